This design comes from an exercise in tuning for small area on the open sky130 flow, not from production work. RTL that was checked went through simulation tests only; none was proved equivalent to the original. Runs are listed by start time; runs that overlapped did not see each other's results, and the first one shown may already differ from the original design. Some runs may be left out. An edit can pass the tests and still lose a function that they never use. Function not checked in run 2: the RTL went through the layout flow alone. No activity file was given, so power comes from the tool's default toggle rates.

[flow/run.sh]
#!/bin/bash
# synth_recipe.tcl (not shown) runs the flow's synth.tcl, then flattens the netlist and writes it again
# the make line also repeats each setting of config.mk as NAME=value (left out here)
make -C /OpenROAD-flow-scripts/flow DESIGN_CONFIG=/design/flow/config.mk WORK_HOME=/design/flow/orfs CLKGATE_MAP_FILE= SYNTH_SCRIPT=/design/flow/synth_recipe.tcl finish
[flow/config.mk]
export PLATFORM = sky130hd
export DESIGN_NAME = writeback_regfile
export DESIGN_NICKNAME = writeback_regfile
export VERILOG_FILES = /design/flow/design.v
export SDC_FILE = /design/flow/constraint.sdc
export NUM_CORES = 4
export LEC_CHECK = 0
export CAP_MARGIN = 20
export CORE_MARGIN = 2
export CORE_UTILIZATION = 30
export SLEW_MARGIN = 20
[flow/constraint.sdc]
create_clock -name core_clock -period 7.5 [get_ports {clk}]
set_input_delay 1.5000 -clock core_clock [delete_from_list [all_inputs] [get_ports {clk}]]
set_output_delay 1.5000 -clock core_clock [all_outputs]
set_load 0.01 [all_outputs]
[flow/design.v]
package cpu_pkg;
  localparam int DATA_W     = 32;
  localparam int REG_ADDR_W = 5;
  localparam int NREGS      = 32;
  localparam int LINK_REG   = 31;
  localparam int REG_ZERO   = 0;
  typedef logic [REG_ADDR_W-1:0] reg_addr_t;
endpackage
import cpu_pkg::*;
module wb_select #(
  parameter int DATA_W   = cpu_pkg::DATA_W,
  parameter int LINK_REG = cpu_pkg::LINK_REG
) (
  input  logic              wb_reg_write,
  input  logic              wb_mem_to_reg,
  input  logic [DATA_W-1:0] wb_data,
  input  logic [DATA_W-1:0] wb_result,
  input  cpu_pkg::reg_addr_t         wb_reg_address,
  input  logic              wb_jump_reg,
  input  logic              wb_link,
  input  logic              wb_link_to_rd,
  input  logic [DATA_W-1:0] wb_pc_plus8,
  output logic [DATA_W-1:0] wr_value,
  output cpu_pkg::reg_addr_t         wr_dest,
  output logic              wr_en
);
  always_comb begin
    if (wb_link) begin
      wr_value = wb_pc_plus8;
    end else if (wb_mem_to_reg) begin
      wr_value = wb_data;
    end else begin
      wr_value = wb_result;
    end
  end
  assign wr_dest = (wb_link && !wb_link_to_rd) ? cpu_pkg::reg_addr_t'(LINK_REG) : wb_reg_address;
  assign wr_en = (wb_reg_write | wb_link) & ~wb_jump_reg
               & (wr_dest != cpu_pkg::reg_addr_t'(REG_ZERO));
endmodule
import cpu_pkg::*;
module writeback_regfile #(
  parameter int DATA_W   = cpu_pkg::DATA_W,
  parameter int NREGS    = cpu_pkg::NREGS,
  parameter int LINK_REG = cpu_pkg::LINK_REG
) (
  input  logic              clk,
  input  logic              reset_n,
  input  logic              wb_reg_write,
  input  logic              wb_mem_to_reg,
  input  logic [DATA_W-1:0] wb_data,
  input  logic [DATA_W-1:0] wb_result,
  input  cpu_pkg::reg_addr_t         wb_reg_address,
  input  logic              wb_jump_reg,
  input  logic              wb_link,
  input  logic              wb_link_to_rd,
  input  logic [DATA_W-1:0] wb_pc_plus8,
  input  cpu_pkg::reg_addr_t         rd_addr_a,
  input  cpu_pkg::reg_addr_t         rd_addr_b,
  output logic [DATA_W-1:0] rd_data_a,
  output logic [DATA_W-1:0] rd_data_b,
  input  cpu_pkg::reg_addr_t         dbg_addr,
  output logic [DATA_W-1:0] dbg_data,
  output cpu_pkg::reg_addr_t         dbg_last_dest,
  output logic [31:0]       commit_count
);
  logic [DATA_W-1:0] regs [NREGS];
  logic [DATA_W-1:0] wr_value;
  cpu_pkg::reg_addr_t         wr_dest;
  logic              wr_en;
  logic              bypass_en;
  wb_select #(
    .DATA_W   (DATA_W),
    .LINK_REG (LINK_REG)
  ) u_wb_select (
    .wb_reg_write   (wb_reg_write),
    .wb_mem_to_reg  (wb_mem_to_reg),
    .wb_data        (wb_data),
    .wb_result      (wb_result),
    .wb_reg_address (wb_reg_address),
    .wb_jump_reg    (wb_jump_reg),
    .wb_link        (wb_link),
    .wb_link_to_rd  (wb_link_to_rd),
    .wb_pc_plus8    (wb_pc_plus8),
    .wr_value       (wr_value),
    .wr_dest        (wr_dest),
    .wr_en          (wr_en)
  );
  assign bypass_en = reset_n & wr_en;
  always_ff @(posedge clk) begin
    if (!reset_n) begin
      for (int i = 0; i < NREGS; i++) begin
        regs[i] <= '0;
      end
      commit_count <= '0;
    end else if (wr_en) begin
      regs[wr_dest] <= wr_value;
      commit_count  <= commit_count + 32'd1;
    end
  end
  always_comb begin
    if (rd_addr_a == cpu_pkg::reg_addr_t'(REG_ZERO)) begin
      rd_data_a = '0;
    end else if (bypass_en && (rd_addr_a == wr_dest)) begin
      rd_data_a = wr_value;
    end else begin
      rd_data_a = regs[rd_addr_a];
    end
  end
  always_comb begin
    if (rd_addr_b == cpu_pkg::reg_addr_t'(REG_ZERO)) begin
      rd_data_b = '0;
    end else if (bypass_en && (rd_addr_b == wr_dest)) begin
      rd_data_b = wr_value;
    end else begin
      rd_data_b = regs[rd_addr_b];
    end
  end
  assign dbg_data = (dbg_addr == cpu_pkg::reg_addr_t'(REG_ZERO)) ? '0 : regs[dbg_addr];
  always_ff @(posedge clk) begin
    if (!reset_n) begin
      dbg_last_dest <= '0;
    end else if (wr_en) begin
      dbg_last_dest <= wr_dest;
    end
  end
endmodule
==> results of run 1 <==
==> state kept, by name, indices dropped and copies added, names as in the netlist <==
name	count
regs	1024
commit_count	32
dbg_last_dest	5
==> synthesized netlist by cell type (all sizes together) (29+ instances only) <==
master,count
dfxtp,37
nor2,1105
nor3,32
mux2i,438
nand2,194
nand3,85
a22oi,115
edfxtp,1024
clkbuf,325
nand4,36
a21oi,98
xor2,32
o21ai,47
mux4,651
a211oi,58
inv,36
buf,197
o22ai,78
mux2,29
==> power by group <==
part | switching (mW) | internal, mW
clock | 2.54 | 2.97
combinational | 1.90 | 1.23
sequential | 0.231 | 6.82
==> metal layers <==
metal	vias to the layer above	wire (um)	part of all wire [%]	track usage [%]
li1	19091	-	-	-
met1	25349	93700	32	30.1
met2	4590	129000	44	40.1
met3	1282	40100	14	8.26
met4	20	29100	9.9	22.0
met5	-	140	0.048	0.0891
==> layout make-up <==
type / instances / area, um2 / share of cell area, %
antenna: 11 / 27.5 / 0.0373
clock buffer: 137 / 2930 / 3.97
clock inverter: 63 / 512 / 0.693
inverter: 36 / 138 / 0.186
multi-input combinational: 3253 / 30300 / 41.0
sequential: 1061 / 31500 / 42.6
tap: 2805 / 3510 / 4.75
timing repair buffer: 535 / 4980 / 6.73
==> metrics by stage <==
stage	setup WS (ns)	power, mW	TNS [ns]	util [%]
finish	0.111	15.7	0	35.2
global route	0.175	15.9	0	35.2
CTS	0.318	15.5	0	35.2
detailed placement	-0.0130	10.2	-0.0130	33.5
global placement	0.0864	10.1	0	33.5
floorplan	2.59	8.73	0	-
==> how the worst max path moves through the flow <==
stage	from	to	slack, ns	depth (start not counted)
6_report	rd_addr_a[4]	rd_data_a[17]	0.11	10
5_1_grt	wb_reg_address[4]	rd_data_a[16]	0.18	9
4_1_cts	wb_reg_address[4]	rd_data_a[16]	0.32	9
3_5_place_dp	wb_reg_address[4]	rd_data_a[17]	-0.01	9
3_3_place_gp	wb_reg_address[4]	rd_data_a[17]	0.09	9
2_1_floorplan	dbg_addr[0]	dbg_data[10]	2.59	7
==> kinds of logic after synthesis <==
kind of cell	synth area share [%]
buffers and inverters	3.87
flip-flops	49.6
other	0.00590
XOR/XNOR	0.510
AND/OR/NAND/NOR	10.1
multiplexers	30.5
AO/OA/AOI/OAI	5.44
adder cells (fa/ha/maj)	0.0197
==> tightest hold or removal path, cell delays in order, from the launching register on <==
cell and delay (ns):
dfxtp_1 0.31, o21ai_0 0.07, a21oi_1 0.07
==> placed cells by master (no fill, tap or decap), drive strengths merged, types with 47 or more instances in the layout <==
cell type / instances
a211oi: 58
a21oi: 98
a22oi: 115
buf: 293
clkbuf: 140
clkdlybuf4s50: 239
clkinv: 49
edfxtp: 1024
mux2i: 438
mux4: 651
nand2: 194
nand3: 85
nor2: 1105
o21ai: 47
o22ai: 78
==> impl_metrics.yaml, run 1 <==
setup_path:
  crit_arrival_ns: 5.89
  r2r_slack_ns: 5.21
  cp-start-kind: "input pin"
  r2r_start: "commit_count[0]$_SDFFE_PN0P_"
  rr_endpoint: "commit_count[9]$_SDFFE_PN0P_"
  path_buf_inv: 4
  crit_fanout: 16
  worstSetupPathType: "input pin to primary output"
  cp.required_ns: 6.00
  cpLargestDelayFamily: "buffers and inverters"
  crit_path_end_kind: "primary output"
  cp_slowest_stage_delay_ns: 0.87
  reg2reg_depth: 5
  cp_slowest_cell: "a2111oi_4"
  path_common_cell: "buf_4"
  path_cells: "buf_2, buf_4, xor2_1, nor4_1, a311oi_2, a2111oi_4, buf_4, nor3_1, a211oi_2, clkdlybuf4s50_1"
clocking:
  holdBufCountCts: 0
  cts_resized: 1
  cts.path.max_buffers: 3
  root_buffer: "clkbuf_16"
  insertion_delay_ns: 0.76
  cts_tree: "built"
  cts_buffers: 110
  postCtsSetupBuffers: 0
  clock-sinks: 1061
  clk_pin_slew_worst_paths_ns: 0.06
  htree_num_levels: 3
placement:
  place_area_um2: 70400
  gp_congestion: 1.04
  numPlacedInstances: 7689
  hpwl_mm: 186
  port_buffers: 255
synth:
  synth_warnings: 2
  synth_edf_count: 1024
  synth_top_area_share_pct: 48.4
  synth_top_cells_by_area: "edfxtp_1 48%, mux4_2 23%, mux2i_1 6.9%"
  synthArstFlopShare_pct: 0
  ys_types: 69
  avgSynthCellArea_um2: 13.1
  ys_seq_area_share_pct: 49.6
  syn_inst: 4841
  netlist_area_um2: 63500
  synth_flop_cell: "edfxtp_1"
  synth_top_area_cell: "edfxtp_1"
  ys_ff_latch: 1061
grt:
  grt_overflow_total: 0
  grt_max_degree: 68
  grt_pass1_wl_mm: 394
  first_global_vias: 47910
  groute.usage.overall_pct: 26.3
  antenna_found_initial: 25
floorplan:
  die_h_um: 464
  ioPinCount: 256
  die-width_um: 464
  die_area_um2: 216000
  core-area_um2: 210000
  placementRows: 168
  initial_core_util_pct: 30.3
timing:
  max_freq_mhz: 135
  tightest_slew_ns: 1.32
  fin_crit_ns: 7.39
  fin_skew_ns: 0.0237
  maxSlewHeadroom_pct: 11.6
  fin_crit_sh_pct: 98.5
  drv_slew: 0
  finalHoldWorstSlack_ns: 0.496
  rsz0062_at_grt: "no"
  setup_viol: 0
  finalHoldViolCount: 0
detailed_routing:
  drt-vias-per-instance: 6.37
  wirelength_mm: 292
  detail-route-antenna-nets: 0
  drc: 0
  drtIter0Drc: 9531
  vias: 50332
  wl_per_cell_um: 37.0
  firstDrtPassIters: 6
power:
  p_per_area_nw_per_um2: 212
  power_leakage_nw: 25.3
  irDropWorstVdd_mv: 0.172
cells_and_area:
  final_design_area_no_fill_um2: 73900
  fillers: 20363
  area_delta_synth_final_pct: 16.3
  fin_nets: 5121
  drive_above_1_share_pct: 24.7
  finalNonFillerCells: 7901
min_path:
  worstHoldEndpoint: "dbg_last_dest[1]$_SDFFE_PN0P_"
  holdCritPathClass: "flip-flop to flip-flop"
  holdPathStages: 2
  hold_path_startpoint: "dbg_last_dest[1]$_SDFFE_PN0P_"
outcome:
  status: "complete, no violations"
run:
  maxCapViolCount: 0
==> run 2: changes to the inputs <==
--- a/flow/design.v
+++ b/flow/design.v
@@ -63,7 +63,6 @@
   output cpu_pkg::reg_addr_t         dbg_last_dest,
   output logic [31:0]       commit_count
 );
-  logic [DATA_W-1:0] regs [NREGS];
   logic [DATA_W-1:0] wr_value;
   cpu_pkg::reg_addr_t         wr_dest;
   logic              wr_en;
@@ -86,36 +85,34 @@
     .wr_en          (wr_en)
   );
   assign bypass_en = reset_n & wr_en;
+  logic [DATA_W-1:0] term [32];
+  logic [NREGS-1:1]  valid;
+  logic [NREGS-1:1]  wr_sel;
+  for (genvar i = 1; i < NREGS; i++) begin : g_reg
+    logic [DATA_W-1:0] q;
+    assign wr_sel[i] = wr_en & (wr_dest == cpu_pkg::reg_addr_t'(i));
+    always_ff @(posedge clk) begin
+      if (wr_sel[i]) begin
+        q <= wr_value;
+      end
+    end
+    always_ff @(posedge clk) begin
+      if (!reset_n) begin
+        valid[i] <= 1'b0;
+      end else if (wr_sel[i]) begin
+        valid[i] <= 1'b1;
+      end
+    end
+    assign term[i-1] = q;
+  end
+  assign term[31] = wr_value;
   always_ff @(posedge clk) begin
     if (!reset_n) begin
-      for (int i = 0; i < NREGS; i++) begin
-        regs[i] <= '0;
-      end
       commit_count <= '0;
     end else if (wr_en) begin
-      regs[wr_dest] <= wr_value;
-      commit_count  <= commit_count + 32'd1;
-    end
-  end
-  always_comb begin
-    if (rd_addr_a == cpu_pkg::reg_addr_t'(REG_ZERO)) begin
-      rd_data_a = '0;
-    end else if (bypass_en && (rd_addr_a == wr_dest)) begin
-      rd_data_a = wr_value;
-    end else begin
-      rd_data_a = regs[rd_addr_a];
-    end
-  end
-  always_comb begin
-    if (rd_addr_b == cpu_pkg::reg_addr_t'(REG_ZERO)) begin
-      rd_data_b = '0;
-    end else if (bypass_en && (rd_addr_b == wr_dest)) begin
-      rd_data_b = wr_value;
-    end else begin
-      rd_data_b = regs[rd_addr_b];
-    end
-  end
-  assign dbg_data = (dbg_addr == cpu_pkg::reg_addr_t'(REG_ZERO)) ? '0 : regs[dbg_addr];
+      commit_count <= commit_count + 32'd1;
+    end
+  end
   always_ff @(posedge clk) begin
     if (!reset_n) begin
       dbg_last_dest <= '0;
@@ -123,4 +120,95 @@
       dbg_last_dest <= wr_dest;
     end
   end
-endmodule
+  logic        hit_a, hit_b;
+  logic [31:0] sel_a, sel_b, sel_d;
+  assign hit_a = bypass_en & (rd_addr_a == wr_dest);
+  assign hit_b = bypass_en & (rd_addr_b == wr_dest);
+  for (genvar i = 1; i < NREGS; i++) begin : g_sel
+    assign sel_a[i-1] = ~hit_a & valid[i] & (rd_addr_a == cpu_pkg::reg_addr_t'(i));
+    assign sel_b[i-1] = ~hit_b & valid[i] & (rd_addr_b == cpu_pkg::reg_addr_t'(i));
+    assign sel_d[i-1] = valid[i] & (dbg_addr == cpu_pkg::reg_addr_t'(i));
+  end
+  assign sel_a[31] = hit_a;
+  assign sel_b[31] = hit_b;
+  assign sel_d[31] = 1'b0;
+  for (genvar b = 0; b < DATA_W; b++) begin : g_bit
+    logic [31:0] ta;
+    for (genvar t = 0; t < 32; t++) begin : g_t
+      assign ta[t] = term[t][b];
+    end
+    wbr_andor32 u_a (.d(ta),       .s(sel_a),       .y(rd_data_a[b]));
+    wbr_andor32 u_b (.d(ta),       .s(sel_b),       .y(rd_data_b[b]));
+    wbr_andor31 u_d (.d(ta[30:0]), .s(sel_d[30:0]), .y(dbg_data[b]));
+  end
+endmodule
+module wbr_andor32 (
+  input  logic [31:0] d,
+  input  logic [31:0] s,
+  output logic        y
+);
+  logic [10:0] n;
+  logic [2:0]  o;
+  for (genvar k = 0; k < 10; k++) begin : g_k
+    wbr_aoi222 u (.a1(d[3*k]), .a2(s[3*k]), .b1(d[3*k+1]), .b2(s[3*k+1]),
+                  .c1(d[3*k+2]), .c2(s[3*k+2]), .y(n[k]));
+  end
+  wbr_aoi22 u_l (.a1(d[30]), .a2(s[30]), .b1(d[31]), .b2(s[31]), .y(n[10]));
+  wbr_nand4 u_o0 (.a(n[0]), .b(n[1]), .c(n[2]), .d(n[3]), .y(o[0]));
+  wbr_nand4 u_o1 (.a(n[4]), .b(n[5]), .c(n[6]), .d(n[7]), .y(o[1]));
+  wbr_nand3 u_o2 (.a(n[8]), .b(n[9]), .c(n[10]), .y(o[2]));
+  wbr_or3   u_y  (.a(o[0]), .b(o[1]), .c(o[2]), .y(y));
+endmodule
+module wbr_andor31 (
+  input  logic [30:0] d,
+  input  logic [30:0] s,
+  output logic        y
+);
+  logic [10:0] n;
+  logic [2:0]  o;
+  for (genvar k = 0; k < 10; k++) begin : g_k
+    wbr_aoi222 u (.a1(d[3*k]), .a2(s[3*k]), .b1(d[3*k+1]), .b2(s[3*k+1]),
+                  .c1(d[3*k+2]), .c2(s[3*k+2]), .y(n[k]));
+  end
+  wbr_nand2 u_l (.a(d[30]), .b(s[30]), .y(n[10]));
+  wbr_nand4 u_o0 (.a(n[0]), .b(n[1]), .c(n[2]), .d(n[3]), .y(o[0]));
+  wbr_nand4 u_o1 (.a(n[4]), .b(n[5]), .c(n[6]), .d(n[7]), .y(o[1]));
+  wbr_nand3 u_o2 (.a(n[8]), .b(n[9]), .c(n[10]), .y(o[2]));
+  wbr_or3   u_y  (.a(o[0]), .b(o[1]), .c(o[2]), .y(y));
+endmodule
+module wbr_aoi222 (
+  input  logic a1, a2, b1, b2, c1, c2,
+  output logic y
+);
+  assign y = ~((a1 & a2) | (b1 & b2) | (c1 & c2));
+endmodule
+module wbr_aoi22 (
+  input  logic a1, a2, b1, b2,
+  output logic y
+);
+  assign y = ~((a1 & a2) | (b1 & b2));
+endmodule
+module wbr_nand4 (
+  input  logic a, b, c, d,
+  output logic y
+);
+  assign y = ~(a & b & c & d);
+endmodule
+module wbr_nand3 (
+  input  logic a, b, c,
+  output logic y
+);
+  assign y = ~(a & b & c);
+endmodule
+module wbr_nand2 (
+  input  logic a, b,
+  output logic y
+);
+  assign y = ~(a & b);
+endmodule
+module wbr_or3 (
+  input  logic a, b, c,
+  output logic y
+);
+  assign y = a | b | c;
+endmodule
--- a/flow/config.mk
+++ b/flow/config.mk
@@ -9,3 +9,5 @@
 export CORE_MARGIN = 2
 export CORE_UTILIZATION = 30
 export SLEW_MARGIN = 20
+export SYNTH_HIERARCHICAL = 1
+export SYNTH_MINIMUM_KEEP_SIZE = 0
==> impl_metrics.yaml, run 2 <==
detailed_routing:
  wirelength_mm: 220
  vias: 42740
  drt-vias-per-instance: 7.42
  wl_per_cell_um: 38.3
  drc: 0
  drtIter0Drc: 13716
  detail-route-antenna-nets: 0
  firstDrtPassIters: 23
cells_and_area:
  drive_above_1_share_pct: 16.5
  layout_commonest_cell: "edfxtp_1"
  regMostFlops: "g.q"
  final_design_area_no_fill_um2: 58800
  top_regs: "g.q (992), commit_count (32), valid (31)"
  fin_nets: 3728
  largest_reg_flops: 992
  area_delta_synth_final_pct: 24.4
  mostFrequentLayoutCells: "992 x edfxtp_1, 960 x a222oi_1, 253 x clkdlybuf4s50_1"
synth:
  synth_most_common_cell: "edfxtp_1"
  ys_types: 46
  synth_top_area_cell: "edfxtp_1"
  netlist_area_um2: 47200
  yosys-top-cells-count: "992 x edfxtp_1, 960 x a222oi_1, 202 x nand4_1"
  synth_top_area_share_pct: 63.1
  syn_inst: 3044
  synth_edf_count: 992
  synthArstFlopShare_pct: 0
  synth_flop_cell: "edfxtp_1"
  synth_top_cells_by_area: "edfxtp_1 63%, a222oi_1 20%, dfxtp_1 2.9%"
  synth_warnings: 9
  ys_seq_area_share_pct: 65.9
  ys_ff_latch: 1060
  avgSynthCellArea_um2: 15.5
placement:
  hpwl_mm: 138
  place_area_um2: 55200
  port_buffers: 255
  gp_congestion: 0.965
  post-place-ws_ns: 0.106
clocking:
  insertion_delay_ns: 0.73
  htree_num_levels: 3
  clock-sinks: 1060
  cts_tree: "built"
  clk_pin_slew_worst_paths_ns: 0.06
  cts.path.max_buffers: 3
  postCtsSetupBuffers: 0
  cts_buffers: 106
  holdBufCountCts: 0
  cts_resized: 0
  root_buffer: "clkbuf_16"
grt:
  first_global_vias: 40032
  grt_pass1_wl_mm: 303
  grt_max_degree: 65
  antenna_found_initial: 13
  groute.usage.overall_pct: 26.0
  grt_overflow_total: 0
setup_path:
  worstSetupPathType: "input pin to primary output"
  crit_fanout: 15
  cp_slowest_stage_delay_ns: 0.70
  path_buf_inv: 4
  crit_path_end_kind: "primary output"
  cp.required_ns: 6.00
  crit_arrival_ns: 6.02
  path_cells: "clkdlybuf4s50_1, or3_4, a2111oi_4, nor3_2, nand2_1, a211oi_1, buf_4, a211oi_1, and3_2, buf_4, a222oi_1, nand4_1, or3_1, clkdlybuf4s50_1"
  cpLargestDelayFamily: "simple AND/OR/NAND/NOR gates"
  cp_slowest_cell: "and3_2"
  cp-start-kind: "input pin"
power:
  power.switching_mw: 2.84
  pwr-share-seq_pct: 52.8
  intPower_mw: 9.77
  irDropWorstVdd_mv: 0.201
  p_per_area_nw_per_um2: 215
  p_sw_share_pct: 22.5
  power_leakage_nw: 18.6
  pwr-share-clk_pct: 43.1
  comb_power_share_pct: 4.2
floorplan:
  placementRows: 145
  die-width_um: 401
  die_h_um: 401
  initial_core_util_pct: 30.2
  die_area_um2: 161000
  core-area_um2: 156000
  ioPinCount: 256
timing:
  drv_slew: 0
  max_freq_mhz: 133
  setup_slack_ns: -0.0244
  finalHoldWorstSlack_ns: 0.498
  setup_viol: 1
  finalHoldViolCount: 0
  rsz0062_at_grt: "no"
  fin_skew_ns: 0.0171
  maxSlewHeadroom_pct: 20.7
  fin_crit_ns: 7.52
  fin_crit_sh_pct: 100
  tightest_slew_ns: 1.19
min_path:
  holdCritPathClass: "flip-flop to flip-flop"
outcome:
  status: "failed layout checks"
  violations: "negative setup slack"
run:
  maxCapViolCount: 0
run 2: cell count changes in the layout (fill, tap and decap cells not counted), moves of 115 or more:
cell / delta
mux4_2: -651
a22oi_1: -115
mux2i_1: -396
nand4_1: +166
a222oi_1: +960
nor2_1: -1066
run 2: modules after synthesis, one instance, submodules excluded, a selection:
module	flops+latches	cells
wbr_nand2	0	1
wbr_nand4	0	1
wbr_aoi222	0	1
wbr_aoi22	0	1
wbr_nand3	0	1
writeback_regfile	1060	1486
run 2: cell families after synthesis:
group | count (synthesis) | synth area share (%)
buffers and inverters | 45 | 0.461
adder cells (fa/ha/maj) | 1 | 0.0265
XOR/XNOR | 20 | 0.371
multiplexers | 42 | 0.890
AND/OR/NAND/NOR | 746 | 8.81
flip-flops | 1060 | 65.9
AO/OA/AOI/OAI | 1130 | 23.5
run 2: worst paths after layout:
path / startpoint / to / slack, ns / cells after the start
max: wb_reg_address[2] / rd_data_b[6] / -0.02 / 14
min: commit_count[31]$_SDFFE_PN0P_ / commit_count[31]$_SDFFE_PN0P_ / 0.50 / 2
max reg2reg: commit_count[0]$_SDFFE_PN0P_ / commit_count[22]$_SDFFE_PN0P_ / 5.25 / 5
min reg2reg: commit_count[31]$_SDFFE_PN0P_ / commit_count[31]$_SDFFE_PN0P_ / 0.50 / 2
run 2: layout make-up:
type	instances	area [um2]
Fill cell	14665	97600
Timing Repair Buffer	489	5060
Inverter	8	30.0
Sequential cell	1060	31100
Clock inverter	65	661
Tap cell	2058	2570
Antenna cell	4	10.0
Clock buffer	136	2830
Multi-Input combinational cell	1939	16500
run 2: power by group through the flow:
| stage | Sequential [mW] | Combinational (mW) | Clock (mW) |
|---|---|---|---|
| after floorplan | 6.78 | 0.187 | 0 |
| after global placement | 6.78 | 0.505 | 0 |
| after detailed placement | 6.78 | 0.513 | 0 |
| after CTS | 6.65 | 0.513 | 5.44 |
| after global routing | 6.66 | 0.545 | 5.67 |
| final | 6.66 | 0.525 | 5.43 |
run 2: worst reg2reg max path: stages (launching register included):
cell     delay [ns]
dfxtp_1        0.45
ha_1           0.23
nand4_2        0.20
or3_1          0.59
or4_1          0.55
a21oi_1        0.15
run 2: layer usage:
layer / up-vias / share of wire, % / wire [um] / GRT usage [%]
li1: 16334 / - / - / -
met1: 20782 / 34 / 75900 / 34.2
met2: 4773 / 41 / 89800 / 36.7
met3: 843 / 18 / 39300 / 9.88
met4: 8 / 7.0 / 15500 / 14.2
met5: - / 0.019 / 41 / 0.0892
run 2: metrics by stage:
step	TNS [ns]	utilization, %	cells	power, mW
after floorplan	0	-	3044	6.97
after global placement	0	35.3	5554	7.28
after detailed placement	0	35.3	5554	7.29
after CTS	0	37.5	5755	12.6
after global routing	0	37.6	5755	12.9
final	-0.0244	37.6	5759	12.6
==> run 3: changes to the inputs <==
--- a/flow/design.v
+++ b/flow/design.v
@@ -24,14 +24,15 @@
   output cpu_pkg::reg_addr_t         wr_dest,
   output logic              wr_en
 );
-  always_comb begin
-    if (wb_link) begin
-      wr_value = wb_pc_plus8;
-    end else if (wb_mem_to_reg) begin
-      wr_value = wb_data;
-    end else begin
-      wr_value = wb_result;
-    end
+  logic sel_link, sel_mem, sel_alu;
+  assign sel_link = wb_link;
+  assign sel_mem  = ~wb_link & wb_mem_to_reg;
+  assign sel_alu  = ~wb_link & ~wb_mem_to_reg;
+  for (genvar b = 0; b < DATA_W; b++) begin : g_bit
+    logic n;
+    wbr_aoi222 u_sel (.a1(wb_pc_plus8[b]), .a2(sel_link), .b1(wb_data[b]), .b2(sel_mem),
+                      .c1(wb_result[b]), .c2(sel_alu), .y(n));
+    wbr_inv    u_inv (.a(n), .y(wr_value[b]));
   end
   assign wr_dest = (wb_link && !wb_link_to_rd) ? cpu_pkg::reg_addr_t'(LINK_REG) : wb_reg_address;
   assign wr_en = (wb_reg_write | wb_link) & ~wb_jump_reg
@@ -147,29 +148,30 @@
   input  logic [31:0] s,
   output logic        y
 );
+  logic [11:0] n;
+  logic [2:0]  o;
+  for (genvar k = 0; k < 10; k++) begin : g_k
+    wbr_aoi222 u (.a1(d[3*k]), .a2(s[3*k]), .b1(d[3*k+1]), .b2(s[3*k+1]),
+                  .c1(d[3*k+2]), .c2(s[3*k+2]), .y(n[k]));
+  end
+  wbr_nand2 u_l0 (.a(d[30]), .b(s[30]), .y(n[10]));
+  wbr_nand2 u_l1 (.a(d[31]), .b(s[31]), .y(n[11]));
+  wbr_nand4 u_o0 (.a(n[0]), .b(n[1]), .c(n[2]), .d(n[3]), .y(o[0]));
+  wbr_nand4 u_o1 (.a(n[4]), .b(n[5]), .c(n[6]), .d(n[7]), .y(o[1]));
+  wbr_nand4 u_o2 (.a(n[8]), .b(n[9]), .c(n[10]), .d(n[11]), .y(o[2]));
+  wbr_or3   u_y  (.a(o[0]), .b(o[1]), .c(o[2]), .y(y));
+endmodule
+module wbr_andor31 (
+  input  logic [30:0] d,
+  input  logic [30:0] s,
+  output logic        y
+);
   logic [10:0] n;
   logic [2:0]  o;
   for (genvar k = 0; k < 10; k++) begin : g_k
     wbr_aoi222 u (.a1(d[3*k]), .a2(s[3*k]), .b1(d[3*k+1]), .b2(s[3*k+1]),
                   .c1(d[3*k+2]), .c2(s[3*k+2]), .y(n[k]));
   end
-  wbr_aoi22 u_l (.a1(d[30]), .a2(s[30]), .b1(d[31]), .b2(s[31]), .y(n[10]));
-  wbr_nand4 u_o0 (.a(n[0]), .b(n[1]), .c(n[2]), .d(n[3]), .y(o[0]));
-  wbr_nand4 u_o1 (.a(n[4]), .b(n[5]), .c(n[6]), .d(n[7]), .y(o[1]));
-  wbr_nand3 u_o2 (.a(n[8]), .b(n[9]), .c(n[10]), .y(o[2]));
-  wbr_or3   u_y  (.a(o[0]), .b(o[1]), .c(o[2]), .y(y));
-endmodule
-module wbr_andor31 (
-  input  logic [30:0] d,
-  input  logic [30:0] s,
-  output logic        y
-);
-  logic [10:0] n;
-  logic [2:0]  o;
-  for (genvar k = 0; k < 10; k++) begin : g_k
-    wbr_aoi222 u (.a1(d[3*k]), .a2(s[3*k]), .b1(d[3*k+1]), .b2(s[3*k+1]),
-                  .c1(d[3*k+2]), .c2(s[3*k+2]), .y(n[k]));
-  end
   wbr_nand2 u_l (.a(d[30]), .b(s[30]), .y(n[10]));
   wbr_nand4 u_o0 (.a(n[0]), .b(n[1]), .c(n[2]), .d(n[3]), .y(o[0]));
   wbr_nand4 u_o1 (.a(n[4]), .b(n[5]), .c(n[6]), .d(n[7]), .y(o[1]));
@@ -182,12 +184,6 @@
 );
   assign y = ~((a1 & a2) | (b1 & b2) | (c1 & c2));
 endmodule
-module wbr_aoi22 (
-  input  logic a1, a2, b1, b2,
-  output logic y
-);
-  assign y = ~((a1 & a2) | (b1 & b2));
-endmodule
 module wbr_nand4 (
   input  logic a, b, c, d,
   output logic y
@@ -212,3 +208,9 @@
 );
   assign y = a | b | c;
 endmodule
+module wbr_inv (
+  input  logic a,
+  output logic y
+);
+  assign y = ~a;
+endmodule
==> flow/flow/run.sh (new file) <==
#!/bin/bash
# The standard layout, with two changes: ports are buffered with a small buffer instead of the
# resizer's default choice (a delay cell), and clock tree synthesis uses clkbuf_8 buffers over small sink clusters and
# inserts no dummy loads. The make output goes to make.log; each ORFS step keeps its own log
# under orfs/logs/.
set -euo pipefail
export BUFFER_PORTS_ARGS="-buffer_cell sky130_fd_sc_hd__buf_1"
export CTS_ARGS="-sink_clustering_enable -repair_clock_nets -dont_use_dummy_load -sink_clustering_size 11 -sink_clustering_max_diameter 40 -buf_list {sky130_fd_sc_hd__clkbuf_8}"
bash standard.sh > make.log 2>&1
==> flow/standard.sh (new file) <==
#!/bin/bash
# synth_recipe.tcl (not shown) runs the flow's synth.tcl, then flattens the netlist and writes it again
# the make line also repeats each setting of config.mk as NAME=value (left out here)
make -C /OpenROAD-flow-scripts/flow DESIGN_CONFIG=/design/flow/config.mk WORK_HOME=/design/flow/orfs CLKGATE_MAP_FILE= SYNTH_SCRIPT=/design/flow/synth_recipe.tcl "${@:-finish}"
--- a/flow/config.mk
+++ b/flow/config.mk
@@ -5,9 +5,11 @@
 export SDC_FILE = /design/flow/constraint.sdc
 export NUM_CORES = 4
 export LEC_CHECK = 0
-export CAP_MARGIN = 20
+export CAP_MARGIN = 10
+export CELL_PAD_IN_SITES_DETAIL_PLACEMENT = 1
+export CELL_PAD_IN_SITES_GLOBAL_PLACEMENT = 1
 export CORE_MARGIN = 2
-export CORE_UTILIZATION = 30
-export SLEW_MARGIN = 20
+export CORE_UTILIZATION = 35
+export SLEW_MARGIN = 10
 export SYNTH_HIERARCHICAL = 1
 export SYNTH_MINIMUM_KEEP_SIZE = 0
removed: flow/run.sh
==> impl_metrics.yaml, run 3 <==
timing:
  maxSlewHeadroom_pct: 11.6
  fin_crit_sh_pct: 98.5
  tightest_slew_ns: 1.33
  setup_viol: 0
  finalHoldViolCount: 0
  setup_slack_ns: 0.110
  rsz0062_at_grt: "no"
  max_freq_mhz: 135
  fin_skew_ns: 0.0356
  drv_slew: 0
  tns_ns: 0
  fin_crit_ns: 7.39
cells_and_area:
  top_regs: "g.q (992), commit_count (32), valid (31)"
  area_delta_synth_final_pct: 16.3
  regMostFlops: "g.q"
  fin_nets: 3789
  finalNonFillerCells: 5442
  multi_input_comb_area_um2: 15800
  fillers: 13556
  mostFrequentLayoutCells: "992 x a222oi_1, 992 x edfxtp_1, 266 x nand4_1"
  drive_above_1_share_pct: 13.8
  regArea_um2: 31100
  largest_reg_flops: 992
  utilization_pct: 40.9
detailed_routing:
  drtIter0Drc: 11582
  vias: 42406
  drt-vias-per-instance: 7.79
  wl_per_cell_um: 43.6
  detail-route-antenna-nets: 0
  firstDrtPassIters: 14
  wirelength_mm: 237
  drc: 0
power:
  power_leakage_nw: 17.0
  total_power_mw: 11.1
  irDropWorstVdd_mv: 0.138
  p_per_area_nw_per_um2: 203
min_path:
  holdCritPathClass: "flip-flop to flip-flop"
clocking:
  cts_resized: 0
  htree_num_levels: 4
  cts_buffers: 155
  postCtsSetupBuffers: 0
  insertion_delay_ns: 0.87
  root_buffer: "clkbuf_8"
  holdBufCountCts: 0
  cts_tree: "built"
  clk_pin_slew_worst_paths_ns: 0.04
  cts.path.max_buffers: 3
  clock-sinks: 1060
grt:
  groute.usage.overall_pct: 33.5
  antenna_found_initial: 20
  grt_pass1_wl_mm: 322
  grt_max_degree: 38
  grt_overflow_total: 0
  first_global_vias: 40531
synth:
  synth_top_area_cell: "edfxtp_1"
  ys_seq_area_share_pct: 66.6
  netlist_area_um2: 46800
  synth_flop_cell: "edfxtp_1"
  synthArstFlopShare_pct: 0
  synth_edf_count: 992
  ys_types: 41
  yosys-top-cells-count: "992 x a222oi_1, 992 x edfxtp_1, 266 x nand4_1"
  synth_top_cells_by_area: "edfxtp_1 64%, a222oi_1 21%, nand4_1 3.6%"
  synth_top_area_share_pct: 63.7
  ys_ff_latch: 1060
  synth_warnings: 8
  avgSynthCellArea_um2: 15.2
  syn_inst: 3067
setup_path:
  path_buf_inv: 4
  cp-start-kind: "input pin"
  crit_arrival_ns: 5.89
  cp_slowest_stage_delay_ns: 0.88
  cp.required_ns: 6.00
  path_cells: "clkbuf_2, nand2_1, nand2b_1, xor2_1, a211oi_1, buf_4, a211oi_1, and3_2, buf_4, a222oi_1, nand4_1, or3_1, buf_1"
  worstSetupPathType: "input pin to primary output"
  crit_path_end_kind: "primary output"
  crit_fanout: 13
  cp_slowest_cell: "a211oi_1"
  cpLargestDelayFamily: "simple AND/OR/NAND/NOR gates"
floorplan:
  die-width_um: 369
  die_h_um: 369
  placementRows: 134
  ioPinCount: 256
  initial_core_util_pct: 35.2
  die_area_um2: 137000
  core-area_um2: 133000
run:
  maxCapViolCount: 0
placement:
  port_buffers: 255
  gp_congestion: 0.960
  post-place-ws_ns: 0.243
  numPlacedInstances: 5276
  hpwl_mm: 149
outcome:
  status: "complete, no violations"
[run 3: changes by cell type after synthesis, moves of 32 or more]
| cell | change |
|---|---|
| mux2i_1 | -32 |
| a22oi_2 | -64 |
| inv_1 | +32 |
| nand3_1 | -64 |
| nand2_1 | +96 |
| nand4_1 | +64 |
| a222oi_1 | +32 |
[run 3: per-layer routing]
metal | global-route usage, % | up-vias | share of wire [%]
met1 | 44.7 | 21278 | 36
met2 | 48.8 | 4123 | 42
met4 | 18.9 | 16 | 6.4
met3 | 9.58 | 676 | 15
li1 | - | 16313 | -
met5 | 0 | - | 0.041
[run 3: final timing paths]
check	from	end	slack (ns)	cells past startpoint
hold / removal	commit_count[22]$_SDFFE_PN0P_	commit_count[22]$_SDFFE_PN0P_	0.50	2
setup reg to reg	commit_count[0]$_SDFFE_PN0P_	commit_count[20]$_SDFFE_PN0P_	5.27	5
setup / recovery	wb_link	rd_data_b[13]	0.11	13
hold reg to reg	commit_count[22]$_SDFFE_PN0P_	commit_count[22]$_SDFFE_PN0P_	0.50	2
[run 3: tightest hold or removal path: stages, from the launching register on]
cell and delay [ns]:
dfxtp_1 0.32, o31ai_1 0.07, a21oi_1 0.06
[run 3: final cells by class]
class	count	share of cell area (%)
Inverter	40	0.276
Multi-Input combinational cell	1941	29.0
Antenna cell	11	0.0506
Timing Repair Buffer	467	5.34
Tap cell	1768	4.07
Sequential cell	1060	57.3
Clock buffer	155	3.92
[run 3: report_power, final]
part	switching (mW)	leakage [nW]	total (mW)	internal [mW]
Clock	2.12	1.11	3.94	1.82
Combinational	0.369	6.81	0.454	0.0850
Sequential	0.0536	9.13	6.66	6.61
[run 3: kinds of logic after synthesis]
kind of cell	Yosys count	synth area share, %
AO/OA/AOI/OAI	1066	22.4
adder cells (fa/ha/maj)	1	0.0268
buffers and inverters	66	0.549
AND/OR/NAND/NOR	844	9.86
flip-flops	1060	66.6
multiplexers	10	0.214
XOR/XNOR	20	0.375
[run 3: per-stage QoR]
stage	hold WS [ns]	area, um2
CTS	0.501	54300
floorplan	0.460	46800
global placement	0.460	52200
detailed placement	0.488	52200
global route	0.516	54300
finish	0.498	54400
[run 3: Yosys stat by module, one instance, submodules excluded, a selection]
module | cells inside | times used
wbr_nand3 | 1 | 32
writeback_regfile | 1486 | 1
wbr_inv | 1 | 32
wbr_nand2 | 1 | 160
wbr_aoi222 | 1 | 992
wbr_or3 | 1 | 96
wbr_nand4 | 1 | 256
==> run 4: changes to the inputs <==
==> flow/flow/run.sh (replaced) <==
#!/bin/bash
# The standard layout, with two changes: ports are buffered with a small buffer instead of the
# resizer's default choice (a delay cell), and clock tree synthesis uses clkbuf_16 buffers over sink clusters of up to 25 and
# inserts no dummy loads. The make output goes to make.log; each ORFS step keeps its own log
# under orfs/logs/.
set -euo pipefail
export BUFFER_PORTS_ARGS="-buffer_cell sky130_fd_sc_hd__buf_1"
export CTS_ARGS="-sink_clustering_enable -repair_clock_nets -dont_use_dummy_load -sink_clustering_size 25 -sink_clustering_max_diameter 100 -buf_list {sky130_fd_sc_hd__clkbuf_16}"
bash standard.sh > make.log 2>&1
--- a/flow/config.mk
+++ b/flow/config.mk
@@ -5,11 +5,12 @@
 export SDC_FILE = /design/flow/constraint.sdc
 export NUM_CORES = 4
 export LEC_CHECK = 0
-export CAP_MARGIN = 10
+export CAP_MARGIN = 5
 export CELL_PAD_IN_SITES_DETAIL_PLACEMENT = 1
 export CELL_PAD_IN_SITES_GLOBAL_PLACEMENT = 1
 export CORE_MARGIN = 2
 export CORE_UTILIZATION = 35
-export SLEW_MARGIN = 10
+export SETUP_SLACK_MARGIN = 0.2
+export SLEW_MARGIN = 5
 export SYNTH_HIERARCHICAL = 1
 export SYNTH_MINIMUM_KEEP_SIZE = 0
==> impl_metrics.yaml, run 4 <==
outcome:
  status: "complete, no violations"
timing:
  setup_viol: 0
  maxSlewHeadroom_pct: 18.9
  drv_slew: 0
  finalHoldViolCount: 0
  max_freq_mhz: 137
  tightest_slew_ns: 1.22
  setup_slack_ns: 0.187
  fin_crit_ns: 7.31
  rsz0062_at_grt: "no"
  fin_skew_ns: 0.0221
  tns_ns: 0
  fin_crit_sh_pct: 97.5
power:
  p_sw_share_pct: 22.6
  comb_power_share_pct: 4.3
  p_per_area_nw_per_um2: 191
  power.switching_mw: 2.30
  pwr-share-seq_pct: 65.5
  irDropWorstVdd_mv: 0.154
  pwr-share-clk_pct: 30.1
  power_leakage_nw: 16.4
  intPower_mw: 7.86
grt:
  grt_max_degree: 38
  grt_overflow_total: 0
  first_global_vias: 39501
  antenna_found_initial: 12
  groute.usage.overall_pct: 31.5
  grt_pass1_wl_mm: 308
detailed_routing:
  wirelength_mm: 225
  vias: 41099
  drtIter0Drc: 10869
  wl_per_cell_um: 42.2
  firstDrtPassIters: 14
  detail-route-antenna-nets: 0
  drt-vias-per-instance: 7.72
  drc: 0
clocking:
  clk_pin_slew_worst_paths_ns: 0.07
  cts_tree: "built"
  cts.path.max_buffers: 3
  htree_num_levels: 2
  insertion_delay_ns: 0.68
  clock-sinks: 1060
  holdBufCountCts: 0
  cts_buffers: 49
  root_buffer: "clkbuf_16"
  postCtsSetupBuffers: 0
synth:
  synthArstFlopShare_pct: 0
  synthSimpleGateAreaFrac_pct: 9.86
  synth_top_area_share_pct: 63.7
  synth_top_area_cell: "edfxtp_1"
  netlist_area_um2: 46800
  synth_comb_area_leader: "compound AO/OA/AOI/OAI gates"
  synth_xor_area_share_pct: 0.375
  synth_edf_count: 992
  synth-compound-area-share_pct: 22.4
  synth_flop_cell: "edfxtp_1"
  ys_seq_area_share_pct: 66.6
  yosys.area_share.adder_pct: 0.0268
  synth_warnings: 8
  yosys-top-cells-count: "992 x a222oi_1, 992 x edfxtp_1, 266 x nand4_1"
  syn_inst: 3067
  avgSynthCellArea_um2: 15.2
  synth_top_cells_by_area: "edfxtp_1 64%, a222oi_1 21%, nand4_1 3.6%"
  ys_types: 41
  ys_ff_latch: 1060
  synth_mux_area_share_pct: 0.214
placement:
  hpwl_mm: 140
  port_buffers: 255
  place_area_um2: 52000
  gp_congestion: 0.965
  numPlacedInstances: 5264
  post-place-ws_ns: 0.266
floorplan:
  die_area_um2: 137000
  placementRows: 134
  core-area_um2: 133000
  ioPinCount: 256
  initial_core_util_pct: 35.2
  die_h_um: 369
  die-width_um: 369
cells_and_area:
  finalNonFillerCells: 5323
  fillers: 13549
  regMostFlops: "g.q"
  area_delta_synth_final_pct: 13.9
  fin_nets: 3671
  top_regs: "g.q (992), commit_count (32), valid (31)"
  largest_reg_flops: 992
  mostFrequentLayoutCells: "992 x a222oi_1, 992 x edfxtp_1, 266 x nand4_1"
  final_design_area_no_fill_um2: 53200
  utilization_pct: 40.0
  drive_above_1_share_pct: 10.9
run:
  maxCapViolCount: 0
setup_path:
  crit_fanout: 27
  crit_path_end_kind: "primary output"
  cp-start-kind: "input pin"
  r2r_start: "commit_count[0]$_SDFFE_PN0P_"
  cp_slowest_stage_delay_ns: 1.06
  reg2reg_depth: 5
  rr_endpoint: "commit_count[20]$_SDFFE_PN0P_"
  cp.required_ns: 6.00
  cp_slowest_cell: "and3_2"
  r2r_slack_ns: 5.23
  worstSetupPathType: "input pin to primary output"
  crit_arrival_ns: 5.81
  path_cells: "buf_2, nand2_1, nand2b_1, xor2_1, a211oi_1, buf_4, a211oi_1, and3_2, buf_4, a222oi_1, nand4_1, or3_1, buf_1"
min_path:
  worstHoldEndpoint: "commit_count[31]$_SDFFE_PN0P_"
  holdCritPathClass: "flip-flop to flip-flop"
  hold_path_startpoint: "commit_count[31]$_SDFFE_PN0P_"
  holdPathStages: 2
[run 4: cell counts after synthesis]
Identical to the previous run, type by type.
[run 4: cells by family after synthesis]
| logic type | count (synthesis) |
|---|---|
| AOI/OAI and AO/OA | 1066 |
| and+or+nand+nor | 844 |
| DFF | 1060 |
| adders and majority gates | 1 |
| xor gates and xnor gates | 20 |
| buffers and inverters | 66 |
| muxes | 10 |
[run 4: modules after synthesis (local to each module, per instance), a selection]
module | copies in the design | area (um2)
wbr_or3 | 96 | 6.26
writeback_regfile | 1 | 33700
wbr_aoi222 | 992 | 10.0
wbr_nand3 | 32 | 5.00
wbr_inv | 32 | 3.75
wbr_nand2 | 160 | 3.75
wbr_nand4 | 256 | 6.26
[run 4: worst max-delay path by stage]
stage                           start       endpoint  slack, ns  cells after the start
finish                        wb_link  rd_data_b[11]       0.19                     13
global route                  wb_link  rd_data_b[22]       0.21                     14
CTS                           wb_link  rd_data_b[22]       0.26                     14
detailed placement            wb_link  rd_data_b[22]       0.27                     14
global placement              wb_link  rd_data_b[22]       0.31                     14
floorplan           wb_reg_address[3]   rd_data_b[0]       0.32                     12
[run 4: layout make-up]
class	count	area [um2]	share of cell area, %
inverters	40	150	0.282
clock buffers	49	1230	2.30
flip-flops and latches	1060	31100	58.5
repair buffers	455	2660	5.00
diodes	10	25.0	0.0470
multi-input cells	1941	15800	29.7
well taps	1768	2210	4.15
[run 4: metal layers]
| layer | up-vias | global-route usage (%) | wire length [um] |
|---|---|---|---|
| met2 | 3571 | 47.3 | 97200 |
| met3 | 601 | 5.96 | 29600 |
| met4 | 6 | 18.0 | 15300 |
| met5 | - | 0 | 39 |
| li1 | 16082 | - | - |
| met1 | 20839 | 42.6 | 82600 |
[run 4: per-stage QoR]
| step | power (mW) | hold slack [ns] |
|---|---|---|
| after floorplan | 6.95 | 0.460 |
| after global placement | 7.21 | 0.471 |
| after detailed placement | 7.22 | 0.482 |
| after CTS | 10.2 | 0.499 |
| after global routing | 10.4 | 0.530 |
| final | 10.2 | 0.496 |
[run 4: power groups by stage]
stage	Sequential (mW)	Clock (mW)	Combinational, mW
floorplan	6.77	0	0.174
finish	6.65	3.06	0.441
detailed placement	6.79	0	0.436
CTS	6.65	3.08	0.434
global placement	6.78	0	0.426
global route	6.66	3.24	0.461
[run 4: worst max-delay path, delay by kind of cell]
family,cells,cell delay (ns)
xor gates and xnor gates,1,0.18
buffers and inverters,4,1.08
and+or+nand+nor,5,2.15
AOI/OAI and AO/OA,3,0.87
[run 4: what timing repair did]
action | CTS | global route
endpoints found under the setup margin | 0 | 17
endpoints found under the hold margin | 0 | 0
gates resized for setup | 0 | 5
==> run 5: changes to the inputs <==
==> flow/flow/run.sh (replaced) <==
#!/bin/bash
# The standard layout, with two changes: ports are buffered with a small buffer instead of the
# resizer's default choice (a delay cell), and clock tree synthesis uses clkbuf_8 buffers over small sink clusters and
# inserts no dummy loads. The make output goes to make.log; each ORFS step keeps its own log
# under orfs/logs/.
set -euo pipefail
export BUFFER_PORTS_ARGS="-buffer_cell sky130_fd_sc_hd__buf_1"
export CTS_ARGS="-sink_clustering_enable -repair_clock_nets -dont_use_dummy_load -sink_clustering_size 11 -sink_clustering_max_diameter 40 -buf_list {sky130_fd_sc_hd__clkbuf_8}"
bash standard.sh > make.log 2>&1
==> impl_metrics.yaml, run 5 <==
timing:
  rsz0062_at_grt: "no"
  max_freq_mhz: 141
  finalHoldViolCount: 0
  fin_crit_ns: 7.09
  tns_ns: 0
  drv_slew: 0
  setup_viol: 0
  fin_skew_ns: 0.0340
  tightest_slew_ns: 1.26
  fin_crit_sh_pct: 94.5
  finalHoldWorstSlack_ns: 0.494
  maxSlewHeadroom_pct: 15.7
grt:
  first_global_vias: 40808
  grt_max_degree: 38
  groute.usage.overall_pct: 32.0
  antenna_found_initial: 12
  grt_pass1_wl_mm: 312
  grt_overflow_total: 0
cells_and_area:
  final_design_area_no_fill_um2: 54100
  area_delta_synth_final_pct: 15.8
  regMostFlops: "g.q"
  finalNonFillerCells: 5424
  largest_reg_flops: 992
  fin_nets: 3776
  mostFrequentLayoutCells: "992 x a222oi_1, 992 x edfxtp_1, 266 x nand4_1"
  drive_above_1_share_pct: 13.5
  top_regs: "g.q (992), commit_count (32), valid (31)"
detailed_routing:
  firstDrtPassIters: 14
  detail-route-antenna-nets: 0
  drtIter0Drc: 10414
  drt-vias-per-instance: 7.69
  vias: 41694
  wl_per_cell_um: 41.9
  drc: 0
  wirelength_mm: 227
synth:
  synth_top_area_cell: "edfxtp_1"
  ys_types: 41
  synth_warnings: 8
  synth_flop_cell: "edfxtp_1"
  ys_seq_area_share_pct: 66.6
  ys_ff_latch: 1060
  avgSynthCellArea_um2: 15.2
  yosys-top-cells-count: "992 x a222oi_1, 992 x edfxtp_1, 266 x nand4_1"
  synth_top_cells_by_area: "edfxtp_1 64%, a222oi_1 21%, nand4_1 3.6%"
  synth_edf_count: 992
  synth_top_area_share_pct: 63.7
  syn_inst: 3067
  netlist_area_um2: 46800
  synthArstFlopShare_pct: 0
setup_path:
  crit_path_end_kind: "primary output"
  crit_fanout: 14
  cp_slowest_stage_delay_ns: 0.94
  cp_slowest_cell: "a2111oi_2"
  rr_endpoint: "commit_count[20]$_SDFFE_PN0P_"
  cp-start-kind: "input pin"
  r2r_slack_ns: 5.25
  crit_arrival_ns: 5.59
  path_cells: "clkbuf_4, nand2_1, nand2b_1, xor2_1, a211oi_1, buf_4, a2111oi_2, and3_2, buf_4, a222oi_1, nand4_1, or3_1, buf_1"
  cpLargestDelayFamily: "simple AND/OR/NAND/NOR gates"
  reg2reg_depth: 5
  cp.required_ns: 6.00
  r2r_start: "commit_count[0]$_SDFFE_PN0P_"
  path_common_cell: "buf_4"
  path_buf_inv: 4
  worstSetupPathType: "input pin to primary output"
power:
  total_power_mw: 11.1
  pwr-share-clk_pct: 35.7
  irDropWorstVdd_mv: 0.122
  p_per_area_nw_per_um2: 204
  intPower_mw: 8.50
  comb_power_share_pct: 4.0
  p_sw_share_pct: 23.1
  power.switching_mw: 2.56
  pwr-share-seq_pct: 60.3
  power_leakage_nw: 16.9
min_path:
  worstHoldEndpoint: "commit_count[31]$_SDFFE_PN0P_"
  holdCritPathClass: "flip-flop to flip-flop"
  hold_path_startpoint: "commit_count[31]$_SDFFE_PN0P_"
  holdPathStages: 2
floorplan:
  die-width_um: 369
  die_h_um: 369
  placementRows: 134
  die_area_um2: 137000
  core-area_um2: 133000
  ioPinCount: 256
  initial_core_util_pct: 35.2
clocking:
  holdBufCountCts: 0
  clk_pin_slew_worst_paths_ns: 0.05
  cts_tree: "built"
  insertion_delay_ns: 0.90
  clock-sinks: 1060
  root_buffer: "clkbuf_8"
  cts_buffers: 154
  cts.path.max_buffers: 3
  htree_num_levels: 4
run:
  maxCapViolCount: 0
placement:
  gp_congestion: 0.965
  numPlacedInstances: 5264
  place_area_um2: 52000
  port_buffers: 255
  hpwl_mm: 140
outcome:
  status: "complete, no violations"
run 5: cell counts after synthesis:
No cell type changed its count.
run 5: how the worst max path moves through the flow:
stage                                to         startpoint  cells after the start
final                     rd_data_b[23]            wb_link                     13
after global routing      rd_data_b[16]            wb_link                     13
after CTS                 rd_data_b[22]            wb_link                     14
after detailed placement  rd_data_b[22]            wb_link                     14
after global placement    rd_data_b[22]            wb_link                     14
after floorplan            rd_data_b[0]  wb_reg_address[3]                     12
run 5: cell type report:
| cell class | instances | area, um2 |
|---|---|---|
| diodes | 6 | 15.0 |
| clock buffers | 154 | 2120 |
| fillers | 13551 | 78800 |
| inverters | 40 | 150 |
| multi-input cells | 1941 | 15800 |
| flip-flops and latches | 1060 | 31100 |
| well taps | 1768 | 2210 |
| repair buffers | 455 | 2660 |
run 5: Yosys stat by module, one instance, submodules excluded, a selection:
module | area (um2) | cells inside | copies in the design | flip-flops and latches
wbr_nand3 | 5.00 | 1 | 32 | 0
wbr_nand2 | 3.75 | 1 | 160 | 0
wbr_inv | 3.75 | 1 | 32 | 0
wbr_or3 | 6.26 | 1 | 96 | 0
writeback_regfile | 33700 | 1486 | 1 | 1060
wbr_aoi222 | 10.0 | 1 | 992 | 0
wbr_nand4 | 6.26 | 1 | 256 | 0
run 5: layer usage:
metal	track usage (%)	routed length, um	vias to the layer above
met3	7.82	30500	673
met4	20.6	16000	6
li1	-	-	16274
met2	47.0	97800	3718
met1	42.3	82900	21023
met5	0	37	-
run 5: per-stage QoR:
| step | util [%] | setup slack [ns] |
|---|---|---|
| 4_1_cts | 40.7 | 0.261 |
| 3_3_place_gp | 39.1 | 0.306 |
| 2_1_floorplan | - | 0.323 |
| 5_1_grt | 40.7 | 0.364 |
| 3_5_place_dp | 39.1 | 0.266 |
| 6_report | 40.7 | 0.413 |
run 5: power by group through the flow:
stage	registers [mW]	clock network, mW	logic (mW)
floorplan	6.77	0	0.174
global placement	6.78	0	0.426
detailed placement	6.79	0	0.436
CTS	6.66	3.98	0.435
global route	6.67	4.19	0.461
finish	6.66	3.95	0.441
run 5: worst register-to-register path, stage by stage (launching register included):
cell and delay (ns):
dfxtp_1 0.45, ha_1 0.23, nand4_2 0.20, or3_1 0.58, or4_1 0.55, a21oi_1 0.15
run 5: repair_timing:
| item | CTS | global route |
|---|---|---|
| endpoints found under the setup margin | 0 | 16 |
| setup buffers | 0 | 0 |
| resized for setup | 0 | 4 |
run 5: kinds of logic (layout without fill, tap and decap cells):
group,Yosys count,in the layout,synth area share (%)
AO/OA/AOI/OAI,1066,1066,22.4
flip-flops,1060,1060,66.6
AND/OR/NAND/NOR,844,844,9.86
buffers and inverters,66,649,0.549
XOR/XNOR,20,20,0.375
multiplexers,10,10,0.214
adder cells (fa/ha/maj),1,1,0.0268
other,0,6,0
==> run 6: changes to the inputs <==
==> flow/flow/run.sh (replaced) <==
#!/bin/bash
# The standard layout, with two changes: ports are buffered with a small buffer instead of the
# resizer's default choice (a delay cell), and clock tree synthesis uses clkbuf_16 buffers over sink clusters of up to 28 and
# inserts no dummy loads. The make output goes to make.log; each ORFS step keeps its own log
# under orfs/logs/.
set -euo pipefail
export BUFFER_PORTS_ARGS="-buffer_cell sky130_fd_sc_hd__buf_1"
export CTS_ARGS="-sink_clustering_enable -repair_clock_nets -dont_use_dummy_load -sink_clustering_size 28 -sink_clustering_max_diameter 100 -buf_list {sky130_fd_sc_hd__clkbuf_16}"
bash standard.sh > make.log 2>&1
==> impl_metrics.yaml, run 6 <==
synth:
  netlist_area_um2: 46800
  synth_edf_count: 992
  synth_warnings: 8
  synth_top_area_share_pct: 63.7
  ys_seq_area_share_pct: 66.6
  synth_top_area_cell: "edfxtp_1"
  synth-compound-area-share_pct: 22.4
  synth_mux_area_share_pct: 0.214
  yosys-top-cells-count: "992 x a222oi_1, 992 x edfxtp_1, 266 x nand4_1"
  synth_comb_area_leader: "compound AO/OA/AOI/OAI gates"
  syn_inst: 3067
  avgSynthCellArea_um2: 15.2
  synth_xor_area_share_pct: 0.375
  synthSimpleGateAreaFrac_pct: 9.86
  ys_types: 41
  synth_flop_cell: "edfxtp_1"
  ys_ff_latch: 1060
  yosys.area_share.adder_pct: 0.0268
  synthArstFlopShare_pct: 0
  synth_top_cells_by_area: "edfxtp_1 64%, a222oi_1 21%, nand4_1 3.6%"
floorplan:
  placementRows: 134
  die_h_um: 369
  die_area_um2: 137000
  ioPinCount: 256
  die-width_um: 369
  initial_core_util_pct: 35.2
  core-area_um2: 133000
setup_path:
  cp.required_ns: 6.00
  path_buf_inv: 4
  cp_slowest_stage_delay_ns: 1.08
  crit_fanout: 27
  worstSetupPathType: "input pin to primary output"
  cp-start-kind: "input pin"
  crit_path_end_kind: "primary output"
  cp_slowest_cell: "and3_2"
  r2r_slack_ns: 5.22
  cpLargestDelayFamily: "simple AND/OR/NAND/NOR gates"
  crit_arrival_ns: 5.63
  path_cells: "clkbuf_4, nand2_1, nand2b_1, xor2_1, a211oi_1, buf_4, a211oi_1, and3_2, buf_4, a222oi_1, nand4_1, or3_1, buf_1"
power:
  pwr-share-seq_pct: 66.0
  p_sw_share_pct: 22.7
  power.switching_mw: 2.29
  power_leakage_nw: 16.4
  pwr-share-clk_pct: 29.6
  intPower_mw: 7.79
  comb_power_share_pct: 4.4
  p_per_area_nw_per_um2: 190
  irDropWorstVdd_mv: 0.165
cells_and_area:
  multi_input_comb_area_um2: 15800
  regMostFlops: "g.q"
  fillers: 13536
  regArea_um2: 31100
  area_delta_synth_final_pct: 13.7
  mostFrequentLayoutCells: "992 x a222oi_1, 992 x edfxtp_1, 266 x nand4_1"
  top_regs: "g.q (992), commit_count (32), valid (31)"
  final_design_area_no_fill_um2: 53200
  drive_above_1_share_pct: 10.9
  largest_reg_flops: 992
  fin_nets: 3668
timing:
  tightest_slew_ns: 1.25
  tns_ns: 0
  setup_viol: 0
  fin_skew_ns: 0.0327
  rsz0062_at_grt: "no"
  finalHoldViolCount: 0
  drv_slew: 0
  max_freq_mhz: 140
  fin_crit_ns: 7.13
  fin_crit_sh_pct: 95.0
  maxSlewHeadroom_pct: 16.3
detailed_routing:
  wl_per_cell_um: 42.2
  drc: 0
  wirelength_mm: 224
  drt-vias-per-instance: 7.74
  firstDrtPassIters: 14
  detail-route-antenna-nets: 0
  vias: 41210
  drtIter0Drc: 10840
clocking:
  root_buffer: "clkbuf_16"
  cts_buffers: 46
  clock-sinks: 1060
  clk_pin_slew_worst_paths_ns: 0.07
  holdBufCountCts: 0
  cts_resized: 0
  postCtsSetupBuffers: 0
  cts.path.max_buffers: 3
  insertion_delay_ns: 0.68
  cts_tree: "built"
  htree_num_levels: 2
placement:
  gp_congestion: 0.965
  hpwl_mm: 140
  place_area_um2: 52000
  port_buffers: 255
min_path:
  holdCritPathClass: "flip-flop to flip-flop"
grt:
  grt_overflow_total: 0
  grt_max_degree: 38
  grt_pass1_wl_mm: 308
  first_global_vias: 39580
  antenna_found_initial: 11
  groute.usage.overall_pct: 31.5
run:
  maxCapViolCount: 0
outcome:
  status: "complete, no violations"
run 6: cell counts after synthesis:
Identical to the previous run, type by type.
run 6: layer usage:
metal / global-route usage (%) / vias up / share of wire, % / wire length [um]
met5: 0 / - / 0.017 / 39
met3: 5.95 / 613 / 13 / 29300
met4: 18.9 / 6 / 7.1 / 16000
met2: 46.9 / 3603 / 43 / 96400
met1: 42.7 / 20910 / 37 / 82700
li1: - / 16078 / - / -
run 6: logic make-up (layout without fill, tap and decap cells):
logic type               Yosys count  count (layout)
buffers and inverters             66             541
other                              0              13
AO/OA/AOI/OAI                   1066            1066
XOR/XNOR                          20              20
flip-flops                      1060            1060
adder cells (fa/ha/maj)            1               1
multiplexers                      10              10
AND/OR/NAND/NOR                  844             844
run 6: worst paths after layout:
| check | depth (start not counted) | from | endpoint |
|---|---|---|---|
| worst max-delay path | 13 | wb_link | rd_data_b[11] |
| worst min-delay path | 2 | commit_count[31]$_SDFFE_PN0P_ | commit_count[31]$_SDFFE_PN0P_ |
| worst max register to register | 5 | commit_count[0]$_SDFFE_PN0P_ | commit_count[20]$_SDFFE_PN0P_ |
| worst min register to register | 2 | commit_count[31]$_SDFFE_PN0P_ | commit_count[31]$_SDFFE_PN0P_ |
run 6: power by group through the flow:
stage                     sequential, mW  combinational [mW]  clock, mW
after global routing                6.66               0.461       3.16
final                               6.65               0.441       2.98
after global placement              6.78               0.426          0
after detailed placement            6.79               0.436          0
after floorplan                     6.77               0.174          0
after CTS                           6.65               0.434       3.00
run 6: modules after synthesis (local to each module, per instance), a selection:
module,copies in the design,cells inside
wbr_nand3,32,1
writeback_regfile,1,1486
wbr_nand4,256,1
wbr_or3,96,1
wbr_aoi222,992,1
wbr_inv,32,1
wbr_nand2,160,1
run 6: area by class of cell:
cell class                 count  area share, %
antenna                       13         0.0612
clock buffer                  46           2.17
inverter                      40          0.282
multi-input combinational   1941           29.7
sequential                  1060           58.6
tap                         1768           4.16
timing repair buffer         455           5.01
run 6: through the flow:
step	hold slack (ns)	cells	power, mW	util (%)	setup slack [ns]
after floorplan	0.460	3067	6.95	-	0.323
after global placement	0.471	5264	7.21	39.1	0.306
after detailed placement	0.482	5264	7.22	39.1	0.266
after CTS	0.498	5310	10.1	40.0	0.261
after global routing	0.529	5313	10.3	40.0	0.360
final	0.497	5323	10.1	40.0	0.372
run 6: worst register-to-register path: cells and delay by family, from the launching register on:
kind	cells	cell delay [ns]
AOI/OAI and AO/OA	1	0.15
adders and majority gates	1	0.23
DFF	1	0.46
and+or+nand+nor	3	1.34
==> run 7: changes to the inputs <==
==> flow/flow/run.sh (replaced) <==
#!/bin/bash
# The standard layout, with two changes: ports are buffered with a small buffer instead of the
# resizer's default choice (a delay cell), and clock tree synthesis uses clkbuf_16 buffers over sink clusters of up to 25 and
# inserts no dummy loads. The make output goes to make.log; each ORFS step keeps its own log
# under orfs/logs/.
set -euo pipefail
export BUFFER_PORTS_ARGS="-buffer_cell sky130_fd_sc_hd__buf_1"
export CTS_ARGS="-sink_clustering_enable -repair_clock_nets -dont_use_dummy_load -sink_clustering_size 25 -sink_clustering_max_diameter 100 -buf_list {sky130_fd_sc_hd__clkbuf_16}"
bash standard.sh > make.log 2>&1
--- a/flow/config.mk
+++ b/flow/config.mk
@@ -9,7 +9,7 @@
 export CELL_PAD_IN_SITES_DETAIL_PLACEMENT = 1
 export CELL_PAD_IN_SITES_GLOBAL_PLACEMENT = 1
 export CORE_MARGIN = 2
-export CORE_UTILIZATION = 35
+export CORE_UTILIZATION = 42
 export SETUP_SLACK_MARGIN = 0.2
 export SLEW_MARGIN = 5
 export SYNTH_HIERARCHICAL = 1
==> impl_metrics.yaml, run 7 <==
outcome:
  status: "complete, no violations"
clocking:
  holdBufCountCts: 0
  insertion_delay_ns: 0.71
  clock-sinks: 1060
  cts_buffers: 50
  cts_tree: "built"
  root_buffer: "clkbuf_16"
  cts.path.max_buffers: 3
  clk_pin_slew_worst_paths_ns: 0.05
  postCtsSetupBuffers: 0
  htree_num_levels: 2
detailed_routing:
  vias: 42487
  drc: 0
  firstDrtPassIters: 15
  detail-route-antenna-nets: 0
  wirelength_mm: 238
  drt-vias-per-instance: 8.41
  wl_per_cell_um: 47.1
  drtIter0Drc: 11998
setup_path:
  cp.required_ns: 6.00
  worstSetupPathType: "input pin to primary output"
  crit_fanout: 14
  cp-start-kind: "input pin"
  crit_arrival_ns: 5.64
  crit_path_end_kind: "primary output"
grt:
  first_global_vias: 41183
  grtUsageMet3_pct: 9.29
  groute.usage.overall_pct: 40.3
  grt_overflow_total: 0
  met2_usage_pct: 59.5
  grt_max_degree: 38
  antenna_found_initial: 7
  grt_pass1_wl_mm: 323
  gr-usage-met1_pct: 52.8
  busiest_layer: "met2"
synth:
  synth_warnings: 8
  syn_inst: 3067
  avgSynthCellArea_um2: 15.2
  synthArstFlopShare_pct: 0
  ys_seq_area_share_pct: 66.6
  synth_edf_count: 992
  netlist_area_um2: 46800
  synth_top_area_share_pct: 63.7
  synth_top_area_cell: "edfxtp_1"
  synth_top_cells_by_area: "edfxtp_1 64%, a222oi_1 21%, nand4_1 3.6%"
  ys_types: 41
  synth_flop_cell: "edfxtp_1"
  yosys-top-cells-count: "992 x a222oi_1, 992 x edfxtp_1, 266 x nand4_1"
  ys_ff_latch: 1060
timing:
  tightest_slew_ns: 1.22
  rsz0062_at_grt: "no"
  fin_skew_ns: 0.0181
  maxSlewHeadroom_pct: 18.5
  tns_ns: 0
  finalHoldViolCount: 0
  fin_crit_sh_pct: 95.2
  finalHoldWorstSlack_ns: 0.503
  setup_viol: 0
  drv_slew: 0
  max_freq_mhz: 140
  fin_crit_ns: 7.14
cells_and_area:
  largest_reg_flops: 992
  top_regs: "g.q (992), commit_count (32), valid (31)"
  fin_nets: 3683
  regMostFlops: "g.q"
  regArea_um2: 31100
  mostFrequentLayoutCells: "992 x a222oi_1, 992 x edfxtp_1, 266 x nand4_1"
  area_delta_synth_final_pct: 13.4
  fillers: 10944
  multi_input_comb_area_um2: 15800
  drive_above_1_share_pct: 11.1
power:
  pwr-share-seq_pct: 65.2
  p_per_area_nw_per_um2: 193
  irDropWorstVdd_mv: 0.170
  p_sw_share_pct: 22.9
  total_power_mw: 10.2
  intPower_mw: 7.88
  power.switching_mw: 2.33
  power_leakage_nw: 16.5
  comb_power_share_pct: 4.4
  pwr-share-clk_pct: 30.4
placement:
  gp_congestion: 1.01
  hpwl_mm: 148
  port_buffers: 255
min_path:
  holdCritPathClass: "flip-flop to flip-flop"
run:
  maxCapViolCount: 0
floorplan:
  die_h_um: 338
  placementRows: 122
  die-width_um: 338
  initial_core_util_pct: 42.3
  core-area_um2: 111000
  die_area_um2: 114000
  ioPinCount: 256
-- run 7: worst paths after layout --
check,start,end,slack (ns),cells past startpoint
max,wb_link,rd_data_a[1],0.36,14
max reg2reg,commit_count[0]$_SDFFE_PN0P_,commit_count[30]$_SDFFE_PN0P_,5.08,5
min reg2reg,dbg_last_dest[4]$_SDFFE_PN0P_,dbg_last_dest[4]$_SDFFE_PN0P_,0.50,2
min,dbg_last_dest[4]$_SDFFE_PN0P_,dbg_last_dest[4]$_SDFFE_PN0P_,0.50,2
-- run 7: cells by family after synthesis --
group | after synthesis | share of synthesized area, %
fa+ha+maj | 1 | 0.0268
xor+xnor | 20 | 0.375
flops | 1060 | 66.6
simple gates | 844 | 9.86
buf+inv | 66 | 0.549
compound gates | 1066 | 22.4
mux | 10 | 0.214
-- run 7: repair_timing --
item | CTS | global route
endpoints found under the setup margin | 0 | 1
hold endpoints to repair | 0 | 0
resized for setup | 0 | 1
-- run 7: per-module statistics from Yosys, one instance, submodules excluded, excerpt --
| module | cells inside | area, um2 | flops+latches |
|---|---|---|---|
| wbr_aoi222 | 1 | 10.0 | 0 |
| wbr_or3 | 1 | 6.26 | 0 |
| wbr_inv | 1 | 3.75 | 0 |
| wbr_nand3 | 1 | 5.00 | 0 |
| wbr_nand2 | 1 | 3.75 | 0 |
| wbr_nand4 | 1 | 6.26 | 0 |
| writeback_regfile | 1486 | 33700 | 1060 |
-- run 7: routing by layer --
metal	share of wire, %	vias up	routed length [um]
li1	-	16100	-
met3	14	741	33900
met1	35	21449	82400
met4	7.9	4	18700
met2	43	4193	103000
met5	0.0088	-	21
-- run 7: cell type report --
type / instances / area share [%]
flip-flops and latches: 1060 / 58.8
multi-input cells: 1941 / 29.8
diodes: 4 / 0.0189
inverters: 40 / 0.283
well taps: 1488 / 3.51
repair buffers: 466 / 5.28
clock buffers: 50 / 2.36
-- run 7: worst max-delay path, cell delays in order --
cell and delay, ns:
clkbuf_2 0.17, nand2_1 0.15, nand2b_1 0.31, xor2_1 0.29, nor4_4 0.10, buf_4 0.16, a2111oi_0 0.86, buf_4 0.25
and3_2 0.65, buf_4 0.26, a222oi_1 0.12, nand4_1 0.35, or3_1 0.25, buf_1 0.19
-- run 7: metrics by stage --
step	utilization [%]	std cells	cell area, um2	setup WS [ns]
2_1_floorplan	-	3067	46800	0.323
3_3_place_gp	46.8	4995	51800	0.492
3_5_place_dp	46.8	4995	51800	0.427
4_1_cts	48.0	5045	53000	0.415
5_1_grt	48.0	5045	53000	0.280
6_report	48.0	5049	53000	0.357
-- run 7: power groups by stage --
stage               combinational (mW)  sequential, mW  clock, mW
global route                     0.467            6.66       3.28
CTS                              0.442            6.65       3.11
finish                           0.453            6.66       3.10
global placement                 0.424            6.78          0
floorplan                        0.174            6.77          0
detailed placement               0.443            6.79          0
==> run 8: changes to the inputs <==
==> flow/flow/run.sh (replaced) <==
#!/bin/bash
# The standard layout, with two changes: ports are buffered with a small buffer instead of the
# resizer's default choice (a delay cell), and clock tree synthesis uses clkbuf_16 buffers over sink clusters of up to 28 and
# inserts no dummy loads. The make output goes to make.log; each ORFS step keeps its own log
# under orfs/logs/.
set -euo pipefail
export BUFFER_PORTS_ARGS="-buffer_cell sky130_fd_sc_hd__buf_1"
export CTS_ARGS="-sink_clustering_enable -repair_clock_nets -dont_use_dummy_load -sink_clustering_size 28 -sink_clustering_max_diameter 100 -buf_list {sky130_fd_sc_hd__clkbuf_16}"
bash standard.sh > make.log 2>&1
--- a/flow/config.mk
+++ b/flow/config.mk
@@ -9,7 +9,8 @@
 export CELL_PAD_IN_SITES_DETAIL_PLACEMENT = 1
 export CELL_PAD_IN_SITES_GLOBAL_PLACEMENT = 1
 export CORE_MARGIN = 2
-export CORE_UTILIZATION = 42
+export CORE_UTILIZATION = 35
+export GPL_TIMING_DRIVEN = 0
 export SETUP_SLACK_MARGIN = 0.2
 export SLEW_MARGIN = 5
 export SYNTH_HIERARCHICAL = 1
==> impl_metrics.yaml, run 8 <==
timing:
  fin_crit_ns: 7.29
  rsz0062_at_grt: "no"
  finalHoldViolCount: 0
  drv_slew: 0
  fin_skew_ns: 0.0216
  fin_crit_sh_pct: 97.2
  max_freq_mhz: 137
  tightest_slew_ns: 1.31
  setup_slack_ns: 0.210
  maxSlewHeadroom_pct: 12.3
  setup_viol: 0
setup_path:
  path_buf_inv: 6
  cp_slowest_cell: "a211oi_1"
  crit_fanout: 20
  cp_slowest_stage_delay_ns: 1.01
  path_common_cell: "buf_12"
  cpLargestDelayFamily: "simple AND/OR/NAND/NOR gates"
  crit_path_end_kind: "primary output"
  reg2reg_depth: 5
  r2r_slack_ns: 5.14
  worstSetupPathType: "input pin to primary output"
  cp.required_ns: 6.00
  cp-start-kind: "input pin"
  path_cells: "buf_6, buf_12, nand2_1, nand2b_1, clkbuf_2, xor2_1, nor4_4, buf_4, a211oi_1, and3_4, buf_12, a222oi_1, nand4_1, or3_1, buf_1"
  crit_cells: 15
  crit_arrival_ns: 5.79
clocking:
  cts.path.max_buffers: 3
  insertion_delay_ns: 0.68
  htree_num_levels: 2
  clk_pin_slew_worst_paths_ns: 0.11
  clock-sinks: 1060
  cts_tree: "built"
  root_buffer: "clkbuf_16"
  cts_buffers: 45
power:
  power.switching_mw: 2.29
  pwr-share-clk_pct: 29.5
  p_per_area_nw_per_um2: 183
  comb_power_share_pct: 4.2
  intPower_mw: 7.77
  p_sw_share_pct: 22.8
  pwr-share-seq_pct: 66.2
  power_leakage_nw: 16.8
  irDropWorstVdd_mv: 0.143
grt:
  grt_overflow_total: 0
  grt_pass1_wl_mm: 319
  first_global_vias: 40283
  grt_max_degree: 34
  groute.usage.overall_pct: 33.0
  antenna_found_initial: 8
outcome:
  status: "complete, no violations"
cells_and_area:
  area_delta_synth_final_pct: 17.5
  top_regs: "g.q (992), commit_count (32), valid (31)"
  utilization_pct: 41.3
  regMostFlops: "g.q"
  largest_reg_flops: 992
  drive_above_1_share_pct: 11.1
  fin_nets: 3685
  mostFrequentLayoutCells: "992 x a222oi_1, 992 x edfxtp_1, 266 x nand4_1"
placement:
  hpwl_mm: 160
  post-place-ws_ns: -0.545
  port_buffers: 255
  gp_congestion: 0.954
detailed_routing:
  vias: 41895
  wl_per_cell_um: 44.2
  detail-route-antenna-nets: 0
  drt-vias-per-instance: 7.86
  firstDrtPassIters: 14
  wirelength_mm: 236
  drc: 0
  drtIter0Drc: 11046
run:
  maxCapViolCount: 0
min_path:
  holdPathStages: 2
  holdCritPathClass: "flip-flop to flip-flop"
floorplan:
  die_area_um2: 137000
  die_h_um: 369
  ioPinCount: 256
  placementRows: 134
  die-width_um: 369
  initial_core_util_pct: 35.2
  core-area_um2: 133000
synth:
  ys_types: 41
  synth_top_cells_by_area: "edfxtp_1 64%, a222oi_1 21%, nand4_1 3.6%"
  synth_top_area_share_pct: 63.7
  synth_edf_count: 992
  ys_seq_area_share_pct: 66.6
  synth_warnings: 8
  syn_inst: 3067
  synthArstFlopShare_pct: 0
  synth_flop_cell: "edfxtp_1"
  yosys-top-cells-count: "992 x a222oi_1, 992 x edfxtp_1, 266 x nand4_1"
  ys_ff_latch: 1060
  synth_top_area_cell: "edfxtp_1"
  netlist_area_um2: 46800
  avgSynthCellArea_um2: 15.2
## run 8: repair_timing
item | CTS | global route
hold buffers | 0 | 0
cloned | 0 | 1
gates resized for setup | 21 | 9
setup endpoints to repair | 64 | 40
hold endpoints to repair | 0 | 0
pin swaps | 6 | 6
setup buffers | 1 | 5
## run 8: logic make-up after synthesis
logic type | synth area share [%]
buf+inv | 0.549
compound gates | 22.4
flops | 66.6
fa+ha+maj | 0.0268
simple gates | 9.86
mux | 0.214
xor+xnor | 0.375
## run 8: area by class of cell
class / count / area [um2]
fillers: 13425 / 78000
flip-flops and latches: 1060 / 31100
multi-input cells: 1941 / 15900
repair buffers: 447 / 4260
well taps: 1768 / 2210
clock buffers: 45 / 1130
inverters: 40 / 150
plain buffers: 26 / 123
diodes: 6 / 15.0
## run 8: final timing paths
kind                                   endpoint                           from
setup reg to reg  commit_count[30]$_SDFFE_PN0P_   commit_count[1]$_SDFFE_PN0P_
setup / recovery                  rd_data_a[16]                        wb_link
hold / removal    commit_count[31]$_SDFFE_PN0P_  commit_count[31]$_SDFFE_PN0P_
hold reg to reg   commit_count[31]$_SDFFE_PN0P_  commit_count[31]$_SDFFE_PN0P_
## run 8: through the flow
step / hold slack (ns) / setup TNS (ns) / instance area (um2) / power [mW] / std cells
6_report: 0.497 / 0 / 54900 / 10.1 / 5333
5_1_grt: 0.538 / 0 / 54900 / 10.3 / 5329
4_1_cts: 0.492 / 0 / 54800 / 10.0 / 5321
3_5_place_dp: 0.473 / -11.90 / 53600 / 7.20 / 5275
3_3_place_gp: 0.477 / -1273.99 / 49900 / 7.17 / 5090
2_1_floorplan: 0.460 / 0 / 46800 / 6.95 / 3067
## run 8: modules after synthesis, one instance, submodules excluded, a selection
module	flops+latches	copies in the design	cell area, um2
wbr_aoi222	0	992	10.0
wbr_inv	0	32	3.75
wbr_nand2	0	160	3.75
wbr_nand3	0	32	5.00
wbr_nand4	0	256	6.26
wbr_or3	0	96	6.26
writeback_regfile	1060	1	33700
## run 8: tightest hold or removal path: cells and delay by family (launching register included)
family          cells  cell delay, ns
compound gates      2            0.12
flops               1            0.34
## run 8: layer usage
metal,global-route usage [%],share of wire (%),vias up
li1,-,-,16104
met1,45.5,36,21091
met2,46.2,41,4031
met3,8.36,16,665
met4,20.3,7.3,4
met5,0.712,0.014,-
## run 8: power groups by stage
stage / sequential, mW / clock (mW) / combinational (mW)
floorplan: 6.77 / 0 / 0.174
CTS: 6.66 / 2.97 / 0.415
global placement: 6.79 / 0 / 0.375
detailed placement: 6.79 / 0 / 0.411
finish: 6.66 / 2.97 / 0.427
global route: 6.67 / 3.13 / 0.449
==> run 9: changes to the inputs <==
--- a/flow/config.mk
+++ b/flow/config.mk
@@ -10,7 +10,7 @@
 export CELL_PAD_IN_SITES_GLOBAL_PLACEMENT = 1
 export CORE_MARGIN = 2
 export CORE_UTILIZATION = 35
-export GPL_TIMING_DRIVEN = 0
+export PLACE_DENSITY = 0.7
 export SETUP_SLACK_MARGIN = 0.2
 export SLEW_MARGIN = 5
 export SYNTH_HIERARCHICAL = 1
==> impl_metrics.yaml, run 9 <==
outcome:
  status: "complete, no violations"
synth:
  synth_warnings: 8
  synth-compound-area-share_pct: 22.4
  synth_comb_area_leader: "compound AO/OA/AOI/OAI gates"
  synth_xor_area_share_pct: 0.375
  synth_top_cells_by_area: "edfxtp_1 64%, a222oi_1 21%, nand4_1 3.6%"
  netlist_area_um2: 46800
  ys_ff_latch: 1060
  synth_top_area_share_pct: 63.7
  avgSynthCellArea_um2: 15.2
  ys_types: 41
  yosys-top-cells-count: "992 x a222oi_1, 992 x edfxtp_1, 266 x nand4_1"
  yosys.area_share.adder_pct: 0.0268
  syn_inst: 3067
  synth_edf_count: 992
  synthSimpleGateAreaFrac_pct: 9.86
  synthArstFlopShare_pct: 0
  synth_flop_cell: "edfxtp_1"
  synth_top_area_cell: "edfxtp_1"
  ys_seq_area_share_pct: 66.6
  synth_mux_area_share_pct: 0.214
clocking:
  cts.path.max_buffers: 3
  clock-sinks: 1060
  insertion_delay_ns: 0.64
  clk_pin_slew_worst_paths_ns: 0.09
  cts_tree: "built"
  root_buffer: "clkbuf_16"
  htree_num_levels: 2
  cts_buffers: 44
  postCtsSetupBuffers: 0
setup_path:
  worstSetupPathType: "input pin to primary output"
  crit_arrival_ns: 5.83
  crit_path_end_kind: "primary output"
  cp.required_ns: 6.00
  crit_fanout: 37
  cp-start-kind: "input pin"
cells_and_area:
  top_regs: "g.q (992), commit_count (32), valid (31)"
  regMostFlops: "g.q"
  fillers: 13659
  drive_above_1_share_pct: 9.27
  mostFrequentLayoutCells: "992 x a222oi_1, 992 x edfxtp_1, 266 x nand4_1"
  area_delta_synth_final_pct: 12.5
  largest_reg_flops: 992
  final_design_area_no_fill_um2: 52600
  fin_nets: 3610
detailed_routing:
  topRoutingLayerUsed: "met5"
  drtIter0Drc: 12469
  wirelength_mm: 227
  wl_per_cell_um: 43.2
  drc: 0
  firstDrtPassIters: 15
  detail-route-antenna-nets: 0
  wirelength_met1_mm: 77.0
  drt-vias-per-instance: 8.06
  met2_wirelength_mm: 92.9
  met3WireLength_mm: 38.6
  vias: 42378
grt:
  first_global_vias: 40479
  groute.usage.overall_pct: 31.5
  grt_overflow_total: 0
  grt_max_degree: 38
  grt_pass1_wl_mm: 309
  antenna_found_initial: 12
floorplan:
  die_area_um2: 137000
  core-area_um2: 133000
  initial_core_util_pct: 35.2
  ioPinCount: 256
  die_h_um: 369
  die-width_um: 369
  placementRows: 134
power:
  irDropWorstVdd_mv: 0.159
  power_leakage_nw: 16.1
  p_per_area_nw_per_um2: 190
  total_power_mw: 10.0
timing:
  finalHoldViolCount: 0
  max_freq_mhz: 136
  tns_ns: 0
  maxSlewHeadroom_pct: 5.98
  setup_viol: 0
  tightest_slew_ns: 1.41
  fin_skew_ns: 0.0230
  fin_crit_ns: 7.33
  drv_slew: 0
  rsz0062_at_grt: "no"
  fin_crit_sh_pct: 97.7
placement:
  gp_congestion: 0.977
  place_area_um2: 51500
  hpwl_mm: 135
  port_buffers: 255
run:
  maxCapViolCount: 0
min_path:
  holdCritPathClass: "flip-flop to flip-flop"
-- run 9: cell types whose count changed in the layout (fill, tap and decap cells not counted), sizes merged --
cell,previous run,this run
diode,6,5
buf,453,397
clkbuf,65,46
-- run 9: cell type report --
class	instances	area (um2)	area share, %
flip-flops and latches	1060	31100	59.2
multi-input cells	1941	15800	30.0
well taps	1768	2210	4.20
repair buffers	399	2190	4.15
clock buffers	44	1100	2.09
inverters	40	150	0.285
diodes	5	12.5	0.0238
-- run 9: routing by layer --
| metal | GRT usage [%] | vias up |
|---|---|---|
| li1 | - | 15959 |
| met1 | 41.0 | 21031 |
| met2 | 44.5 | 4545 |
| met3 | 10.6 | 831 |
| met4 | 20.8 | 12 |
| met5 | 0.178 | - |
-- run 9: worst paths after layout --
kind	slack (ns)	cells after the start	endpoint	from
max reg2reg	5.23	5	commit_count[16]$_SDFFE_PN0P_	commit_count[0]$_SDFFE_PN0P_
min	0.49	2	commit_count[31]$_SDFFE_PN0P_	commit_count[31]$_SDFFE_PN0P_
max	0.17	13	rd_data_b[17]	wb_link
min reg2reg	0.49	2	commit_count[31]$_SDFFE_PN0P_	commit_count[31]$_SDFFE_PN0P_
-- run 9: power by group --
group          internal (mW)  leakage, nW  total, mW  switching (mW)
clock network           1.06        0.542       2.90            1.84
registers               6.60         9.13       6.65          0.0544
logic                 0.0865         6.40      0.447           0.360
-- run 9: critical path, stage by stage --
cell and delay, ns:
clkbuf_2 0.11, buf_12 0.22, nand2_1 0.18, nand2b_1 0.31, xor2_1 0.20, a211oi_1 0.09
a211oi_1 0.92, and3_2 1.00, buf_4 0.33, a222oi_1 0.11, nand4_1 0.24, or3_1 0.35
buf_1 0.20
-- run 9: kinds of logic after synthesis --
kind of cell,count (synthesis)
simple gates,844
mux,10
buf+inv,66
flops,1060
xor+xnor,20
compound gates,1066
fa+ha+maj,1
-- run 9: modules after synthesis, one instance, submodules excluded, a selection --
module             times used  flip-flops and latches
wbr_nand3                  32                       0
wbr_or3                    96                       0
wbr_nand2                 160                       0
wbr_inv                    32                       0
wbr_aoi222                992                       0
writeback_regfile           1                    1060
wbr_nand4                 256                       0
-- run 9: stage by stage --
step | worst slack (ns) | hold slack [ns] | cells | utilization [%]
floorplan | 0.323 | 0.460 | 3067 | -
global placement | 0.577 | 0.466 | 5207 | 38.7
detailed placement | 0.496 | 0.482 | 5207 | 38.7
CTS | 0.474 | 0.499 | 5251 | 39.5
global route | 0.224 | 0.534 | 5254 | 39.6
finish | 0.171 | 0.495 | 5257 | 39.6
-- run 9: timing repair --
item,CTS,global route
hold buffers,0,0
gates resized for setup,0,1
setup endpoints to repair,0,1
==> run 10: changes to the inputs <==
==> flow/flow/run.sh (replaced) <==
#!/bin/bash
# The standard layout, with two changes: ports are buffered with a small buffer instead of the
# resizer's default choice (a delay cell), and clock tree synthesis uses clkbuf_16 buffers over sink clusters of up to 25 and
# inserts no dummy loads. The make output goes to make.log; each ORFS step keeps its own log
# under orfs/logs/.
set -euo pipefail
export BUFFER_PORTS_ARGS="-buffer_cell sky130_fd_sc_hd__buf_1"
export CTS_ARGS="-sink_clustering_enable -repair_clock_nets -dont_use_dummy_load -sink_clustering_size 25 -sink_clustering_max_diameter 100 -buf_list {sky130_fd_sc_hd__clkbuf_16}"
bash standard.sh > make.log 2>&1
--- a/flow/config.mk
+++ b/flow/config.mk
@@ -10,7 +10,7 @@
 export CELL_PAD_IN_SITES_GLOBAL_PLACEMENT = 1
 export CORE_MARGIN = 2
 export CORE_UTILIZATION = 35
-export PLACE_DENSITY = 0.7
+export PLACE_DENSITY = 0.8
 export SETUP_SLACK_MARGIN = 0.2
 export SLEW_MARGIN = 5
 export SYNTH_HIERARCHICAL = 1
==> impl_metrics.yaml, run 10 <==
outcome:
  status: "complete, no violations"
grt:
  grt_max_degree: 38
  antenna_found_initial: 15
  groute.usage.overall_pct: 30.3
  grt_overflow_total: 0
  grt_pass1_wl_mm: 302
  first_global_vias: 41847
floorplan:
  ioPinCount: 256
  placementRows: 134
  die_area_um2: 137000
  core-area_um2: 133000
  die-width_um: 369
  die_h_um: 369
  initial_core_util_pct: 35.2
clocking:
  postCtsSetupBuffers: 0
  clk_pin_slew_worst_paths_ns: 0.06
  cts.path.max_buffers: 3
  root_buffer: "clkbuf_16"
  htree_num_levels: 2
  cts_tree: "built"
  clock-sinks: 1060
  insertion_delay_ns: 0.65
  holdBufCountCts: 0
  cts_buffers: 48
setup_path:
  cp.required_ns: 6.00
  crit_fanout: 37
  crit_path_start: "wb_link"
  cp-start-kind: "input pin"
  r2r_start: "commit_count[0]$_SDFFE_PN0P_"
  crit_arrival_ns: 5.68
  path_cells: "clkbuf_2, buf_12, nand2_1, nand2b_1, xor2_1, nor3_2, a211oi_1, and3_2, a222oi_1, nand4_1, or3_1, buf_1"
  cp_slowest_stage_delay_ns: 0.62
  worstSetupPathType: "input pin to primary output"
  crit_path_end_kind: "primary output"
  cp_slowest_cell: "and3_2"
placement:
  gp_congestion: 0.969
  port_buffers: 255
  hpwl_mm: 132
  numPlacedInstances: 5224
synth:
  synth_top_cells_by_area: "edfxtp_1 64%, a222oi_1 21%, nand4_1 3.6%"
  netlist_area_um2: 46800
  synth_edf_count: 992
  ys_ff_latch: 1060
  synth_flop_cell: "edfxtp_1"
  synthArstFlopShare_pct: 0
  syn_inst: 3067
  yosys-top-cells-count: "992 x a222oi_1, 992 x edfxtp_1, 266 x nand4_1"
  ys_seq_area_share_pct: 66.6
  synth_top_area_share_pct: 63.7
  synth_warnings: 8
  synth_top_area_cell: "edfxtp_1"
  ys_types: 41
  avgSynthCellArea_um2: 15.2
cells_and_area:
  area_delta_synth_final_pct: 12.8
  fillers: 13646
  finalNonFillerCells: 5278
  regMostFlops: "g.q"
  drive_above_1_share_pct: 8.53
  top_regs: "g.q (992), commit_count (32), valid (31)"
  largest_reg_flops: 992
  fin_nets: 3630
  mostFrequentLayoutCells: "992 x a222oi_1, 992 x edfxtp_1, 266 x nand4_1"
detailed_routing:
  detail-route-antenna-nets: 0
  drc: 0
  drtIter0Drc: 13862
  wirelength_mm: 218
  firstDrtPassIters: 17
  drt-vias-per-instance: 8.13
  vias: 42934
  wl_per_cell_um: 41.4
timing:
  max_freq_mhz: 139
  fin_skew_ns: 0.0347
  rsz0062_at_grt: "no"
  drv_slew: 0
  maxSlewHeadroom_pct: 12.5
  tightest_slew_ns: 1.31
  fin_crit_sh_pct: 95.8
  tns_ns: 0
  finalHoldViolCount: 0
  fin_crit_ns: 7.18
  setup_viol: 0
power:
  p_per_area_nw_per_um2: 191
  irDropWorstVdd_mv: 0.167
  power_leakage_nw: 16.2
min_path:
  hold_path_startpoint: "commit_count[31]$_SDFFE_PN0P_"
  holdCritPathClass: "flip-flop to flip-flop"
run:
  maxCapViolCount: 0
run 10: changes by cell type in the layout (fill, tap and decap cells not counted), moves of 3 or more:
cell / delta
and4_1: +3
clkbuf_16: +4
and3_1: +45
and3_2: -44
buf_4: +21
and4_2: -3
run 10: per-stage QoR:
| step | setup WS (ns) | util [%] | instance area, um2 | hold slack [ns] | total power, mW |
|---|---|---|---|---|---|
| 4_1_cts | 0.430 | 39.6 | 52700 | 0.499 | 10.0 |
| 2_1_floorplan | 0.323 | - | 46800 | 0.460 | 6.95 |
| 6_report | 0.315 | 39.7 | 52700 | 0.503 | 10.1 |
| 3_3_place_gp | 0.485 | 38.7 | 51500 | 0.465 | 7.19 |
| 3_5_place_dp | 0.445 | 38.7 | 51500 | 0.486 | 7.21 |
| 5_1_grt | 0.298 | 39.7 | 52700 | 0.530 | 10.2 |
run 10: final cells by class:
| cell class | instances | area (um2) | area share (%) |
|---|---|---|---|
| repair buffers | 415 | 2270 | 4.30 |
| diodes | 6 | 15.0 | 0.0285 |
| well taps | 1768 | 2210 | 4.19 |
| multi-input cells | 1941 | 15700 | 29.8 |
| clock buffers | 48 | 1200 | 2.28 |
| inverters | 40 | 150 | 0.285 |
| flip-flops and latches | 1060 | 31100 | 59.1 |
run 10: logic make-up (layout without fill, tap and decap cells):
family	Yosys count	in the layout	share of synthesized area, %
DFF	1060	1060	66.6
muxes	10	10	0.214
buffers and inverters	66	503	0.549
xor gates and xnor gates	20	20	0.375
AOI/OAI and AO/OA	1066	1066	22.4
other	0	6	0
adders and majority gates	1	1	0.0268
and+or+nand+nor	844	844	9.86
run 10: modules after synthesis, one instance, submodules excluded, excerpt:
module | times used | flip-flops and latches
wbr_nand4 | 256 | 0
wbr_aoi222 | 992 | 0
wbr_nand2 | 160 | 0
wbr_nand3 | 32 | 0
writeback_regfile | 1 | 1060
wbr_or3 | 96 | 0
wbr_inv | 32 | 0
run 10: critical path: cells and delay by family:
kind	cells	cell delay (ns)
AOI/OAI and AO/OA	2	0.78
xor gates and xnor gates	1	0.14
buffers and inverters	3	0.48
and+or+nand+nor	6	2.67
run 10: path summary, 6_finish.rpt:
kind	cells after the start	slack, ns	endpoint
setup / recovery	12	0.32	rd_data_b[13]
hold / removal	2	0.50	commit_count[31]$_SDFFE_PN0P_
setup reg to reg	5	5.12	commit_count[22]$_SDFFE_PN0P_
hold reg to reg	2	0.50	commit_count[31]$_SDFFE_PN0P_
run 10: power breakdown:
part	internal [mW]	leakage (nW)	switching, mW
clock network	1.15	0.592	1.84
logic	0.0838	6.51	0.361
registers	6.60	9.13	0.0569
total	7.83	16.2	2.25
run 10: routing by layer:
layer  GRT usage [%]  up-vias  share of wire (%)
met2            43.7     5219                 41
met1            38.7    20670                 32
met4            19.4       10                8.3
li1                -    16007                  -
met3            10.1     1028                 19
met5               0        -              0.030
run 10: repair_timing:
| action | CTS | global route |
|---|---|---|
| resized for setup | 0 | 3 |
| setup endpoints to repair | 0 | 6 |
| hold endpoints to repair | 0 | 0 |
==> run 11: changes to the inputs <==
==> flow/flow/run.sh (replaced) <==
#!/bin/bash
# The standard layout, with two changes: ports are buffered with a small buffer instead of the
# resizer's default choice (a delay cell), and clock tree synthesis uses clkbuf_16 buffers over sink clusters of up to 28 and
# inserts no dummy loads. The make output goes to make.log; each ORFS step keeps its own log
# under orfs/logs/.
set -euo pipefail
export BUFFER_PORTS_ARGS="-buffer_cell sky130_fd_sc_hd__buf_1"
export CTS_ARGS="-sink_clustering_enable -repair_clock_nets -dont_use_dummy_load -sink_clustering_size 28 -sink_clustering_max_diameter 100 -buf_list {sky130_fd_sc_hd__clkbuf_16}"
bash standard.sh > make.log 2>&1
==> impl_metrics.yaml, run 11 <==
grt:
  antenna_found_initial: 13
  groute.usage.overall_pct: 30.1
  grt_overflow_total: 0
  grt_pass1_wl_mm: 300
  grt_max_degree: 38
  first_global_vias: 41387
detailed_routing:
  drt-vias-per-instance: 8.13
  topRoutingLayerUsed: "met5"
  drtIter0Drc: 13621
  met2_wirelength_mm: 88.8
  detail-route-antenna-nets: 0
  met3WireLength_mm: 40.6
  wl_per_cell_um: 41.2
  drc: 0
  wirelength_met1_mm: 69.1
  firstDrtPassIters: 15
  vias: 42816
  wirelength_mm: 217
timing:
  fin_crit_ns: 7.20
  tightest_slew_ns: 1.29
  fin_crit_sh_pct: 96.0
  drv_slew: 0
  setup_viol: 0
  setup_slack_ns: 0.300
  tns_ns: 0
  rsz0062_at_grt: "no"
  max_freq_mhz: 139
  fin_skew_ns: 0.0145
  finalHoldViolCount: 0
  maxSlewHeadroom_pct: 14.1
floorplan:
  initial_core_util_pct: 35.2
  die_h_um: 369
  core-area_um2: 133000
  die-width_um: 369
  placementRows: 134
  die_area_um2: 137000
  ioPinCount: 256
synth:
  yosys-top-cells-count: "992 x a222oi_1, 992 x edfxtp_1, 266 x nand4_1"
  syn_inst: 3067
  synthArstFlopShare_pct: 0
  synth_top_area_cell: "edfxtp_1"
  netlist_area_um2: 46800
  avgSynthCellArea_um2: 15.2
  synthSimpleGateAreaFrac_pct: 9.86
  synth_flop_cell: "edfxtp_1"
  synth_comb_area_leader: "compound AO/OA/AOI/OAI gates"
  synth_top_cells_by_area: "edfxtp_1 64%, a222oi_1 21%, nand4_1 3.6%"
  yosys.area_share.adder_pct: 0.0268
  ys_types: 41
  synth_edf_count: 992
  synth_mux_area_share_pct: 0.214
  synth_top_area_share_pct: 63.7
  synth_xor_area_share_pct: 0.375
  ys_seq_area_share_pct: 66.6
  synth_warnings: 8
  synth-compound-area-share_pct: 22.4
  ys_ff_latch: 1060
setup_path:
  r2r_slack_ns: 5.16
  crit_arrival_ns: 5.70
  cp.required_ns: 6.00
  crit_end: "rd_data_a[16]"
  cp_slowest_cell: "or3_1"
  path_cells: "clkbuf_2, buf_12, nand2_1, nand2b_1, xor2_1, nor2_1, a211oi_1, buf_4, and3_1, buf_4, a222oi_1, nand4_1, or3_1, buf_1"
  crit_path_end_kind: "primary output"
  cp_slowest_stage_delay_ns: 0.62
  r2r_start: "commit_count[0]$_SDFFE_PN0P_"
  reg2reg_depth: 5
  cp-start-kind: "input pin"
  crit_path_start: "wb_link"
  worstSetupPathType: "input pin to primary output"
  rr_endpoint: "commit_count[20]$_SDFFE_PN0P_"
  path_common_cell: "buf_4"
  crit_fanout: 37
clocking:
  insertion_delay_ns: 0.63
  clock-sinks: 1060
  cts_tree: "built"
  root_buffer: "clkbuf_16"
  htree_num_levels: 2
  cts.path.max_buffers: 3
  holdBufCountCts: 0
  cts_buffers: 43
  postCtsSetupBuffers: 0
  clk_pin_slew_worst_paths_ns: 0.11
power:
  total_power_mw: 9.95
  irDropWorstVdd_mv: 0.160
  power_leakage_nw: 16.2
  p_per_area_nw_per_um2: 189
outcome:
  status: "complete, no violations"
cells_and_area:
  drive_above_1_share_pct: 8.40
  largest_reg_flops: 992
  regMostFlops: "g.q"
  regArea_um2: 31100
  area_delta_synth_final_pct: 12.5
  fillers: 13667
  fin_nets: 3625
  multi_input_comb_area_um2: 15700
  top_regs: "g.q (992), commit_count (32), valid (31)"
  mostFrequentLayoutCells: "992 x a222oi_1, 992 x edfxtp_1, 266 x nand4_1"
placement:
  hpwl_mm: 132
  port_buffers: 255
  gp_congestion: 0.969
  post-place-ws_ns: 0.445
min_path:
  holdCritPathClass: "flip-flop to flip-flop"
run:
  maxCapViolCount: 0
run 11: routing by layer:
layer,track usage [%],up-vias
met1,38.7,20673
met3,9.98,1033
li1,-,15972
met2,43.5,5128
met5,0,-
met4,18.9,10
run 11: layout make-up:
class	count	share of cell area [%]
inverters	40	0.285
flip-flops and latches	1060	59.2
diodes	2	0.00951
clock buffers	43	2.05
multi-input cells	1941	29.9
well taps	1768	4.21
repair buffers	415	4.31
run 11: worst min-delay path by stage:
stage | start | to | cells after the start
final | commit_count[31]$_SDFFE_PN0P_ | commit_count[31]$_SDFFE_PN0P_ | 2
after global routing | valid[11]$_SDFFE_PN0P_ | valid[11]$_SDFFE_PN0P_ | 1
after CTS | commit_count[31]$_SDFFE_PN0P_ | commit_count[31]$_SDFFE_PN0P_ | 2
after detailed placement | valid[11]$_SDFFE_PN0P_ | valid[11]$_SDFFE_PN0P_ | 1
after global placement | commit_count[31]$_SDFFE_PN0P_ | commit_count[31]$_SDFFE_PN0P_ | 2
after floorplan | valid[10]$_SDFFE_PN0P_ | valid[10]$_SDFFE_PN0P_ | 1
run 11: power by group:
part	internal [mW]	switching [mW]	leakage (nW)	total, mW
Sequential	6.60	0.0567	9.13	6.66
Clock	1.04	1.81	0.530	2.85
Combinational	0.0838	0.360	6.51	0.444
Total	7.72	2.23	16.2	9.95
run 11: worst max-delay path: cells and delay by family:
kind	cells	cell delay, ns
AND/OR/NAND/NOR	6	2.44
buffers and inverters	5	1.00
AO/OA/AOI/OAI	2	0.45
XOR/XNOR	1	0.23
run 11: what timing repair did:
| item | in CTS | in global routing |
|---|---|---|
| setup endpoints to repair | 0 | 7 |
| endpoints found under the hold margin | 0 | 0 |
| gates resized for setup | 0 | 3 |
run 11: logic make-up after synthesis:
kind of cell             after synthesis
multiplexers                          10
flip-flops                          1060
AO/OA/AOI/OAI                       1066
adder cells (fa/ha/maj)                1
buffers and inverters                 66
XOR/XNOR                              20
AND/OR/NAND/NOR                      844
run 11: per-module statistics from Yosys, one instance, submodules excluded, excerpt:
module	flops+latches	cells	copies in the design
wbr_nand4	0	1	256
wbr_nand2	0	1	160
wbr_inv	0	1	32
wbr_aoi222	0	1	992
writeback_regfile	1060	1486	1
wbr_or3	0	1	96
wbr_nand3	0	1	32
run 11: per-stage QoR:
stage	hold WS, ns	cell area [um2]	cells	utilization, %
6_report	0.508	52600	5269	39.6
4_1_cts	0.507	52600	5267	39.6
2_1_floorplan	0.460	46800	3067	-
5_1_grt	0.530	52600	5267	39.6
3_5_place_dp	0.486	51500	5224	38.7
3_3_place_gp	0.465	51500	5224	38.7

-- what the ideal ports hide --
In the flow no input, the clock included, has a driving cell. The finished layouts below were timed again as built, in two steps.
Step 1 assumes that a clkbuf_16 drives the clock port and a buf_2 every other input.
Step 2 moves the port delays by t, midway between the first and last clock arrival at a register: inputs arrive t later, outputs are due t later. That takes back most of the time a late clock gives input paths.
Three values: no drivers, after step 1, after step 2; two values: the first two.
run	t, ns	setup WS [ns]	cell pins on the clock port's net
run 1	0.841	0.111 / 0.038 / 0.038	1
run 2	0.801	-0.024 / -0.045 / -0.045	1
run 3	0.939	0.110 / 0.081 / 0.081	1
run 4	0.754	0.187 / 0.159 / 0.159	1
run 5	0.946	0.413 / 0.386 / 0.386	1
run 6	0.741	0.372 / 0.344 / 0.344	1
run 7	0.780	0.357 / 0.334 / 0.334	1
run 8	0.746	0.210 / 0.166 / 0.166	1
run 9	0.722	0.171 / 0.148 / 0.148	1
run 10	0.724	0.315 / 0.288 / 0.288	1
run 11	0.723	0.300 / 0.276 / 0.276	1
For run 1, which loses most, drivers alone change the setup slack by -0.073 ns; drivers and shift together by -0.073 ns.
